From an optimization exercise on the open Yosys and OpenROAD flow, aimed at small area, a short achievable clock period and few clock cycles per item; shortcuts taken in it are not production practice.
The RTL was checked by simulation tests, not by an equivalence proof against the original design.
Order is by start time. A run may have started before the one above it ended, and the first run may already hold edits.
The series may have gaps, and a smaller design here may also do less where the tests do not look.
Power and IR drop assume default switching activity.

==> flow/design.v <==
package lobm_pkg;
	localparam int LEVELS_PER_SIDE_DEF  = 8;
	localparam int ORDERS_PER_LEVEL_DEF = 4;
	localparam int PRICE_W = 20;
	localparam int QTY_W   = 16;
	localparam int ID_W    = 32;
	localparam int KIND_W  = 2;
	localparam logic [KIND_W-1:0] KIND_MARKET = 2'd0;
	localparam logic [KIND_W-1:0] KIND_GTC    = 2'd1;
	typedef enum logic [3:0] {
		ST_IDLE,
		ST_OPP_INIT,
		ST_OPP_SCAN,
		ST_OPP_EVAL,
		ST_MSLOT_SCAN,
		ST_MSLOT_EVAL,
		ST_FILL,
		ST_REST_CHK,
		ST_OWN_SCAN,
		ST_OWN_EVAL,
		ST_RSLOT_SCAN,
		ST_RSLOT_EVAL,
		ST_REF_BID,
		ST_REF_ASK,
		ST_DONE
	} state_t;
	typedef enum logic [1:0] {
		SCAN_OPP,
		SCAN_OWN,
		SCAN_BID,
		SCAN_ASK
	} scan_sel_t;
	typedef struct packed {
		logic      load;
		logic      lscan_init;
		scan_sel_t lscan_sel;
		logic      lscan_step;
		logic      take_best;
		logic      take_own;
		logic      sscan_init;
		logic      sscan_step;
		logic      clear_level;
		logic      fill;
		logic      set_full;
		logic      rest_write;
		logic      save_bid;
		logic      emit_sum;
	} cmd_t;
	typedef struct packed {
		logic scan_last;
		logic best_found;
		logic limit_bad;
		logic slot_done;
		logic min_found;
		logic rem_zero;
		logic rest_wanted;
		logic own_avail;
		logic free_slot_found;
	} sts_t;
endpackage
module lobm_ram
	#(
		parameter int WIDTH = 16,
		parameter int DEPTH = 64
	)
	(
		input  logic                     clk,
		input  logic                     we,
		input  logic [$clog2(DEPTH)-1:0] waddr,
		input  logic [WIDTH-1:0]         wdata,
		input  logic [$clog2(DEPTH)-1:0] raddr,
		output logic [WIDTH-1:0]         rdata
	);
	logic [WIDTH-1:0] mem_q [DEPTH];
	always_ff @(posedge clk) begin
		if (we) begin
			mem_q[waddr] <= wdata;
		end
		rdata <= mem_q[raddr];
	end
endmodule
module lobm_ctrl
	(
		input  logic clk,
		input  logic arst_n,
		input  logic start,
		input  lobm_pkg::sts_t sts,
		output lobm_pkg::cmd_t cmd,
		output logic busy
	);
	lobm_pkg::state_t state_q, state_d;
	always_ff @(posedge clk or negedge arst_n) begin
		if (!arst_n) begin
			state_q <= lobm_pkg::ST_IDLE;
		end else begin
			state_q <= state_d;
		end
	end
	always_comb begin
		state_d = state_q;
		case (state_q)
			lobm_pkg::ST_IDLE:       if (start) state_d = lobm_pkg::ST_OPP_INIT;
			lobm_pkg::ST_OPP_INIT:   state_d = sts.rem_zero ? lobm_pkg::ST_REST_CHK : lobm_pkg::ST_OPP_SCAN;
			lobm_pkg::ST_OPP_SCAN:   if (sts.scan_last) state_d = lobm_pkg::ST_OPP_EVAL;
			lobm_pkg::ST_OPP_EVAL: begin
				if (!sts.best_found || sts.limit_bad) state_d = lobm_pkg::ST_REST_CHK;
				else state_d = lobm_pkg::ST_MSLOT_SCAN;
			end
			lobm_pkg::ST_MSLOT_SCAN: if (sts.slot_done) state_d = lobm_pkg::ST_MSLOT_EVAL;
			lobm_pkg::ST_MSLOT_EVAL: begin
				if (!sts.min_found) state_d = lobm_pkg::ST_OPP_INIT;
				else if (sts.rem_zero) state_d = lobm_pkg::ST_REST_CHK;
				else state_d = lobm_pkg::ST_FILL;
			end
			lobm_pkg::ST_FILL:       state_d = lobm_pkg::ST_MSLOT_SCAN;
			lobm_pkg::ST_REST_CHK:   state_d = sts.rest_wanted ? lobm_pkg::ST_OWN_SCAN : lobm_pkg::ST_REF_BID;
			lobm_pkg::ST_OWN_SCAN:   if (sts.scan_last) state_d = lobm_pkg::ST_OWN_EVAL;
			lobm_pkg::ST_OWN_EVAL:   state_d = sts.own_avail ? lobm_pkg::ST_RSLOT_SCAN : lobm_pkg::ST_REF_BID;
			lobm_pkg::ST_RSLOT_SCAN: if (sts.slot_done) state_d = lobm_pkg::ST_RSLOT_EVAL;
			lobm_pkg::ST_RSLOT_EVAL: state_d = lobm_pkg::ST_REF_BID;
			lobm_pkg::ST_REF_BID:    if (sts.scan_last) state_d = lobm_pkg::ST_REF_ASK;
			lobm_pkg::ST_REF_ASK:    if (sts.scan_last) state_d = lobm_pkg::ST_DONE;
			lobm_pkg::ST_DONE:       state_d = lobm_pkg::ST_IDLE;
			default:       state_d = lobm_pkg::ST_IDLE;
		endcase
	end
	always_comb begin
		cmd = '0;
		cmd.lscan_sel = lobm_pkg::SCAN_OPP;
		case (state_q)
			lobm_pkg::ST_IDLE:     cmd.load = start;
			lobm_pkg::ST_OPP_INIT: begin
				cmd.lscan_init = !sts.rem_zero;
				cmd.lscan_sel  = lobm_pkg::SCAN_OPP;
			end
			lobm_pkg::ST_OPP_SCAN: cmd.lscan_step = 1'b1;
			lobm_pkg::ST_OPP_EVAL: begin
				if (sts.best_found && !sts.limit_bad) begin
					cmd.take_best  = 1'b1;
					cmd.sscan_init = 1'b1;
				end
			end
			lobm_pkg::ST_MSLOT_SCAN: cmd.sscan_step = 1'b1;
			lobm_pkg::ST_MSLOT_EVAL: cmd.clear_level = !sts.min_found;
			lobm_pkg::ST_FILL: begin
				cmd.fill       = 1'b1;
				cmd.sscan_init = 1'b1;
			end
			lobm_pkg::ST_REST_CHK: begin
				cmd.lscan_init = 1'b1;
				cmd.lscan_sel  = sts.rest_wanted ? lobm_pkg::SCAN_OWN : lobm_pkg::SCAN_BID;
			end
			lobm_pkg::ST_OWN_SCAN: cmd.lscan_step = 1'b1;
			lobm_pkg::ST_OWN_EVAL: begin
				cmd.take_own   = sts.own_avail;
				cmd.sscan_init = sts.own_avail;
				cmd.set_full   = !sts.own_avail;
				cmd.lscan_init = !sts.own_avail;
				cmd.lscan_sel  = lobm_pkg::SCAN_BID;
			end
			lobm_pkg::ST_RSLOT_SCAN: cmd.sscan_step = 1'b1;
			lobm_pkg::ST_RSLOT_EVAL: begin
				cmd.rest_write = sts.free_slot_found;
				cmd.set_full   = !sts.free_slot_found;
				cmd.lscan_init = 1'b1;
				cmd.lscan_sel  = lobm_pkg::SCAN_BID;
			end
			lobm_pkg::ST_REF_BID: begin
				cmd.lscan_step = 1'b1;
				if (sts.scan_last) begin
					cmd.save_bid   = 1'b1;
					cmd.lscan_init = 1'b1;
					cmd.lscan_sel  = lobm_pkg::SCAN_ASK;
				end
			end
			lobm_pkg::ST_REF_ASK: cmd.lscan_step = 1'b1;
			lobm_pkg::ST_DONE:    cmd.emit_sum = 1'b1;
			default:    cmd = '0;
		endcase
	end
	assign busy = (state_q != lobm_pkg::ST_IDLE);
endmodule
module lobm_dp
	#(
		parameter int LEVELS_PER_SIDE  = lobm_pkg::LEVELS_PER_SIDE_DEF,
		parameter int ORDERS_PER_LEVEL = lobm_pkg::ORDERS_PER_LEVEL_DEF
	)
	(
		input  logic                clk,
		input  logic                arst_n,
		input  lobm_pkg::cmd_t                cmd,
		output lobm_pkg::sts_t                sts,
		input  logic                side,
		input  logic [lobm_pkg::KIND_W-1:0]   order_kind,
		input  logic [lobm_pkg::PRICE_W-1:0]  limit_price,
		input  logic [lobm_pkg::QTY_W-1:0]    quantity,
		input  logic [lobm_pkg::ID_W-1:0]     order_id,
		output logic                result_strobe,
		output logic                is_fill,
		output logic [lobm_pkg::ID_W-1:0]     maker_id,
		output logic [lobm_pkg::PRICE_W-1:0]  fill_price,
		output logic [lobm_pkg::QTY_W-1:0]    fill_quantity,
		output logic [lobm_pkg::QTY_W-1:0]    remaining,
		output logic                rested,
		output logic                status,
		output logic [lobm_pkg::PRICE_W-1:0]  reference_price,
		output logic                last
	);
	localparam int NLEV  = 2 * LEVELS_PER_SIDE;
	localparam int NSLOT = NLEV * ORDERS_PER_LEVEL;
	localparam int LW    = $clog2(NLEV);
	localparam int SW    = $clog2(NSLOT);
	localparam int IW    = (LEVELS_PER_SIDE > 1) ? $clog2(LEVELS_PER_SIDE) : 1;
	localparam int JW    = $clog2(ORDERS_PER_LEVEL + 1);
	localparam int JOW   = (ORDERS_PER_LEVEL > 1) ? $clog2(ORDERS_PER_LEVEL) : 1;
	logic               side_q;
	logic [lobm_pkg::KIND_W-1:0]  kind_q;
	logic [lobm_pkg::PRICE_W-1:0] limit_q;
	logic [lobm_pkg::QTY_W-1:0]   rem_q;
	logic [lobm_pkg::ID_W-1:0]    id_q;
	logic               rested_q, full_q;
	logic [lobm_pkg::PRICE_W-1:0] level_price_q [NLEV];
	logic [NLEV-1:0]    level_valid_q;
	logic [NSLOT-1:0]   slot_written_q;
	logic [IW-1:0]      i_q;
	logic               scan_side_q;
	logic [LW-1:0]      best_q;
	logic               best_found_q;
	logic [lobm_pkg::PRICE_W-1:0] best_price_q;
	logic [lobm_pkg::PRICE_W-1:0] bid_price_q;
	logic               bid_found_q;
	logic [LW-1:0]      match_lv_q, free_lv_q;
	logic               match_found_q, free_lv_found_q;
	logic [LW-1:0]      tgt_q;
	logic [lobm_pkg::PRICE_W-1:0] cur_price_q;
	logic [JW-1:0]      j_q;
	logic               rd_s1, qv_s1;
	logic [JOW-1:0]     rj_s1;
	logic [SW-1:0]      sa_s1;
	logic [SW-1:0]      min_slot_q, free_slot_q;
	logic               min_found_q, free_slot_found_q;
	logic [lobm_pkg::ID_W-1:0]    min_id_q;
	logic [lobm_pkg::QTY_W-1:0]   min_qty_q;
	logic               out_valid_q, out_fill_q, out_rested_q, out_status_q, out_last_q;
	logic [lobm_pkg::ID_W-1:0]    out_maker_q;
	logic [lobm_pkg::PRICE_W-1:0] out_price_q, out_ref_q;
	logic [lobm_pkg::QTY_W-1:0]   out_fq_q, out_rem_q;
	logic [LW-1:0]      lv;
	logic               lv_valid;
	logic [lobm_pkg::PRICE_W-1:0] lv_price;
	logic               lv_better;
	logic               issue;
	logic [SW-1:0]      raddr, waddr;
	logic [lobm_pkg::ID_W-1:0]    rd_id;
	logic [lobm_pkg::QTY_W-1:0]   rd_qty, slot_q, fq;
	logic               ram_we, id_we;
	logic [lobm_pkg::QTY_W-1:0]   qty_wdata;
	logic [lobm_pkg::PRICE_W:0]   mid_sum;
	logic [lobm_pkg::PRICE_W-1:0] ref_price;
	logic               scan_side_d;
	assign lv       = LW'(scan_side_q) * LW'(LEVELS_PER_SIDE) + LW'(i_q);
	assign lv_valid = level_valid_q[lv];
	assign lv_price = level_price_q[lv];
	assign lv_better = !best_found_q ||
		(!scan_side_q && lv_price > best_price_q) ||
		( scan_side_q && lv_price < best_price_q);
	assign issue  = j_q < JW'(ORDERS_PER_LEVEL);
	assign raddr  = SW'(tgt_q) * SW'(ORDERS_PER_LEVEL) + SW'(j_q);
	assign slot_q = qv_s1 ? rd_qty : '0;
	assign fq     = (rem_q < min_qty_q) ? rem_q : min_qty_q;
	assign ram_we    = cmd.fill || cmd.rest_write;
	assign id_we     = cmd.rest_write;
	assign waddr     = cmd.fill ? min_slot_q : free_slot_q;
	assign qty_wdata = cmd.fill ? (min_qty_q - fq) : rem_q;
	assign mid_sum = {1'b0, bid_price_q} + {1'b0, best_price_q};
	always_comb begin
		if (bid_found_q && best_found_q) ref_price = mid_sum[lobm_pkg::PRICE_W:1];
		else if (bid_found_q) ref_price = bid_price_q;
		else if (best_found_q) ref_price = best_price_q;
		else ref_price = '0;
	end
	always_comb begin
		case (cmd.lscan_sel)
			lobm_pkg::SCAN_OPP: scan_side_d = !side_q;
			lobm_pkg::SCAN_OWN: scan_side_d = side_q;
			lobm_pkg::SCAN_BID: scan_side_d = 1'b0;
			lobm_pkg::SCAN_ASK: scan_side_d = 1'b1;
			default:  scan_side_d = 1'b0;
		endcase
	end
	lobm_ram #(.WIDTH(lobm_pkg::ID_W), .DEPTH(NSLOT)) u_id_ram (
		.clk   (clk),
		.we    (id_we),
		.waddr (waddr),
		.wdata (id_q),
		.raddr (raddr),
		.rdata (rd_id)
	);
	lobm_ram #(.WIDTH(lobm_pkg::QTY_W), .DEPTH(NSLOT)) u_qty_ram (
		.clk   (clk),
		.we    (ram_we),
		.waddr (waddr),
		.wdata (qty_wdata),
		.raddr (raddr),
		.rdata (rd_qty)
	);
	always_ff @(posedge clk or negedge arst_n) begin
		if (!arst_n) begin
			level_valid_q  <= '0;
			slot_written_q <= '0;
			out_valid_q    <= 1'b0;
			rd_s1          <= 1'b0;
		end else begin
			out_valid_q <= cmd.fill || cmd.emit_sum;
			if (cmd.clear_level) level_valid_q[tgt_q] <= 1'b0;
			if (cmd.rest_write) level_valid_q[tgt_q] <= 1'b1;
			if (ram_we) slot_written_q[waddr] <= 1'b1;
			if (cmd.sscan_init) rd_s1 <= 1'b0;
			else if (cmd.sscan_step) rd_s1 <= issue;
		end
	end
	always_ff @(posedge clk) begin
		if (cmd.load) begin
			side_q   <= side;
			kind_q   <= order_kind;
			limit_q  <= limit_price;
			rem_q    <= quantity;
			id_q     <= order_id;
			rested_q <= 1'b0;
			full_q   <= 1'b0;
		end
		if (cmd.set_full) full_q <= 1'b1;
		if (cmd.rest_write) begin
			rested_q             <= 1'b1;
			level_price_q[tgt_q] <= limit_q;
		end
		if (cmd.save_bid) begin
			if (lv_valid && lv_better) begin
				bid_price_q <= lv_price;
				bid_found_q <= 1'b1;
			end else begin
				bid_price_q <= best_price_q;
				bid_found_q <= best_found_q;
			end
		end
		if (cmd.lscan_init) begin
			i_q             <= '0;
			scan_side_q     <= scan_side_d;
			best_found_q    <= 1'b0;
			match_found_q   <= 1'b0;
			free_lv_found_q <= 1'b0;
		end else if (cmd.lscan_step) begin
			i_q <= i_q + IW'(1);
			if (lv_valid && lv_better) begin
				best_q       <= lv;
				best_price_q <= lv_price;
				best_found_q <= 1'b1;
			end
			if (lv_valid && lv_price == limit_q && !match_found_q) begin
				match_lv_q    <= lv;
				match_found_q <= 1'b1;
			end
			if (!lv_valid && !free_lv_found_q) begin
				free_lv_q       <= lv;
				free_lv_found_q <= 1'b1;
			end
		end
		if (cmd.take_best) begin
			tgt_q       <= best_q;
			cur_price_q <= best_price_q;
		end
		if (cmd.take_own) tgt_q <= match_found_q ? match_lv_q : free_lv_q;
		if (cmd.sscan_init) begin
			j_q               <= '0;
			min_found_q       <= 1'b0;
			free_slot_found_q <= 1'b0;
		end else if (cmd.sscan_step) begin
			if (issue) j_q <= j_q + JW'(1);
			rj_s1 <= JOW'(j_q);
			sa_s1 <= raddr;
			qv_s1 <= slot_written_q[raddr];
			if (rd_s1) begin
				if (slot_q != '0 && (!min_found_q || rd_id < min_id_q)) begin
					min_found_q <= 1'b1;
					min_slot_q  <= sa_s1;
					min_id_q    <= rd_id;
					min_qty_q   <= slot_q;
				end
				if (slot_q == '0 && !free_slot_found_q) begin
					free_slot_found_q <= 1'b1;
					free_slot_q       <= sa_s1;
				end
			end
		end
		if (cmd.fill) begin
			rem_q        <= rem_q - fq;
			out_fill_q   <= 1'b1;
			out_maker_q  <= min_id_q;
			out_price_q  <= cur_price_q;
			out_fq_q     <= fq;
			out_rem_q    <= '0;
			out_rested_q <= 1'b0;
			out_status_q <= 1'b0;
			out_ref_q    <= '0;
			out_last_q   <= 1'b0;
		end else if (cmd.emit_sum) begin
			out_fill_q   <= 1'b0;
			out_maker_q  <= '0;
			out_price_q  <= '0;
			out_fq_q     <= '0;
			out_rem_q    <= rem_q;
			out_rested_q <= rested_q;
			out_status_q <= full_q;
			out_ref_q    <= ref_price;
			out_last_q   <= 1'b1;
		end
	end
	assign sts.scan_last       = (i_q == IW'(LEVELS_PER_SIDE - 1));
	assign sts.best_found      = best_found_q;
	assign sts.limit_bad       = (kind_q != lobm_pkg::KIND_MARKET) &&
		((!side_q && best_price_q > limit_q) || (side_q && best_price_q < limit_q));
	assign sts.slot_done       = rd_s1 && (rj_s1 == JOW'(ORDERS_PER_LEVEL - 1));
	assign sts.min_found       = min_found_q;
	assign sts.rem_zero        = (rem_q == '0);
	assign sts.rest_wanted     = (kind_q == lobm_pkg::KIND_GTC) && (rem_q != '0);
	assign sts.own_avail       = match_found_q || free_lv_found_q;
	assign sts.free_slot_found = free_slot_found_q;
	assign result_strobe   = out_valid_q;
	assign is_fill         = out_fill_q;
	assign maker_id        = out_maker_q;
	assign fill_price      = out_price_q;
	assign fill_quantity   = out_fq_q;
	assign remaining       = out_rem_q;
	assign rested          = out_rested_q;
	assign status          = out_status_q;
	assign reference_price = out_ref_q;
	assign last            = out_last_q;
endmodule
module limit_order_book_matcher
	#(
		parameter int LEVELS_PER_SIDE  = lobm_pkg::LEVELS_PER_SIDE_DEF,
		parameter int ORDERS_PER_LEVEL = lobm_pkg::ORDERS_PER_LEVEL_DEF
	)
	(
		input  logic               clk,
		input  logic               arst_n,
		input  logic               start,
		output logic               busy,
		input  logic               side,
		input  logic [lobm_pkg::KIND_W-1:0]  order_kind,
		input  logic [lobm_pkg::PRICE_W-1:0] limit_price,
		input  logic [lobm_pkg::QTY_W-1:0]   quantity,
		input  logic [lobm_pkg::ID_W-1:0]    order_id,
		output logic               result_strobe,
		output logic               is_fill,
		output logic [lobm_pkg::ID_W-1:0]    maker_id,
		output logic [lobm_pkg::PRICE_W-1:0] fill_price,
		output logic [lobm_pkg::QTY_W-1:0]   fill_quantity,
		output logic [lobm_pkg::QTY_W-1:0]   remaining,
		output logic               rested,
		output logic               status,
		output logic [lobm_pkg::PRICE_W-1:0] reference_price,
		output logic               last
	);
	lobm_pkg::cmd_t cmd;
	lobm_pkg::sts_t sts;
	lobm_ctrl u_ctrl (
		.clk    (clk),
		.arst_n (arst_n),
		.start  (start),
		.sts    (sts),
		.cmd    (cmd),
		.busy   (busy)
	);
	lobm_dp #(
		.LEVELS_PER_SIDE  (LEVELS_PER_SIDE),
		.ORDERS_PER_LEVEL (ORDERS_PER_LEVEL)
	) u_dp (
		.clk             (clk),
		.arst_n          (arst_n),
		.cmd             (cmd),
		.sts             (sts),
		.side            (side),
		.order_kind      (order_kind),
		.limit_price     (limit_price),
		.quantity        (quantity),
		.order_id        (order_id),
		.result_strobe   (result_strobe),
		.is_fill         (is_fill),
		.maker_id        (maker_id),
		.fill_price      (fill_price),
		.fill_quantity   (fill_quantity),
		.remaining       (remaining),
		.rested          (rested),
		.status          (status),
		.reference_price (reference_price),
		.last            (last)
	);
endmodule
==> flow/run.sh <==
#!/bin/bash
# synth_recipe.tcl (not shown) runs the flow's synth.tcl, then flattens the netlist and writes it again
# the make line also repeats each setting of config.mk as NAME=value (left out here)
make -C /OpenROAD-flow-scripts/flow DESIGN_CONFIG=/design/flow/config.mk WORK_HOME=/design/flow/orfs CLKGATE_MAP_FILE= SYNTH_SCRIPT=/design/flow/synth_recipe.tcl finish
==> flow/config.mk <==
export PLATFORM = sky130hd
export DESIGN_NAME = limit_order_book_matcher
export DESIGN_NICKNAME = limit_order_book_matcher
export VERILOG_FILES = /design/flow/design.v
export SDC_FILE = /design/flow/constraint.sdc
export NUM_CORES = 4
export LEC_CHECK = 0
export CAP_MARGIN = 20
export CORE_MARGIN = 2
export CORE_UTILIZATION = 40
export SLEW_MARGIN = 20
==> flow/constraint.sdc <==
create_clock -name core_clock -period 8.0 [get_ports {clk}]
set_input_delay 1.6000 -clock core_clock [delete_from_list [all_inputs] [get_ports {clk}]]
set_output_delay 1.6000 -clock core_clock [all_outputs]
set_load 0.01 [all_outputs]
==> summary.txt, run 1 <==
- Min Tclk post-route: ~6.1 ns
- CP dominant cell by count: inv_1
- Fin crit share: 76.46%
- Final setup violating endpoints: 0
- Critical path peak fanout: 33
- Status: finished clean
- Static leakage: 0.05472 uW
- Residual DRC: 0
- IO Count: 184
- Net Sw Frac: 28.96%
- Initial antenna violation count: 32
- GPL Wtd Cong: 0.8787
- Worst-margin pin slew: 1.097 ns
- Die Y: 619.4 um
- Clk Latency, worst-skew pair: 0.93 ns
- Fmax: 163.5 MHz
- Cell Rows: between 200 and 250
- Pins over their slew limit: 0
- Clock transition at path regs: about 0.060 ns
- Share of cells above drive strength 1: 27.19%
- CP Capture Type: register
- Net Switching: 16590 uW
- Die Wd: 619.4 um
- CTS Sinks: 3863
- Slowest-stage cell, CP: o21ai_4
- DR WL/cell: 30.61 um
- Relative slew slack: 24.97%
- Unique cell type count in the Yosys netlist: 97
- Total GRT Usage: 20.17%
- Setup TNS: 0 ns
- Grt total ovfl: 0
- Internal cell power: 40700 uW
- Synth Register Bits: 3863
- Postcts setup bufs: 0
- Final Hold Viols: 0
- Hold depth: 0
- Worst r2r dst: u_dp.u_qty_ram.mem_q[62][12]
- Final nets: 7663
- Clock skew: 0.08278 ns
- Cell area after synthesis: 151500 um^2
- RSZ-0062 raised after global routing: false
- Clock Power Share: 31.3%
- CTS Buf Count: slightly below 400
- Seq pwr share: 43.0%
- # fillers: 30810
- Final instance area: 173700 um^2
- Clock tree root driver cell: clkbuf_16
- # H-tree levels: 5
- Post-route ant nets: 0
- Critical path required time: 8.68 ns
- Cell count after synthesis: 6986
- Via Count: 73690
- Pin count of the biggest net entering global routing: 131
- PwrDens: 329.8 nW/um^2
- Min-delay src: u_dp.u_id_ram.rdata[0]
- DRT Pass-1 Iters: 6
- MaxCap Viol Count: 0
- WP data arrival: about 6.8 ns
- DRT Wirelength: 390900 um
- Hold Crit Class: reg2reg
- Main synth FF type: edfxtp_1
- Combinational cell fraction of total power: around a quarter
- Mean number of vias per cell: 5.770
- Number of global-route vias before repair: 74250
- Die ar.: around 380000 um^2
- Cell Chain, Critical Path: inv_1 > ha_1 > and4_4 > and3_1 > nor3_1 > nand3_2 > mux2i_1 > inv_1 > fa_1 > inv_1 > a211oi_1 > or3_4 > o211ai_2 > o31a_4 > a32oi_1 > xor2_1 > o21ai_4 > buf_4
- Maximum vdd ir drop: 221.9 uV
- Mean Syn Cell Area: 21.69 um^2
- CTS resizes: 0
- Worst r2r src: u_dp.min_qty_q[11]
- Hold Path End: u_dp.min_id_q[0]
- Core area: 376400 um^2
- Global-route wire length before repair: about 560000 um
- Clock tree from TritonCTS: done
- Clock buffer depth: 4
- Hold-fix buffers, CTS: 0
- Final HPWL DP: 224100 um
- Reg2reg setup slack: 1.88 ns
- P&R area growth vs syn: 14.67%
- Post-synth EDFFs: 3676
- FFs w/ async S/R, synth: between 2 and 2.5%
- Seq/Total Area, Yosys: 75.62%
- Iter 0 DRT Violations: 8893
- Syn. warnings: 4
- Placed Area: 161200 um^2
- R2R cell count: 18
- Startpoint types: register
- CP peak stage delay: 0.69 ns
- Starting Density: between 40% and 50%
- IO buf count: 183
- Kind of critical path: reg2reg
- Final design utilization: 46.15%
sequential cells by signal (all words and copies together) (netlist names), 20 cells and up:
name and count:
u_dp.u_qty_ram.mem_q 1024, u_dp.u_id_ram.mem_q 2048, u_dp.id_q 32, u_dp.slot_written_q 64, u_dp.best_price_q 20, u_dp.limit_q 20
u_dp.out_ref_q 20, u_dp.bid_price_q 20, u_dp.cur_price_q 20, u_dp.level_price_q 320, u_dp.min_id_q 32, u_dp.u_id_ram.rdata 32
u_dp.out_maker_q 32, u_dp.out_price_q 20
worst max-delay path: cells and delay by family, from the launching register on:
family / cells / cell delay (ns)
AOI/OAI and AO/OA: 5 / 1.40
DFF: 1 / 0.65
and+or+nand+nor: 5 / 1.40
adders and majority gates: 2 / 0.89
muxes: 1 / 0.39
buffers and inverters: 4 / 0.88
xor gates and xnor gates: 1 / 0.19
layout by cell type, fill, tap and decap left out, types with 38 or more instances in the layout:
master,instances
nand2_1,235
o21bai_1,64
o21ai_0,105
nor2_4,91
dfxtp_1,96
clkdlybuf4s50_1,182
bufinv_16,38
buf_4,224
nand3_1,47
clkbuf_16,398
xnor2_1,48
and2_1,47
clkinv_1,81
mux4_2,1125
ha_1,128
inv_1,120
a21oi_1,90
clkbuf_1,79
dfrtp_1,86
a21o_1,52
edfxtp_1,3676
nor2_1,207
clkinv_2,58
cells by family (layout without fill, tap and decap cells):
| group | Yosys count | count (layout) | share of synthesized area, % |
|---|---|---|---|
| compound gates | 471 | 471 | 2.099 |
| xor+xnor | 67 | 67 | 0.3873 |
| fa+ha+maj | 136 | 136 | 1.133 |
| buf+inv | 465 | 1243 | 1.217 |
| flops | 3863 | 3863 | 75.62 |
| mux | 1193 | 1193 | 17.20 |
| other cells | 0 | 13 | 0 |
| simple gates | 791 | 791 | 2.345 |
per-stage QoR:
stage	hold slack, ns	setup WS (ns)	instances	power (uW)
final	0.4281	1.884	12770	57290
after global routing	0.4484	1.448	12760	59380
after CTS	0.4340	1.799	12760	57770
after detailed placement	0.4197	1.822	12060	39890
after global placement	0.4101	1.845	12060	39710
after floorplan	0.3995	0.1322	6986	34460
synthesized netlist by cell type, types with 15 or more instances:
master,instances,share of area (%)
edfxtp_1,3676,73
mux4_2,1125,17
nor2_1,303,0.75
nand2_1,237,0.59
clkbuf_1,214,0.53
ha_1,130,1.1
inv_1,122,0.30
o21ai_0,108,0.36
dfxtp_1,101,1.3
a21oi_1,95,0.31
buf_1,89,0.22
dfrtp_1,86,1.4
o21bai_1,64,0.32
a21o_1,52,0.26
nand3_1,49,0.16
xnor2_1,48,0.28
and2_1,47,0.19
mux2i_1,37,0.24
nor3_1,31,0.10
mux2_2,29,0.22
buf_2,25,0.083
nand4_1,22,0.091
nand2b_1,21,0.087
xor2_1,19,0.11
a31oi_1,15,0.062
metal layers:
layer	part of all wire (%)	global-route usage [%]
met1	43	29.05
met2	48	32.42
met3	7.5	3.571
met4	1.8	4.068
met5	0.0087	0
area by class of cell:
cell class              count  area [um^2]  area share, %
diodes                     13        32.53        0.01873
clock buffers             487        10390          5.983
clock inverters           209         2074          1.194
inverters                 124        470.5         0.2708
multi-input cells        2658        36080          20.77
flip-flops and latches   3863       114600          65.96
well taps                4994         6248          3.597
repair buffers            423         3844          2.213
power groups by stage:
stage | clock, uW | combinational, uW | sequential, uW
after floorplan | 0 | 9570 | 24900
after global placement | 0 | 14700 | 25100
after detailed placement | 0 | 14800 | 25100
after CTS | 18300 | 14800 | 24700
after global routing | 19000 | 15700 | 24700
final | 17900 | 14700 | 24600
worst max path at each step:
| stage | from | endpoint | slack [ns] | depth (start not counted) |
|---|---|---|---|---|
| finish | u_dp.min_qty_q[11] | u_dp.u_qty_ram.mem_q[62][12] | 1.88 | 18 |
| global route | u_dp.i_q[0] | u_dp.bid_price_q[10] | 1.45 | 14 |
| global placement | u_dp.i_q[0] | u_dp.best_price_q[5] | 1.85 | 14 |
| floorplan | u_dp.min_qty_q[11] | u_dp.u_qty_ram.mem_q[0][10] | 0.13 | 22 |
| detailed placement | u_dp.i_q[0] | u_dp.best_q[1] | 1.82 | 14 |
| CTS | u_dp.i_q[0] | u_dp.best_price_q[4] | 1.80 | 14 |
Testbench counts, summed over its fixed seeds: cycles 338,715, orders 8,000.
==> run 2, diff against run 1 <==
==> flow/design.v (replaced) <==
package lobm_pkg;
	localparam int LEVELS_PER_SIDE_DEF  = 8;
	localparam int ORDERS_PER_LEVEL_DEF = 4;
	localparam int PRICE_W = 20;
	localparam int QTY_W   = 16;
	localparam int ID_W    = 32;
	localparam int KIND_W  = 2;
	localparam logic [KIND_W-1:0] KIND_MARKET = 2'd0;
	localparam logic [KIND_W-1:0] KIND_GTC    = 2'd1;
	function automatic logic [1:0] cmp32(input logic [31:0] a, input logic [31:0] b);
		logic [31:0] g, e;
		g = a & ~b;
		e = ~(a ^ b);
		for (int w = 1; w < 32; w = w * 2)
			for (int i = 0; i + w < 32; i = i + 2 * w) begin
				g[i] = g[i+w] | (e[i+w] & g[i]);
				e[i] = e[i+w] & e[i];
			end
		cmp32 = {g[0], e[0]};
	endfunction
endpackage
module lobm_ctrl
	(
		input  logic                          clk,
		input  logic                          arst_n,
		input  logic                          start,
		input  logic                          side,
		input  logic [lobm_pkg::KIND_W-1:0]   order_kind,
		input  logic [lobm_pkg::PRICE_W-1:0]  limit_price,
		input  logic [lobm_pkg::QTY_W-1:0]    quantity,
		input  logic [lobm_pkg::ID_W-1:0]     order_id,
		input  logic                          take,
		output logic                          ord_valid,
		output logic                          ord_side,
		output logic [lobm_pkg::KIND_W-1:0]   ord_kind,
		output logic [lobm_pkg::PRICE_W-1:0]  ord_limit,
		output logic [lobm_pkg::QTY_W-1:0]    ord_qty,
		output logic [lobm_pkg::ID_W-1:0]     ord_id,
		output logic                          busy
	);
	logic                         pv_q;
	logic                         p_side_q;
	logic [lobm_pkg::KIND_W-1:0]  p_kind_q;
	logic [lobm_pkg::PRICE_W-1:0] p_limit_q;
	logic [lobm_pkg::QTY_W-1:0]   p_qty_q;
	logic [lobm_pkg::ID_W-1:0]    p_id_q;
	always_ff @(posedge clk or negedge arst_n) begin
		if (!arst_n) begin
			pv_q <= 1'b0;
		end else begin
			if (take) pv_q <= 1'b0;
			else if (start) pv_q <= 1'b1;
		end
	end
	always_ff @(posedge clk) begin
		if (!pv_q) begin
			p_side_q  <= side;
			p_kind_q  <= order_kind;
			p_limit_q <= limit_price;
			p_qty_q   <= quantity;
			p_id_q    <= order_id;
		end
	end
	assign busy      = pv_q;
	assign ord_valid = pv_q || start;
	assign ord_side  = pv_q ? p_side_q  : side;
	assign ord_kind  = pv_q ? p_kind_q  : order_kind;
	assign ord_limit = pv_q ? p_limit_q : limit_price;
	assign ord_qty   = pv_q ? p_qty_q   : quantity;
	assign ord_id    = pv_q ? p_id_q    : order_id;
endmodule
module lobm_dp
	(
		input  logic                          clk,
		input  logic                          arst_n,
		output logic                          take,
		input  logic                          ord_valid,
		input  logic                          ord_side,
		input  logic [lobm_pkg::KIND_W-1:0]   ord_kind,
		input  logic [lobm_pkg::PRICE_W-1:0]  ord_limit,
		input  logic [lobm_pkg::QTY_W-1:0]    ord_qty,
		input  logic [lobm_pkg::ID_W-1:0]     ord_id,
		output logic                          result_strobe,
		output logic                          is_fill,
		output logic [lobm_pkg::ID_W-1:0]     maker_id,
		output logic [lobm_pkg::PRICE_W-1:0]  fill_price,
		output logic [lobm_pkg::QTY_W-1:0]    fill_quantity,
		output logic [lobm_pkg::QTY_W-1:0]    remaining,
		output logic                          rested,
		output logic                          status,
		output logic [lobm_pkg::PRICE_W-1:0]  reference_price,
		output logic                          last
	);
	localparam int PW = lobm_pkg::PRICE_W;
	localparam int QW = lobm_pkg::QTY_W;
	localparam int IW = lobm_pkg::ID_W;
	localparam int NL = 16;
	localparam int NS = 64;
	logic                        cv_q;
	logic                        c_side_q;
	logic [lobm_pkg::KIND_W-1:0] c_kind_q;
	logic [PW-1:0]               c_limit_q;
	logic [QW-1:0]               c_rem_q;
	logic [IW-1:0]               c_id_q;
	logic [NL-1:0]               gt_q, eq_q;
	logic [PW-1:0] price_q [NL];
	logic [NL-1:0] lval_q;
	logic [NL-1:0] best_q;
	logic [QW-1:0] qty_q [NS];
	logic [IW-1:0] id_q [NS];
	logic [NS-1:0] occ_q;
	logic          bt_q [2][8][8];
	logic          pr_q [NL][4][4];
	logic          pw_q;
	logic [3:0]    pw_lvl_q;
	logic [1:0]    pw_slot_q;
	logic [QW-1:0] pw_qty_q;
	logic          out_valid_q, out_fill_q, out_rested_q, out_status_q, out_last_q;
	logic [IW-1:0] out_maker_q;
	logic [PW-1:0] out_price_q, out_ref_q;
	logic [QW-1:0] out_fq_q, out_rem_q;
	logic [NL-1:0] gt, eq, lim_better, gt_d, eq_d;
	logic [1:0]    cmp_new;
	logic          fin, new_level;
	logic [NL-1:0] tgt_oh;
	always_comb begin
		cmp_new = lobm_pkg::cmp32(32'(ord_limit), 32'(c_limit_q));
		for (int l = 0; l < NL; l++) begin
			logic [1:0] c;
			c = lobm_pkg::cmp32(32'(ord_limit), 32'(price_q[l]));
			if (fin && new_level && tgt_oh[l]) c = cmp_new;
			gt_d[l] = c[1];
			eq_d[l] = c[0];
		end
		gt = gt_q;
		eq = eq_q;
		for (int l = 0; l < NL; l++)
			lim_better[l] = (l < 8) ? gt[l] : (!gt[l] && !eq[l]);
	end
	logic          bid_any, ask_any;
	logic [PW-1:0] bid_px, ask_px;
	logic [NL-1:0] best2;
	always_comb begin
		bid_any = |lval_q[7:0];
		ask_any = |lval_q[15:8];
		bid_px = '0;
		ask_px = '0;
		for (int i = 0; i < 8; i++) begin
			bid_px = bid_px | (best_q[i]   ? price_q[i]   : '0);
			ask_px = ask_px | (best_q[8+i] ? price_q[8+i] : '0);
		end
		for (int s = 0; s < 2; s++)
			for (int i = 0; i < 8; i++) begin
				logic b;
				b = lval_q[s*8+i] && !best_q[s*8+i];
				for (int j = 0; j < 8; j++) begin
					if (j < i) b = b && (!lval_q[s*8+j] || best_q[s*8+j] || !bt_q[s][j][i]);
					if (j > i) b = b && (!lval_q[s*8+j] || best_q[s*8+j] ||  bt_q[s][i][j]);
				end
				best2[s*8+i] = b;
			end
	end
	logic [NL-1:0] opp_oh;
	logic          opp_any, px_ok, can_fill;
	logic [PW-1:0] opp_px;
	logic [3:0]    mo [NL];
	logic [NL-1:0] one;
	logic [NS-1:0] fsel;
	logic [3:0]    fslot;
	logic [QW-1:0] qsel, fq, rem_next;
	logic          take_all;
	logic [1:0]    qcmp;
	logic [3:0]    flvl_enc;
	logic [1:0]    fslot_enc;
	always_comb begin
		for (int l = 0; l < NL; l++) opp_oh[l] = best_q[l] && ((l >= 8) != c_side_q);
		opp_any = c_side_q ? bid_any : ask_any;
		opp_px  = c_side_q ? bid_px : ask_px;
		px_ok = 1'b0;
		for (int l = 0; l < NL; l++) begin
			px_ok = px_ok || (opp_oh[l] && ((l >= 8) ? (gt[l] || eq[l]) : !gt[l]));
		end
		can_fill = cv_q && (c_rem_q != '0) && opp_any &&
			(c_kind_q == lobm_pkg::KIND_MARKET || px_ok);
		fin = cv_q && !can_fill;
		for (int l = 0; l < NL; l++) begin
			for (int a = 0; a < 4; a++) begin
				logic b;
				b = occ_q[l*4+a];
				for (int c = 0; c < 4; c++) begin
					if (c < a) b = b && (!occ_q[l*4+c] || !pr_q[l][c][a]);
					if (c > a) b = b && (!occ_q[l*4+c] ||  pr_q[l][a][c]);
				end
				mo[l][a] = b;
			end
			one[l] = (occ_q[l*4 +: 4] == 4'b0001) || (occ_q[l*4 +: 4] == 4'b0010) ||
				(occ_q[l*4 +: 4] == 4'b0100) || (occ_q[l*4 +: 4] == 4'b1000);
		end
		fslot = '0;
		qsel  = '0;
		flvl_enc = '0;
		for (int l = 0; l < NL; l++) begin
			for (int a = 0; a < 4; a++) begin
				fsel[l*4+a] = opp_oh[l] && mo[l][a];
				qsel = qsel | (fsel[l*4+a] ? qty_q[l*4+a] : '0);
			end
			fslot = fslot | (opp_oh[l] ? mo[l] : 4'b0);
			flvl_enc = flvl_enc | (opp_oh[l] ? 4'(l) : 4'd0);
		end
		fslot_enc = {fslot[3] | fslot[2], fslot[3] | fslot[1]};
		qcmp     = lobm_pkg::cmp32(32'(qsel), 32'(c_rem_q));
		take_all = !qcmp[1];
		fq       = take_all ? qsel : c_rem_q;
		rem_next = take_all ? (c_rem_q - qsel) : '0;
	end
	logic          rest_want, match_any, free_any, tgt_room, rest_ok, full;
	logic [NL-1:0] m_hit, free_oh;
	logic [3:0]    fs [NL];
	logic [3:0]    wslot;
	logic [NS-1:0] rsel;
	always_comb begin
		rest_want = (c_kind_q == lobm_pkg::KIND_GTC) && (c_rem_q != '0);
		free_any  = 1'b0;
		for (int l = 0; l < NL; l++) begin
			m_hit[l]   = lval_q[l] && eq[l] && ((l >= 8) == c_side_q);
			free_oh[l] = !lval_q[l] && ((l >= 8) == c_side_q) && !free_any;
			free_any   = free_any || free_oh[l];
		end
		match_any = |m_hit;
		tgt_oh    = match_any ? m_hit : free_oh;
		wslot     = '0;
		tgt_room  = 1'b0;
		for (int l = 0; l < NL; l++) begin
			fs[l][0] = !occ_q[l*4];
			fs[l][1] = occ_q[l*4] && !occ_q[l*4+1];
			fs[l][2] = occ_q[l*4] && occ_q[l*4+1] && !occ_q[l*4+2];
			fs[l][3] = occ_q[l*4] && occ_q[l*4+1] && occ_q[l*4+2] && !occ_q[l*4+3];
			wslot    = wslot | (tgt_oh[l] ? fs[l] : 4'b0);
			tgt_room = tgt_room || (m_hit[l] && !(&occ_q[l*4 +: 4]));
		end
		rest_ok   = rest_want && (match_any ? tgt_room : free_any);
		full      = rest_want && !rest_ok;
		new_level = rest_ok && !match_any;
		for (int l = 0; l < NL; l++)
			for (int a = 0; a < 4; a++)
				rsel[l*4+a] = tgt_oh[l] && wslot[a];
	end
	logic [NL-1:0] lsel;
	logic [IW-1:0] lid_b [4];
	logic [IW-1:0] lid_a [4];
	logic [IW-1:0] lid_own [4];
	logic [IW-1:0] maker;
	logic [3:0]    id_lt, id_eq;
	always_comb begin
		for (int l = 0; l < NL; l++)
			lsel[l] = ((l >= 8) == c_side_q) ? tgt_oh[l] : best_q[l];
		maker = '0;
		for (int a = 0; a < 4; a++) begin
			lid_b[a] = '0;
			lid_a[a] = '0;
			for (int l = 0; l < 8; l++) begin
				lid_b[a] = lid_b[a] | (lsel[l]   ? id_q[l*4+a]     : '0);
				lid_a[a] = lid_a[a] | (lsel[8+l] ? id_q[(8+l)*4+a] : '0);
			end
			lid_own[a] = c_side_q ? lid_a[a] : lid_b[a];
			maker = maker | (fslot[a] ? (c_side_q ? lid_b[a] : lid_a[a]) : '0);
			{id_lt[a], id_eq[a]} = lobm_pkg::cmp32(lid_own[a], c_id_q);
		end
	end
	logic          own_any, lim_beats_own, lim_best;
	logic          bid_any2, ask_any2;
	logic [PW-1:0] bid_px2, ask_px2, ref_px;
	logic [PW:0]   mid_sum;
	always_comb begin
		own_any       = c_side_q ? ask_any : bid_any;
		lim_beats_own = 1'b0;
		for (int l = 0; l < NL; l++)
			if ((l >= 8) == c_side_q) lim_beats_own = lim_beats_own || (best_q[l] && lim_better[l]);
		lim_best = new_level && (!own_any || lim_beats_own);
		bid_any2 = bid_any || (!c_side_q && rest_ok);
		ask_any2 = ask_any || ( c_side_q && rest_ok);
		bid_px2  = (!c_side_q && lim_best) ? c_limit_q : bid_px;
		ask_px2  = ( c_side_q && lim_best) ? c_limit_q : ask_px;
		mid_sum  = {1'b0, bid_px2} + {1'b0, ask_px2};
		if (bid_any2 && ask_any2) ref_px = mid_sum[PW:1];
		else if (bid_any2) ref_px = bid_px2;
		else if (ask_any2) ref_px = ask_px2;
		else ref_px = '0;
	end
	logic          rest_fire, lvl_clear;
	logic [NS-1:0] pw_sel;
	logic [QW-1:0] wq;
	always_comb begin
		take      = !cv_q || fin;
		rest_fire = fin && rest_ok;
		lvl_clear = can_fill && take_all && |(opp_oh & one);
		for (int l = 0; l < NL; l++)
			for (int a = 0; a < 4; a++)
				pw_sel[l*4+a] = pw_q && pw_lvl_q == 4'(l) && pw_slot_q == 2'(a);
		wq = pw_q ? (pw_qty_q - out_fq_q) : c_rem_q;
	end
	always_ff @(posedge clk or negedge arst_n) begin
		if (!arst_n) begin
			cv_q        <= 1'b0;
			lval_q      <= '0;
			best_q      <= '0;
			occ_q       <= '0;
			out_valid_q <= 1'b0;
			pw_q        <= 1'b0;
		end else begin
			out_valid_q <= cv_q;
			pw_q        <= can_fill && !take_all;
			if (take) cv_q <= ord_valid;
			for (int l = 0; l < NL; l++) begin
				if (can_fill && opp_oh[l] && take_all && one[l]) lval_q[l] <= 1'b0;
				if (rest_fire && new_level && tgt_oh[l]) lval_q[l] <= 1'b1;
			end
			for (int k = 0; k < NS; k++) begin
				if (can_fill && fsel[k] && take_all) occ_q[k] <= 1'b0;
				if (rest_fire && rsel[k]) occ_q[k] <= 1'b1;
			end
			for (int s = 0; s < 2; s++) begin
				if (lvl_clear && (s == 1) != c_side_q)
					best_q[s*8 +: 8] <= best2[s*8 +: 8];
				if (rest_fire && lim_best && (s == 1) == c_side_q)
					best_q[s*8 +: 8] <= tgt_oh[s*8 +: 8];
			end
		end
	end
	always_ff @(posedge clk) begin
		if (take) begin
			gt_q      <= gt_d;
			eq_q      <= eq_d;
			c_side_q  <= ord_side;
			c_kind_q  <= ord_kind;
			c_limit_q <= ord_limit;
			c_rem_q   <= ord_qty;
			c_id_q    <= ord_id;
		end else begin
			c_rem_q   <= rem_next;
		end
		pw_lvl_q  <= flvl_enc;
		pw_slot_q <= fslot_enc;
		pw_qty_q  <= qsel;
		for (int k = 0; k < NS; k++) begin
			if (pw_sel[k] || (rest_fire && rsel[k])) qty_q[k] <= wq;
			if (rest_fire && rsel[k]) id_q[k] <= c_id_q;
		end
		for (int l = 0; l < NL; l++) begin
			if (rest_fire && new_level && tgt_oh[l]) price_q[l] <= c_limit_q;
			if (rest_fire && tgt_oh[l]) begin
				for (int a = 0; a < 4; a++)
					for (int b = a + 1; b < 4; b++) begin
						if (wslot[a]) pr_q[l][a][b] <= id_lt[b] || id_eq[b];
						if (wslot[b]) pr_q[l][a][b] <= !id_lt[a];
					end
			end
		end
		for (int s = 0; s < 2; s++)
			for (int i = 0; i < 8; i++)
				for (int j = i + 1; j < 8; j++) begin
					if (rest_fire && new_level && tgt_oh[s*8+i]) bt_q[s][i][j] <= lim_better[s*8+j];
					if (rest_fire && new_level && tgt_oh[s*8+j]) bt_q[s][i][j] <= !lim_better[s*8+i];
				end
		out_fill_q <= can_fill;
		out_last_q <= !can_fill;
		if (can_fill) begin
			out_maker_q  <= maker;
			out_price_q  <= opp_px;
			out_fq_q     <= fq;
			out_rem_q    <= '0;
			out_rested_q <= 1'b0;
			out_status_q <= 1'b0;
			out_ref_q    <= '0;
		end else begin
			out_maker_q  <= '0;
			out_price_q  <= '0;
			out_fq_q     <= '0;
			out_rem_q    <= c_rem_q;
			out_rested_q <= rest_ok;
			out_status_q <= full;
			out_ref_q    <= ref_px;
		end
	end
	assign result_strobe   = out_valid_q;
	assign is_fill         = out_fill_q;
	assign maker_id        = out_maker_q;
	assign fill_price      = out_price_q;
	assign fill_quantity   = out_fq_q;
	assign remaining       = out_rem_q;
	assign rested          = out_rested_q;
	assign status          = out_status_q;
	assign reference_price = out_ref_q;
	assign last            = out_last_q;
endmodule
module limit_order_book_matcher
	(
		input  logic               clk,
		input  logic               arst_n,
		input  logic               start,
		output logic               busy,
		input  logic               side,
		input  logic [lobm_pkg::KIND_W-1:0]  order_kind,
		input  logic [lobm_pkg::PRICE_W-1:0] limit_price,
		input  logic [lobm_pkg::QTY_W-1:0]   quantity,
		input  logic [lobm_pkg::ID_W-1:0]    order_id,
		output logic               result_strobe,
		output logic               is_fill,
		output logic [lobm_pkg::ID_W-1:0]    maker_id,
		output logic [lobm_pkg::PRICE_W-1:0] fill_price,
		output logic [lobm_pkg::QTY_W-1:0]   fill_quantity,
		output logic [lobm_pkg::QTY_W-1:0]   remaining,
		output logic               rested,
		output logic               status,
		output logic [lobm_pkg::PRICE_W-1:0] reference_price,
		output logic               last
	);
	logic                         take;
	logic                         ord_valid;
	logic                         ord_side;
	logic [lobm_pkg::KIND_W-1:0]  ord_kind;
	logic [lobm_pkg::PRICE_W-1:0] ord_limit;
	logic [lobm_pkg::QTY_W-1:0]   ord_qty;
	logic [lobm_pkg::ID_W-1:0]    ord_id;
	lobm_ctrl u_ctrl (
		.clk         (clk),
		.arst_n      (arst_n),
		.start       (start),
		.side        (side),
		.order_kind  (order_kind),
		.limit_price (limit_price),
		.quantity    (quantity),
		.order_id    (order_id),
		.take        (take),
		.ord_valid   (ord_valid),
		.ord_side    (ord_side),
		.ord_kind    (ord_kind),
		.ord_limit   (ord_limit),
		.ord_qty     (ord_qty),
		.ord_id      (ord_id),
		.busy        (busy)
	);
	lobm_dp u_dp (
		.clk             (clk),
		.arst_n          (arst_n),
		.take            (take),
		.ord_valid       (ord_valid),
		.ord_side        (ord_side),
		.ord_kind        (ord_kind),
		.ord_limit       (ord_limit),
		.ord_qty         (ord_qty),
		.ord_id          (ord_id),
		.result_strobe   (result_strobe),
		.is_fill         (is_fill),
		.maker_id        (maker_id),
		.fill_price      (fill_price),
		.fill_quantity   (fill_quantity),
		.remaining       (remaining),
		.rested          (rested),
		.status          (status),
		.reference_price (reference_price),
		.last            (last)
	);
endmodule
--- a/flow/config.mk
+++ b/flow/config.mk
@@ -5,7 +5,9 @@
 export SDC_FILE = /design/flow/constraint.sdc
 export NUM_CORES = 4
 export LEC_CHECK = 0
+export ABC_CLOCK_PERIOD_IN_PS = 5000
 export CAP_MARGIN = 20
 export CORE_MARGIN = 2
 export CORE_UTILIZATION = 40
+export SETUP_SLACK_MARGIN = 3.0
 export SLEW_MARGIN = 20
==> run 2 against run 1 <==
Sequential share of layout area fell by 7.0 points. Core utilization rose by 2.6 points. Register-to-register slack got worse by 0.26 ns. Die area rose by 6.7%. Critical path depth rose by 2. Clock power rose by 7%. Combinational power rose by 84%. Final area rose by 13%. Flip-flop and latch count rose by 85. Routed wire length rose by 69%. Cell count rose by 37%. Largest power group unchanged. Highest routed layer unchanged.
==> summary.txt, run 2 <==
- Seq/Total Area, Yosys: 71.63% (was 75.62%)
- Relative slew slack: 15.72% (was 24.97%)
- Fmax: 156.8 MHz (was 163.5 MHz)
- GPL Wtd Cong: 0.9815 (was 0.8787)
- Starting Density: 40.18% (was 40.25%)
- MaxCap Viol Count: 0 (unchanged)
- Clock skew: 0.1144 ns (was 0.08278 ns)
- Worst-margin pin slew: 1.264 ns (was 1.097 ns)
- DRT Pass-1 Iters: 10 (was 6)
- Setup TNS: 0 ns (unchanged)
- Grt total ovfl: 0 (unchanged)
- Largest area contributor in the netlist: edfxtp_1 (unchanged)
- Initial antenna violation count: 35 (was 32)
- IO Count: 184 (unchanged)
- Number of flip-flops in the largest register: 2048 (unchanged)
- Biggest register: u_dp.id_q (was u_dp.u_id_ram.mem_q)
- Fin crit share: 79.70% (was 76.46%)
- Worst r2r src: u_dp.c_side_q (was u_dp.min_qty_q[11])
- Final nets: 12330 (was 7663)
- Via Count: 114900 (was 73690)
- Clock transition at path regs: 0.06 ns (about the same)
- Cell count after synthesis: 10700 (was 6986)
- Slowest-stage cell, CP: a222oi_1 (was o21ai_4)
- Post-synth EDFFs: 3631 (was 3676)
- Clk Latency, worst-skew pair: 1.04 ns (was 0.93 ns)
- Critical Path Start: u_dp.c_side_q (was u_dp.min_qty_q[11])
- Unique cell type count in the Yosys netlist: 102 (was 97)
- Die ar.: 409500 um^2 (was 383700 um^2)
- Top Registers: u_dp.id_q: 2048 flops, u_dp.qty_q: 1024 flops, u_dp.price_q: 320 flops (was u_dp.u_id_ram.mem_q: 2048 flops, u_dp.u_qty_ram.mem_q: 1024 flops, u_dp.level_price_q: 320 flops)
- Critical path peak fanout: 16 (was 33)
- Pins over their slew limit: 0 (unchanged)
- Mean number of vias per cell: 6.563 (was 5.770)
- Status: finished clean (unchanged)
- Core area: 402600 um^2 (was 376400 um^2)
- Clock tree root driver cell: clkbuf_16 (unchanged)
- Number of global-route vias before repair: 106800 (was 74250)
- Area of the multi-input gates: 46070 um^2 (was 36080 um^2)
- WP data arrival: 7.15 ns (was 6.79 ns)
- Die Wd: 640.0 um (was 619.4 um)
- CP dominant cell by count: buf_6 (was inv_1)
- Kind of critical path: reg2reg (unchanged)
- Residual DRC: 0 (unchanged)
- Synth Register Bits: 3948 (was 3863)
- Iter 0 DRT Violations: 20860 (was 8893)
- IO buf count: 183 (unchanged)
- Total Power: 73920 uW (was 57290 uW)
- RSZ-0062 raised after global routing: true (was false)
- DRT Wirelength: 660100 um (was 390900 um)
- Pre-CTS WS: -0.05220 ns (was 1.822 ns)
- FF+latch area: 115900 um^2 (was 114600 um^2)
- Hold Crit Class: reg2reg (unchanged)
- Cell Chain, Critical Path: buf_6 > and3b_1 > or4_4 > a211oi_4 > buf_6 > a21oi_4 > nand2_8 > buf_6 > a222oi_1 > nand2_1 > a221oi_1 > mux2i_1 > ha_1 > nand4_1 > nor4_1 > buf_4 > o31a_1 > nor3_4 > a22oi_2 > buf_4 (was inv_1 > ha_1 > and4_4 > and3_1 > nor3_1 > nand3_2 > mux2i_1 > inv_1 > fa_1 > inv_1 > a211oi_1 > or3_4 > o211ai_2 > o31a_4 > a32oi_1 > xor2_1 > o21ai_4 > buf_4)
- CTS Sinks: 3948 (was 3863)
- Final setup violating endpoints: 0 (unchanged)
- FFs w/ async S/R, synth: 2.533% (was 2.226%)
- Commonest non-fill, non-tap cell in the layout: edfxtp_1 (unchanged)
- Static leakage: 0.06984 uW (was 0.05472 uW)
- Cell area after synthesis: 161800 um^2 (was 151500 um^2)
- P&R area growth vs syn: 21.42% (was 14.67%)
- PwrDens: 376.3 nW/um^2 (was 329.8 nW/um^2)
- Final HPWL DP: 412300 um (was 224100 um)
- Syn. warnings: 12 (was 4)
- Die Y: 640.0 um (was 619.4 um)
- CP Capture Type: register (unchanged)
- Clock buffer depth: 4 (unchanged)
- # H-tree levels: 5 (unchanged)
- # fillers: 33900 (was 30810)
- Maximum vdd ir drop: 367.5 uV (was 221.9 uV)
- Startpoint types: register (unchanged)
- Critical path required time: 8.77 ns (was 8.68 ns)
- DR WL/cell: 37.71 um (was 30.61 um)
- Main synth FF type: edfxtp_1 (unchanged)
- Post-route ant nets: 0 (unchanged)
- Share of cells above drive strength 1: 19.76% (was 27.19%)
- Global-route wire length before repair: 873800 um (was 555200 um)
- CP peak stage delay: 0.67 ns (was 0.69 ns)
- Synth cell count leaders: edfxtp_1, nand2_1, inv_1 (was edfxtp_1, mux4_2, nor2_1)
- Final worst setup slack: 1.624 ns (was 1.884 ns)
- Final Hold Viols: 0 (unchanged)
- Total GRT Usage: 30.52% (was 20.17%)
- Most frequent cell after synthesis: edfxtp_1 (unchanged)
- Cell Rows: 233 (was 225)
- Top post-synthesis cells by area: edfxtp_1, ha_1, dfxtp_1 (was edfxtp_1, mux4_2, dfrtp_1)
- Top cell type's share of synthesized area: 67.40% (was 72.86%)
- Mean Syn Cell Area: 15.12 um^2 (was 21.69 um^2)
- Min Tclk post-route: 6.376 ns (was 6.116 ns)
- Min-delay src: u_ctrl.p_id_q[13] (was u_dp.u_id_ram.rdata[0])
- Commonest non-fill, non-tap cells in the layout: edfxtp_1, buf_4, nand2_1, inv_1, ha_1 (was edfxtp_1, mux4_2, clkbuf_16, nand2_1, buf_4)
- CTS Buf Count: 401 (was 386)
- Pin count of the biggest net entering global routing: 102 (was 131)
- Clock tree from TritonCTS: done (unchanged)
-- run 2: worst paths after layout --
check | slack, ns | end | depth (start not counted)
min in group asynchronous | 0.70 | u_dp.occ_q[10] | 1
hold / removal | 0.47 | u_ctrl.p_id_q[13] | 1
max in group asynchronous | 5.72 | u_ctrl.pv_q | 2
setup reg to reg | 1.62 | u_dp.pr_q[6] | 20
setup / recovery | 1.62 | u_dp.pr_q[6] | 20
hold reg to reg | 0.47 | u_ctrl.p_id_q[13] | 1
-- run 2: critical path: cells and delay by family (launching register included) --
| kind | cells | cell delay (ns) |
|---|---|---|
| AOI/OAI and AO/OA | 6 | 2.11 |
| adders and majority gates | 1 | 0.34 |
| DFF | 1 | 0.46 |
| and+or+nand+nor | 7 | 1.90 |
| buffers and inverters | 5 | 1.15 |
| muxes | 1 | 0.16 |
-- run 2: power by group --
group	leakage (uW)	internal [uW]	switching [uW]	total, uW
clock network	0.00642	10800	8350	19100
logic	0.0275	8470	18600	27000
registers	0.0359	26700	1120	27800
total	0.0698	45900	28000	73900
-- run 2: repair_timing --
action | 4_1_cts | 5_1_grt
pin swaps | 36 | 187
hold buffers | 0 | 0
setup buffers | 102 | 324
gates cloned | 26 | 28
setup endpoints to repair | 3407 | 3472
gates resized for setup | 206 | 541
-- run 2: final cells by class --
| type | count | share of cell area, % |
|---|---|---|
| multi-input cells | 5617 | 23.45 |
| repair buffers | 1217 | 6.284 |
| well taps | 5405 | 3.443 |
| clock buffers | 493 | 5.368 |
| clock inverters | 250 | 1.364 |
| inverters | 540 | 1.045 |
| diodes | 33 | 0.04204 |
| flip-flops and latches | 3948 | 59.00 |
-- run 2: routing by layer --
layer / routed length, um / vias up / global-route usage, % / share of wire (%)
li1: - / 45470 / - / -
met5: 487 / - / 0.2600 / 0.074
met4: 43340 / 20 / 15.97 / 6.6
met1: 236800 / 58510 / 39.42 / 36
met3: 85310 / 1848 / 7.784 / 13
met2: 294200 / 9018 / 47.42 / 45
-- run 2: kinds of logic (layout without fill, tap and decap cells) --
group | Yosys count | count (layout) | synth area share [%]
and+or+nand+nor | 1864 | 1883 | 5.576
xor gates and xnor gates | 48 | 48 | 0.2599
DFF | 3948 | 3948 | 71.63
other | 0 | 33 | 0
adders and majority gates | 530 | 530 | 4.108
buffers and inverters | 1160 | 2500 | 2.785
muxes | 242 | 242 | 1.570
AOI/OAI and AO/OA | 2910 | 2914 | 14.07
-- run 2: through the flow --
stage	cells	utilization, %	cell area [um^2]	hold slack, ns
6_report	17500	48.79	196400	0.4732
5_1_grt	17480	48.78	196400	0.4855
4_1_cts	17110	47.32	190500	0.4752
3_5_place_dp	16240	43.38	174700	0.4568
3_3_place_gp	16230	43.33	174500	0.4600
2_1_floorplan	10700	-	162200	0.4229
Testbench counts for the RTL of run 2, summed over its fixed seeds: cycles 12,943, orders 8,000.
==> run 3, diff against run 2 <==
--- a/flow/design.v
+++ b/flow/design.v
@@ -19,6 +19,37 @@
 		cmp32 = {g[0], e[0]};
 	endfunction
 endpackage
+module lobm_cmp
+	#(
+		parameter int W = 32
+	)
+	(
+		input  logic [W-1:0] a,
+		input  logic [W-1:0] b,
+		output logic         gt,
+		output logic         eq
+	);
+	logic [1:0] c;
+	assign c  = lobm_pkg::cmp32(32'(a), 32'(b));
+	assign gt = c[1];
+	assign eq = c[0];
+endmodule
+module lobm_add
+	#(
+		parameter int W   = 16,
+		parameter bit SUB = 1'b0
+	)
+	(
+		input  logic [W-1:0] a,
+		input  logic [W-1:0] b,
+		output logic [W-1:0] s
+	);
+	if (SUB) begin : g_sub
+		assign s = a - b;
+	end else begin : g_add
+		assign s = a + b;
+	end
+endmodule
 module lobm_ctrl
 	(
 		input  logic                          clk,
@@ -48,12 +79,11 @@
 		if (!arst_n) begin
 			pv_q <= 1'b0;
 		end else begin
-			if (take) pv_q <= 1'b0;
-			else if (start) pv_q <= 1'b1;
+			if (!pv_q || take) pv_q <= start;
 		end
 	end
 	always_ff @(posedge clk) begin
-		if (!pv_q) begin
+		if (!pv_q || take) begin
 			p_side_q  <= side;
 			p_kind_q  <= order_kind;
 			p_limit_q <= limit_price;
@@ -61,13 +91,13 @@
 			p_id_q    <= order_id;
 		end
 	end
-	assign busy      = pv_q;
-	assign ord_valid = pv_q || start;
-	assign ord_side  = pv_q ? p_side_q  : side;
-	assign ord_kind  = pv_q ? p_kind_q  : order_kind;
-	assign ord_limit = pv_q ? p_limit_q : limit_price;
-	assign ord_qty   = pv_q ? p_qty_q   : quantity;
-	assign ord_id    = pv_q ? p_id_q    : order_id;
+	assign busy      = pv_q && !take;
+	assign ord_valid = pv_q;
+	assign ord_side  = p_side_q;
+	assign ord_kind  = p_kind_q;
+	assign ord_limit = p_limit_q;
+	assign ord_qty   = p_qty_q;
+	assign ord_id    = p_id_q;
 endmodule
 module lobm_dp
 	(
@@ -103,6 +133,7 @@
 	logic [QW-1:0]               c_rem_q;
 	logic [IW-1:0]               c_id_q;
 	logic [NL-1:0]               gt_q, eq_q;
+	logic [NL-1:0]               okm_q;
 	logic [PW-1:0] price_q [NL];
 	logic [NL-1:0] lval_q;
 	logic [NL-1:0] best_q;
@@ -119,7 +150,7 @@
 	logic [IW-1:0] out_maker_q;
 	logic [PW-1:0] out_price_q, out_ref_q;
 	logic [QW-1:0] out_fq_q, out_rem_q;
-	logic [NL-1:0] gt, eq, lim_better, gt_d, eq_d;
+	logic [NL-1:0] gt, eq, lim_better, gt_d, eq_d, okm_d;
 	logic [1:0]    cmp_new;
 	logic          fin, new_level;
 	logic [NL-1:0] tgt_oh;
@@ -131,6 +162,7 @@
 			if (fin && new_level && tgt_oh[l]) c = cmp_new;
 			gt_d[l] = c[1];
 			eq_d[l] = c[0];
+			okm_d[l] = ord_kind == lobm_pkg::KIND_MARKET || ((l >= 8) ? (c[1] || c[0]) : !c[1]);
 		end
 		gt = gt_q;
 		eq = eq_q;
@@ -161,27 +193,24 @@
 			end
 	end
 	logic [NL-1:0] opp_oh;
-	logic          opp_any, px_ok, can_fill;
+	logic          can_fill, rem_nz, fill_b, fill_a;
 	logic [PW-1:0] opp_px;
 	logic [3:0]    mo [NL];
 	logic [NL-1:0] one;
 	logic [NS-1:0] fsel;
-	logic [3:0]    fslot;
-	logic [QW-1:0] qsel, fq, rem_next;
+	logic [3:0]    fslot, fslot_b, fslot_a;
+	logic [QW-1:0] qsel, qsel_b, qsel_a, fq, rem_next, rem_diff;
 	logic          take_all;
 	logic [1:0]    qcmp;
 	logic [3:0]    flvl_enc;
 	logic [1:0]    fslot_enc;
 	always_comb begin
 		for (int l = 0; l < NL; l++) opp_oh[l] = best_q[l] && ((l >= 8) != c_side_q);
-		opp_any = c_side_q ? bid_any : ask_any;
-		opp_px  = c_side_q ? bid_px : ask_px;
-		px_ok = 1'b0;
-		for (int l = 0; l < NL; l++) begin
-			px_ok = px_ok || (opp_oh[l] && ((l >= 8) ? (gt[l] || eq[l]) : !gt[l]));
-		end
-		can_fill = cv_q && (c_rem_q != '0) && opp_any &&
-			(c_kind_q == lobm_pkg::KIND_MARKET || px_ok);
+		opp_px = c_side_q ? bid_px : ask_px;
+		fill_b = |(best_q[7:0] & okm_q[7:0]);
+		fill_a = |(best_q[15:8] & okm_q[15:8]);
+		rem_nz = c_rem_q != '0;
+		can_fill = cv_q && rem_nz && (c_side_q ? fill_b : fill_a);
 		fin = cv_q && !can_fill;
 		for (int l = 0; l < NL; l++) begin
 			for (int a = 0; a < 4; a++) begin
@@ -196,48 +225,73 @@
 			one[l] = (occ_q[l*4 +: 4] == 4'b0001) || (occ_q[l*4 +: 4] == 4'b0010) ||
 				(occ_q[l*4 +: 4] == 4'b0100) || (occ_q[l*4 +: 4] == 4'b1000);
 		end
-		fslot = '0;
-		qsel  = '0;
-		flvl_enc = '0;
-		for (int l = 0; l < NL; l++) begin
+		fslot_b = '0;
+		fslot_a = '0;
+		qsel_b  = '0;
+		qsel_a  = '0;
+		for (int l = 0; l < 8; l++) begin
 			for (int a = 0; a < 4; a++) begin
-				fsel[l*4+a] = opp_oh[l] && mo[l][a];
-				qsel = qsel | (fsel[l*4+a] ? qty_q[l*4+a] : '0);
+				qsel_b = qsel_b | ((best_q[l]   && mo[l][a])   ? qty_q[l*4+a]     : '0);
+				qsel_a = qsel_a | ((best_q[8+l] && mo[8+l][a]) ? qty_q[(8+l)*4+a] : '0);
 			end
-			fslot = fslot | (opp_oh[l] ? mo[l] : 4'b0);
+			fslot_b = fslot_b | (best_q[l]   ? mo[l]   : 4'b0);
+			fslot_a = fslot_a | (best_q[8+l] ? mo[8+l] : 4'b0);
+		end
+		qsel  = c_side_q ? qsel_b : qsel_a;
+		fslot = c_side_q ? fslot_b : fslot_a;
+		flvl_enc = '0;
+		for (int l = 0; l < NL; l++) begin
+			for (int a = 0; a < 4; a++) fsel[l*4+a] = opp_oh[l] && mo[l][a];
 			flvl_enc = flvl_enc | (opp_oh[l] ? 4'(l) : 4'd0);
 		end
 		fslot_enc = {fslot[3] | fslot[2], fslot[3] | fslot[1]};
-		qcmp     = lobm_pkg::cmp32(32'(qsel), 32'(c_rem_q));
 		take_all = !qcmp[1];
 		fq       = take_all ? qsel : c_rem_q;
-		rem_next = take_all ? (c_rem_q - qsel) : '0;
+		rem_next = take_all ? rem_diff : '0;
 	end
+	lobm_cmp #(.W(QW)) u_cmp_q (.a(qsel), .b(c_rem_q), .gt(qcmp[1]), .eq(qcmp[0]));
+	lobm_add #(.W(QW), .SUB(1'b1)) u_sub_rem (.a(c_rem_q), .b(qsel), .s(rem_diff));
 	logic          rest_want, match_any, free_any, tgt_room, rest_ok, full;
-	logic [NL-1:0] m_hit, free_oh;
+	logic          mh_b, mh_a, fr_b, fr_a, rm_b, rm_a;
+	logic [NL-1:0] m_hit, free_oh, tgt_side;
 	logic [3:0]    fs [NL];
-	logic [3:0]    wslot;
+	logic [3:0]    wslot, ws_b, ws_a;
 	logic [NS-1:0] rsel;
 	always_comb begin
-		rest_want = (c_kind_q == lobm_pkg::KIND_GTC) && (c_rem_q != '0);
-		free_any  = 1'b0;
+		rest_want = (c_kind_q == lobm_pkg::KIND_GTC) && rem_nz;
 		for (int l = 0; l < NL; l++) begin
-			m_hit[l]   = lval_q[l] && eq[l] && ((l >= 8) == c_side_q);
-			free_oh[l] = !lval_q[l] && ((l >= 8) == c_side_q) && !free_any;
-			free_any   = free_any || free_oh[l];
-		end
-		match_any = |m_hit;
-		tgt_oh    = match_any ? m_hit : free_oh;
-		wslot     = '0;
-		tgt_room  = 1'b0;
+			m_hit[l]   = lval_q[l] && eq[l];
+			free_oh[l] = !lval_q[l];
+			for (int j = 0; j < 8; j++)
+				if (j < l % 8) free_oh[l] = free_oh[l] && lval_q[(l / 8) * 8 + j];
+		end
+		mh_b = |m_hit[7:0];
+		mh_a = |m_hit[15:8];
+		fr_b = |free_oh[7:0];
+		fr_a = |free_oh[15:8];
+		tgt_side[7:0]  = mh_b ? m_hit[7:0]  : free_oh[7:0];
+		tgt_side[15:8] = mh_a ? m_hit[15:8] : free_oh[15:8];
 		for (int l = 0; l < NL; l++) begin
 			fs[l][0] = !occ_q[l*4];
 			fs[l][1] = occ_q[l*4] && !occ_q[l*4+1];
 			fs[l][2] = occ_q[l*4] && occ_q[l*4+1] && !occ_q[l*4+2];
 			fs[l][3] = occ_q[l*4] && occ_q[l*4+1] && occ_q[l*4+2] && !occ_q[l*4+3];
-			wslot    = wslot | (tgt_oh[l] ? fs[l] : 4'b0);
-			tgt_room = tgt_room || (m_hit[l] && !(&occ_q[l*4 +: 4]));
 		end
+		ws_b = '0;
+		ws_a = '0;
+		rm_b = 1'b0;
+		rm_a = 1'b0;
+		for (int l = 0; l < 8; l++) begin
+			ws_b = ws_b | (tgt_side[l]   ? fs[l]   : 4'b0);
+			ws_a = ws_a | (tgt_side[8+l] ? fs[8+l] : 4'b0);
+			rm_b = rm_b || (m_hit[l]   && !(&occ_q[l*4 +: 4]));
+			rm_a = rm_a || (m_hit[8+l] && !(&occ_q[(8+l)*4 +: 4]));
+		end
+		for (int l = 0; l < NL; l++) tgt_oh[l] = tgt_side[l] && ((l >= 8) == c_side_q);
+		match_any = c_side_q ? mh_a : mh_b;
+		free_any  = c_side_q ? fr_a : fr_b;
+		tgt_room  = c_side_q ? rm_a : rm_b;
+		wslot     = c_side_q ? ws_a : ws_b;
 		rest_ok   = rest_want && (match_any ? tgt_room : free_any);
 		full      = rest_want && !rest_ok;
 		new_level = rest_ok && !match_any;
@@ -253,7 +307,7 @@
 	logic [3:0]    id_lt, id_eq;
 	always_comb begin
 		for (int l = 0; l < NL; l++)
-			lsel[l] = ((l >= 8) == c_side_q) ? tgt_oh[l] : best_q[l];
+			lsel[l] = ((l >= 8) == c_side_q) ? m_hit[l] : best_q[l];
 		maker = '0;
 		for (int a = 0; a < 4; a++) begin
 			lid_b[a] = '0;
@@ -264,32 +318,31 @@
 			end
 			lid_own[a] = c_side_q ? lid_a[a] : lid_b[a];
 			maker = maker | (fslot[a] ? (c_side_q ? lid_b[a] : lid_a[a]) : '0);
-			{id_lt[a], id_eq[a]} = lobm_pkg::cmp32(lid_own[a], c_id_q);
 		end
 	end
-	logic          own_any, lim_beats_own, lim_best;
-	logic          bid_any2, ask_any2;
-	logic [PW-1:0] bid_px2, ask_px2, ref_px;
-	logic [PW:0]   mid_sum;
+	for (genvar ga = 0; ga < 4; ga++) begin : g_icmp
+		lobm_cmp #(.W(IW)) u_cmp (.a(lid_own[ga]), .b(c_id_q), .gt(id_lt[ga]), .eq(id_eq[ga]));
+	end
+	logic          own_any, opp_any, lim_beats_own, lim_best, own_any2;
+	logic [PW-1:0] own_px, ref_px;
+	logic [PW:0]   sum_cur, sum_lim;
 	always_comb begin
-		own_any       = c_side_q ? ask_any : bid_any;
-		lim_beats_own = 1'b0;
-		for (int l = 0; l < NL; l++)
-			if ((l >= 8) == c_side_q) lim_beats_own = lim_beats_own || (best_q[l] && lim_better[l]);
+		own_any  = c_side_q ? ask_any : bid_any;
+		opp_any  = c_side_q ? bid_any : ask_any;
+		own_px   = c_side_q ? ask_px : bid_px;
+		lim_beats_own = c_side_q ? |(best_q[15:8] & lim_better[15:8]) : |(best_q[7:0] & lim_better[7:0]);
 		lim_best = new_level && (!own_any || lim_beats_own);
-		bid_any2 = bid_any || (!c_side_q && rest_ok);
-		ask_any2 = ask_any || ( c_side_q && rest_ok);
-		bid_px2  = (!c_side_q && lim_best) ? c_limit_q : bid_px;
-		ask_px2  = ( c_side_q && lim_best) ? c_limit_q : ask_px;
-		mid_sum  = {1'b0, bid_px2} + {1'b0, ask_px2};
-		if (bid_any2 && ask_any2) ref_px = mid_sum[PW:1];
-		else if (bid_any2) ref_px = bid_px2;
-		else if (ask_any2) ref_px = ask_px2;
+		own_any2 = own_any || rest_ok;
+		if (own_any2 && opp_any) ref_px = lim_best ? sum_lim[PW:1] : sum_cur[PW:1];
+		else if (own_any2) ref_px = lim_best ? c_limit_q : own_px;
+		else if (opp_any) ref_px = opp_px;
 		else ref_px = '0;
 	end
+	lobm_add #(.W(PW+1)) u_add_cur (.a({1'b0, bid_px}), .b({1'b0, ask_px}), .s(sum_cur));
+	lobm_add #(.W(PW+1)) u_add_lim (.a({1'b0, c_limit_q}), .b({1'b0, opp_px}), .s(sum_lim));
 	logic          rest_fire, lvl_clear;
 	logic [NS-1:0] pw_sel;
-	logic [QW-1:0] wq;
+	logic [QW-1:0] wq, pw_diff;
 	always_comb begin
 		take      = !cv_q || fin;
 		rest_fire = fin && rest_ok;
@@ -297,8 +350,9 @@
 		for (int l = 0; l < NL; l++)
 			for (int a = 0; a < 4; a++)
 				pw_sel[l*4+a] = pw_q && pw_lvl_q == 4'(l) && pw_slot_q == 2'(a);
-		wq = pw_q ? (pw_qty_q - out_fq_q) : c_rem_q;
+		wq = pw_q ? pw_diff : c_rem_q;
 	end
+	lobm_add #(.W(QW), .SUB(1'b1)) u_sub_pw (.a(pw_qty_q), .b(out_fq_q), .s(pw_diff));
 	always_ff @(posedge clk or negedge arst_n) begin
 		if (!arst_n) begin
 			cv_q        <= 1'b0;
@@ -330,6 +384,7 @@
 	always_ff @(posedge clk) begin
 		if (take) begin
 			gt_q      <= gt_d;
+			okm_q     <= okm_d;
 			eq_q      <= eq_d;
 			c_side_q  <= ord_side;
 			c_kind_q  <= ord_kind;
==> flow/config.mk (replaced) <==
export PLATFORM = sky130hd
export DESIGN_NAME = limit_order_book_matcher
export DESIGN_NICKNAME = limit_order_book_matcher
export VERILOG_FILES = /design/flow/design.v
export SDC_FILE = /design/flow/constraint.sdc
export NUM_CORES = 4
export LEC_CHECK = 0
export CAP_MARGIN = 20
export CORE_MARGIN = 2
export CORE_UTILIZATION = 60
export SETUP_SLACK_MARGIN = 3.5
export SLEW_MARGIN = 20
export SYNTH_HIERARCHICAL = 1
==> run 3 against run 2 <==
Synthesized cell count up 10%. Final area rose by 3.0%. Flip-flop and latch count rose by 16. Combinational power increased by 46%. Highest routed layer unchanged. Count of clock-buffer cells in the layout is 7 higher. Critical path depth decreased by 4. Routed wire length increased by 0.96%. Die area fell by 30%. Global-route usage rose by 15 points. Largest power group is now combinational logic.
==> summary.txt, run 3 <==
- Startpoint types: register (unchanged)
- CP Capture Type: register (unchanged)
- Slowest-stage cell, CP: nor3_4 (was a222oi_1)
- Mean number of vias per cell: 7.378 (was 6.563)
- Post-route ant nets: 0 (unchanged)
- Pins over their slew limit: 0 (unchanged)
- Hold-fix buffers, CTS: 0 (unchanged)
- RSZ-0062 raised after global routing: true (unchanged)
- Clock skew: 0.1291 ns (was 0.1144 ns)
- Seq pwr share: 33.0% (was 37.6%)
- P&R area growth vs syn: 20.12% (was 21.42%)
- Residual DRC: 0 (unchanged)
- Share of cells above drive strength 1: 19.93% (was 19.76%)
- Global-route wire length before repair: 898500 um (was 873800 um)
- PwrDens: 429.8 nW/um^2 (was 376.3 nW/um^2)
- Final HPWL DP: 387600 um (was 412300 um)
- Grt total ovfl: 0 (unchanged)
- Final design utilization: 72.43% (was 48.79%)
- Fin crit share: 62.49% (was 79.70%)
- CP bufs+invs: 4 (was 5)
- Top Registers: u_dp.id_q: 2048 flops, u_dp.qty_q: 1024 flops, u_dp.price_q: 320 flops (unchanged)
- DRT Wirelength: 666500 um (was 660100 um)
- Relative slew slack: 5.360% (was 15.72%)
- Die Y: 533.9 um (was 640.0 um)
- IO buf count: 183 (unchanged)
- Mean Syn Cell Area: 14.28 um^2 (was 15.12 um^2)
- Total GRT Usage: 45.08% (was 30.52%)
- CTS Buf Count: 395 (was 401)
- Total Power: 86980 uW (was 73920 uW)
- CP peak stage delay: 0.48 ns (was 0.67 ns)
- Setup TNS: 0 ns (unchanged)
- Worst-margin pin slew: 1.409 ns (was 1.264 ns)
- Die ar.: 285000 um^2 (was 409500 um^2)
- Via Count: 124100 (was 114900)
- Cell count after synthesis: 11800 (was 10700)
- MaxCap Viol Count: 0 (unchanged)
- Cell Chain, Critical Path: buf_12 > buf_16 > and3_4 > or2_4 > buf_16 > a22o_1 > nor3_4 > a21oi_2 > ha_1 > a21o_1 > a21o_1 > a221o_1 > a211o_1 > a21o_4 > mux2i_4 > buf_8 (was buf_6 > and3b_1 > or4_4 > a211oi_4 > buf_6 > a21oi_4 > nand2_8 > buf_6 > a222oi_1 > nand2_1 > a221oi_1 > mux2i_1 > ha_1 > nand4_1 > nor4_1 > buf_4 > o31a_1 > nor3_4 > a22oi_2 > buf_4)
- Die Wd: 533.9 um (was 640.0 um)
- Critical path peak fanout: 8 (was 16)
- IO Count: 184 (unchanged)
- WP data arrival: 5.79 ns (was 7.15 ns)
- Final instance area: 202400 um^2 (was 196400 um^2)
- DR WL/cell: 39.62 um (was 37.71 um)
- Kind of critical path: reg2reg (unchanged)
- Net Switching: 36120 uW (was 28030 uW)
- Clock tree from TritonCTS: done (unchanged)
- Placed Area: 177800 um^2 (was 174700 um^2)
- Biggest register: u_dp.id_q (unchanged)
- Static leakage: 0.07031 uW (was 0.06984 uW)
- Clock Power Share: 21.7% (was 25.9%)
- Status: finished clean (unchanged)
- Final Hold Viols: 0 (unchanged)
- CTS Sinks: 3964 (was 3948)
- Min Tclk post-route: 4.999 ns (was 6.376 ns)
- Clk Latency, worst-skew pair: 1.07 ns (was 1.04 ns)
- Commonest non-fill, non-tap cell in the layout: edfxtp_1 (unchanged)
- # H-tree levels: 5 (unchanged)
- Final setup violating endpoints: 0 (unchanged)
- Net Sw Frac: 41.52% (was 37.92%)
- Initial antenna violation count: 56 (was 35)
- Number of flip-flops in the largest register: 2048 (unchanged)
- CP top delay family: compound AO/OA/AOI/OAI gates (unchanged)
- Syn. warnings: 30 (was 12)
- Core area: 279400 um^2 (was 402600 um^2)
- Combinational cell fraction of total power: 45.2% (was 36.6%)
- Starting Density: 60.30% (was 40.18%)
- Internal cell power: 50860 uW (was 45890 uW)
- Clock tree root driver cell: clkbuf_16 (unchanged)
- Clock buffer depth: 4 (unchanged)
- Cell Rows: 194 (was 233)
- DRT Pass-1 Iters: 16 (was 10)
- Number of global-route vias before repair: 115400 (was 106800)
- Final nets: 13380 (was 12330)
- Clock transition at path regs: 0.06 ns (about the same)
- Critical path required time: 8.79 ns (was 8.77 ns)
- Pin count of the biggest net entering global routing: 97 (was 102)
- Hold Crit Class: reg2reg (unchanged)
- Fmax: 200.0 MHz (was 156.8 MHz)
- Maximum vdd ir drop: 573.7 uV (was 367.5 uV)
- GPL Wtd Cong: 1.080 (was 0.9815)
- Cell area after synthesis: 168500 um^2 (was 161800 um^2)
- Commonest non-fill, non-tap cells in the layout: edfxtp_1, a22oi_1, buf_4, inv_1, ha_1 (was edfxtp_1, buf_4, nand2_1, inv_1, ha_1)
- Iter 0 DRT Violations: 24000 (was 20860)
[run 3: metal layers]
metal / vias to the layer above / GRT usage (%) / share of wire [%]
li1: 49290 / - / -
met1: 61100 / 57.57 / 33
met2: 11120 / 66.44 / 43
met3: 2545 / 13.36 / 14
met4: 40 / 31.69 / 8.9
met5: - / 0.1999 / 0.048
[run 3: area by class of cell]
class	count	area [um^2]
sequential	3964	117200
fill	17710	77030
multi-input combinational	6510	51750
timing repair buffer	1248	13190
clock buffer	500	10520
tap	3724	4659
clock inverter	231	2584
inverter	621	2384
antenna	18	45.04
timing repair inverter	4	30.03
[run 3: path summary, 6_finish.rpt]
check	from	endpoint	slack, ns	cells after the start
worst max register to register	u_dp.c_side_q	u_dp.pr_q[113]	3.00	16
worst max-delay path	u_dp.c_side_q	u_dp.pr_q[113]	3.00	16
worst min register to register	u_ctrl.p_id_q[9]	u_dp.c_id_q[9]	0.42	0
worst min-delay path	u_ctrl.p_id_q[9]	u_dp.c_id_q[9]	0.42	0
min in group asynchronous	arst_n	u_dp.occ_q[7]	0.59	1
max in group asynchronous	arst_n	u_dp.best_q[11]	5.85	2
[run 3: power groups by stage]
stage	Clock (uW)	Sequential [uW]	Combinational, uW
2_1_floorplan	0	29700	15700
3_3_place_gp	0	29100	30300
3_5_place_dp	0	29100	30900
4_1_cts	18800	28700	34500
5_1_grt	19700	28800	40200
6_report	18900	28700	39300
[run 3: per-stage QoR]
| step | setup WS (ns) | hold WS, ns | instances |
|---|---|---|---|
| after floorplan | 3.371 | 0.3662 | 11800 |
| after global placement | 1.408 | 0.4014 | 15470 |
| after detailed placement | 1.446 | 0.4045 | 15470 |
| after CTS | 3.175 | 0.4178 | 16550 |
| after global routing | 3.021 | 0.4217 | 16810 |
| final | 3.001 | 0.4151 | 16820 |
[run 3: repair_timing]
item	in CTS	in global routing
pin swaps	164	229
cloned	55	32
setup endpoints to repair	3598	1700
gates resized for setup	724	564
setup buffers	296	211
Testbench counts for the RTL of run 3, summed over its fixed seeds: cycles 12,951, orders 8,000.
==> run 4, diff against run 3 <==
--- a/flow/design.v
+++ b/flow/design.v
@@ -66,8 +66,7 @@
 		output logic [lobm_pkg::KIND_W-1:0]   ord_kind,
 		output logic [lobm_pkg::PRICE_W-1:0]  ord_limit,
 		output logic [lobm_pkg::QTY_W-1:0]    ord_qty,
-		output logic [lobm_pkg::ID_W-1:0]     ord_id,
-		output logic                          busy
+		output logic [lobm_pkg::ID_W-1:0]     ord_id
 	);
 	logic                         pv_q;
 	logic                         p_side_q;
@@ -91,7 +90,6 @@
 			p_id_q    <= order_id;
 		end
 	end
-	assign busy      = pv_q && !take;
 	assign ord_valid = pv_q;
 	assign ord_side  = p_side_q;
 	assign ord_kind  = p_kind_q;
@@ -103,7 +101,9 @@
 	(
 		input  logic                          clk,
 		input  logic                          arst_n,
+		input  logic                          start,
 		output logic                          take,
+		output logic                          busy,
 		input  logic                          ord_valid,
 		input  logic                          ord_side,
 		input  logic [lobm_pkg::KIND_W-1:0]   ord_kind,
@@ -134,6 +134,7 @@
 	logic [IW-1:0]               c_id_q;
 	logic [NL-1:0]               gt_q, eq_q;
 	logic [NL-1:0]               okm_q;
+	logic [NL-1:0]               m_hit_q;
 	logic [PW-1:0] price_q [NL];
 	logic [NL-1:0] lval_q;
 	logic [NL-1:0] best_q;
@@ -200,7 +201,7 @@
 	logic [NS-1:0] fsel;
 	logic [3:0]    fslot, fslot_b, fslot_a;
 	logic [QW-1:0] qsel, qsel_b, qsel_a, fq, rem_next, rem_diff;
-	logic          take_all;
+	logic          take_all, rem_more;
 	logic [1:0]    qcmp;
 	logic [3:0]    flvl_enc;
 	logic [1:0]    fslot_enc;
@@ -246,6 +247,7 @@
 		end
 		fslot_enc = {fslot[3] | fslot[2], fslot[3] | fslot[1]};
 		take_all = !qcmp[1];
+		rem_more = !qcmp[1] && !qcmp[0];
 		fq       = take_all ? qsel : c_rem_q;
 		rem_next = take_all ? rem_diff : '0;
 	end
@@ -260,7 +262,7 @@
 	always_comb begin
 		rest_want = (c_kind_q == lobm_pkg::KIND_GTC) && rem_nz;
 		for (int l = 0; l < NL; l++) begin
-			m_hit[l]   = lval_q[l] && eq[l];
+			m_hit[l]   = m_hit_q[l];
 			free_oh[l] = !lval_q[l];
 			for (int j = 0; j < 8; j++)
 				if (j < l % 8) free_oh[l] = free_oh[l] && lval_q[(l / 8) * 8 + j];
@@ -343,6 +345,8 @@
 	logic          rest_fire, lvl_clear;
 	logic [NS-1:0] pw_sel;
 	logic [QW-1:0] wq, pw_diff;
+	logic [NL-1:0] lval_d, best_r, best_d;
+	logic          pv_d, cf_a, cf_b, cf_f2, busy_d, busy_q;
 	always_comb begin
 		take      = !cv_q || fin;
 		rest_fire = fin && rest_ok;
@@ -351,6 +355,29 @@
 			for (int a = 0; a < 4; a++)
 				pw_sel[l*4+a] = pw_q && pw_lvl_q == 4'(l) && pw_slot_q == 2'(a);
 		wq = pw_q ? pw_diff : c_rem_q;
+		lval_d = lval_q;
+		best_r = best_q;
+		for (int l = 0; l < NL; l++)
+			if (rest_fire && new_level && tgt_oh[l]) lval_d[l] = 1'b1;
+		for (int s = 0; s < 2; s++)
+			if (rest_fire && lim_best && (s == 1) == c_side_q)
+				best_r[s*8 +: 8] = tgt_oh[s*8 +: 8];
+		best_d = best_r;
+		for (int l = 0; l < NL; l++)
+			if (can_fill && opp_oh[l] && take_all && one[l]) lval_d[l] = 1'b0;
+		for (int s = 0; s < 2; s++)
+			if (lvl_clear && (s == 1) != c_side_q)
+				best_d[s*8 +: 8] = best2[s*8 +: 8];
+		pv_d = (!ord_valid || take) ? start : ord_valid;
+		cf_a = 1'b0;
+		cf_f2 = 1'b0;
+		for (int l = 0; l < NL; l++) begin
+			cf_a  = cf_a  || (best_r[l] && ((l >= 8) != ord_side) && okm_d[l]);
+			cf_f2 = cf_f2 || (best2[l] && ((l >= 8) != c_side_q) && okm_q[l]);
+		end
+		cf_a = cf_a && (ord_qty != '0);
+		cf_b = rem_more && (!(|(opp_oh & one)) || cf_f2);
+		busy_d = pv_d && (take ? (ord_valid && cf_a) : cf_b);
 	end
 	lobm_add #(.W(QW), .SUB(1'b1)) u_sub_pw (.a(pw_qty_q), .b(out_fq_q), .s(pw_diff));
 	always_ff @(posedge clk or negedge arst_n) begin
@@ -361,30 +388,25 @@
 			occ_q       <= '0;
 			out_valid_q <= 1'b0;
 			pw_q        <= 1'b0;
+			busy_q      <= 1'b0;
 		end else begin
 			out_valid_q <= cv_q;
 			pw_q        <= can_fill && !take_all;
 			if (take) cv_q <= ord_valid;
-			for (int l = 0; l < NL; l++) begin
-				if (can_fill && opp_oh[l] && take_all && one[l]) lval_q[l] <= 1'b0;
-				if (rest_fire && new_level && tgt_oh[l]) lval_q[l] <= 1'b1;
-			end
+			lval_q <= lval_d;
 			for (int k = 0; k < NS; k++) begin
 				if (can_fill && fsel[k] && take_all) occ_q[k] <= 1'b0;
 				if (rest_fire && rsel[k]) occ_q[k] <= 1'b1;
 			end
-			for (int s = 0; s < 2; s++) begin
-				if (lvl_clear && (s == 1) != c_side_q)
-					best_q[s*8 +: 8] <= best2[s*8 +: 8];
-				if (rest_fire && lim_best && (s == 1) == c_side_q)
-					best_q[s*8 +: 8] <= tgt_oh[s*8 +: 8];
-			end
+			best_q <= best_d;
+			busy_q <= busy_d;
 		end
 	end
 	always_ff @(posedge clk) begin
 		if (take) begin
 			gt_q      <= gt_d;
 			okm_q     <= okm_d;
+			m_hit_q   <= eq_d & lval_d;
 			eq_q      <= eq_d;
 			c_side_q  <= ord_side;
 			c_kind_q  <= ord_kind;
@@ -437,6 +459,7 @@
 			out_ref_q    <= ref_px;
 		end
 	end
+	assign busy            = busy_q;
 	assign result_strobe   = out_valid_q;
 	assign is_fill         = out_fill_q;
 	assign maker_id        = out_maker_q;
@@ -492,13 +515,14 @@
 		.ord_kind    (ord_kind),
 		.ord_limit   (ord_limit),
 		.ord_qty     (ord_qty),
-		.ord_id      (ord_id),
-		.busy        (busy)
+		.ord_id      (ord_id)
 	);
 	lobm_dp u_dp (
 		.clk             (clk),
 		.arst_n          (arst_n),
+		.start           (start),
 		.take            (take),
+		.busy            (busy),
 		.ord_valid       (ord_valid),
 		.ord_side        (ord_side),
 		.ord_kind        (ord_kind),
--- a/flow/config.mk
+++ b/flow/config.mk
@@ -8,6 +8,8 @@
 export CAP_MARGIN = 20
 export CORE_MARGIN = 2
 export CORE_UTILIZATION = 60
+export CTS_CLUSTER_DIAMETER = 80
+export CTS_CLUSTER_SIZE = 20
 export SETUP_SLACK_MARGIN = 3.5
 export SLEW_MARGIN = 20
 export SYNTH_HIERARCHICAL = 1
==> run 4 against run 3 <==
Still clean on timing, DRC and antenna. Worst setup slack improved by 0.21 ns. Register-to-register slack improved by 0.21 ns. First-iteration DRC count fell by 12%. Synthesized area fell by 1.6%. Clock skew fell by 0.059 ns. Sequential share of layout area rose by 4.2 points. Synthesized cell count fell by 1.7%. Worst hold slack improved by 0.0028 ns. Combinational power rose by 18%. Core utilization fell by 3.5 points. Critical path type unchanged. Critical endpoint is now u_dp.occ_q[16]. Highest routed layer unchanged.
==> summary.txt, run 4 <==
- Slowest-stage cell, CP: a2111oi_4 (was nor3_4)
- Net Sw Frac: 45.41% (was 41.52%)
- Commonest non-fill, non-tap cells in the layout: edfxtp_1, a22oi_1, nor2_1, inv_1, buf_4 (was edfxtp_1, a22oi_1, buf_4, inv_1, ha_1)
- Final nets: 12890 (was 13380)
- Die Y: 529.6 um (was 533.9 um)
- Clock Power Share: 14.0% (was 21.7%)
- Number of global-route vias before repair: 108200 (was 115400)
- Final instance area: 188900 um^2 (was 202400 um^2)
- P&R area growth vs syn: 13.99% (was 20.12%)
- RSZ-0062 raised after global routing: true (unchanged)
- Mean number of vias per cell: 7.209 (was 7.378)
- CP peak stage delay: 0.64 ns (was 0.48 ns)
- DRT Pass-1 Iters: 10 (was 16)
- Clk Latency, worst-skew pair: 0.97 ns (was 1.07 ns)
- CTS Buf Count: 231 (was 395)
- Internal cell power: 48310 uW (was 50860 uW)
- Commonest non-fill, non-tap cell in the layout: edfxtp_1 (unchanged)
- CP Capture Type: register (unchanged)
- Pins over their slew limit: 0 (unchanged)
- Min Tclk post-route: 4.792 ns (was 4.999 ns)
- Static leakage: 0.06563 uW (was 0.07031 uW)
- Final setup violating endpoints: 0 (unchanged)
- Critical path peak fanout: 17 (was 8)
- Net Switching: 40190 uW (was 36120 uW)
- Setup TNS: 0 ns (unchanged)
- # H-tree levels: 4 (was 5)
- Clock tree from TritonCTS: done (unchanged)
- Placed Cells: 15240 (was 15470)
- Share of cells above drive strength 1: 15.11% (was 19.93%)
- DRT Wirelength: 607900 um (was 666500 um)
- CTS Sinks: 3973 (was 3964)
- Mean Syn Cell Area: 14.29 um^2 (was 14.28 um^2)
- Total GRT Usage: 42.18% (was 45.08%)
- Post-route ant nets: 0 (unchanged)
- Biggest register: u_dp.id_q (unchanged)
- PwrDens: 468.4 nW/um^2 (was 429.8 nW/um^2)
- Global-route wire length before repair: 829700 um (was 898500 um)
- Cell count after synthesis: 11600 (was 11800)
- MaxCap Viol Count: 0 (unchanged)
- Die Wd: 529.6 um (was 533.9 um)
- Final HPWL DP: 374900 um (was 387600 um)
- Iter 0 DRT Violations: 21050 (was 24000)
- Cell Rows: 192 (was 194)
- Top Registers: u_dp.id_q: 2048 flops, u_dp.qty_q: 1024 flops, u_dp.price_q: 320 flops (unchanged)
- # fillers: 18470 (was 17710)
- Cell Chain, Critical Path: inv_1 > a222oi_1 > and3_1 > buf_8 > a22o_1 > a221oi_2 > nand4_1 > a2111oi_4 > a31oi_2 > ha_1 > nand2_1 > nor2_1 > a211oi_1 > o211ai_1 > buf_6 > nor2_4 > buf_12 > buf_16 > nand3_4 > o41ai_2 > nand2_1 (was buf_12 > buf_16 > and3_4 > or2_4 > buf_16 > a22o_1 > nor3_4 > a21oi_2 > ha_1 > a21o_1 > a21o_1 > a221o_1 > a211o_1 > a21o_4 > mux2i_4 > buf_8)
- Seq pwr share: 33.5% (was 33.0%)
- CP bufs+invs: 5 (was 4)
- Relative slew slack: 19.27% (was 5.360%)
- IO Count: 184 (unchanged)
- Startpoint types: register (unchanged)
- Starting Density: 60.47% (was 60.30%)
- Maximum vdd ir drop: 609.3 uV (was 573.7 uV)
- GPL Wtd Cong: 0.9854 (was 1.080)
- Clock skew: 0.07060 ns (was 0.1291 ns)
- Final design utilization: 68.93% (was 72.43%)
- Grt total ovfl: 0 (unchanged)
- Via Count: 116200 (was 124100)
- CP top delay family: compound AO/OA/AOI/OAI gates (unchanged)
- Hold Crit Class: reg2reg (unchanged)
- Core area: 274100 um^2 (was 279400 um^2)
- Fin crit share: 59.90% (was 62.49%)
- Fmax: 208.7 MHz (was 200.0 MHz)
- Syn. warnings: 30 (unchanged)
- Residual DRC: 0 (unchanged)
- Clock buffer depth: 4 (unchanged)
- Clock transition at path regs: 0.08 ns (was 0.06 ns)
- Worst-margin pin slew: 1.206 ns (was 1.409 ns)
- Final Hold Viols: 0 (unchanged)
- Cell area after synthesis: 165700 um^2 (was 168500 um^2)
- Die ar.: 280500 um^2 (was 285000 um^2)
- CP dominant cell by count: nand2_1
- Number of flip-flops in the largest register: 2048 (unchanged)
- Hold-fix buffers, CTS: 0 (unchanged)
- Pin count of the biggest net entering global routing: 191 (was 97)
- WP data arrival: 5.57 ns (was 5.79 ns)
- Clock tree root driver cell: clkbuf_16 (unchanged)
- Placed Area: 174100 um^2 (was 177800 um^2)
- DR WL/cell: 37.73 um (was 39.62 um)
- Non-Filler Instances: 16110 (was 16820)
- Initial antenna violation count: 31 (was 56)
- IO buf count: 183 (unchanged)
- Combinational cell fraction of total power: 52.5% (was 45.2%)
- Kind of critical path: reg2reg (unchanged)
- Status: finished clean (unchanged)
- Critical path required time: 8.78 ns (was 8.79 ns)
-- run 4: path summary, 6_finish.rpt --
kind	from	end	slack (ns)	cells after the start
setup reg to reg	u_dp.pr_q[59]	u_dp.occ_q[16]	3.21	21
max in group asynchronous	arst_n	u_dp.best_q[5]	5.76	2
hold reg to reg	u_ctrl.p_id_q[10]	u_dp.c_id_q[10]	0.42	0
min in group asynchronous	arst_n	u_dp.pw_q	0.76	1
setup / recovery	u_dp.pr_q[59]	u_dp.occ_q[16]	3.21	21
hold / removal	u_ctrl.p_id_q[10]	u_dp.c_id_q[10]	0.42	0
-- run 4: stage by stage --
stage          setup slack [ns]  hold slack, ns  total power [uW]
3_3_place_gp              1.396          0.4016             67920
5_1_grt                   3.163          0.4304             90870
4_1_cts                   3.116          0.4241             84470
6_report                  3.208          0.4179             88500
2_1_floorplan             3.499          0.4003             50890
3_5_place_dp              1.481          0.4045             68620
-- run 4: worst register-to-register path, stage by stage, from the launching register on --
cell and delay (ns):
edfxtp_1 0.42, inv_1 0.10, a222oi_1 0.11, and3_1 0.24, buf_8 0.19, a22o_1 0.28, a221oi_2 0.19, nand4_1 0.30
a2111oi_4 0.64, a31oi_2 0.19, ha_1 0.32, nand2_1 0.12, nor2_1 0.06, a211oi_1 0.20, o211ai_1 0.16, buf_6 0.19
nor2_4 0.15, buf_12 0.19, buf_16 0.18, nand3_4 0.12, o41ai_2 0.25, nand2_1 0.08
-- run 4: power by group through the flow --
stage	registers, uW	clock network [uW]	logic, uW
final	29600	12400	46500
after global routing	29700	13000	48100
after CTS	29500	12300	42600
after detailed placement	30100	0	38500
after global placement	30000	0	37900
after floorplan	30600	0	20300
-- run 4: per-layer routing --
metal | vias to the layer above | part of all wire, % | global-route usage (%)
li1 | 47040 | - | -
met1 | 57820 | 36 | 58.52
met2 | 9674 | 43 | 60.57
met3 | 1582 | 16 | 13.89
met4 | 30 | 5.8 | 19.68
met5 | - | 0.033 | 0
-- run 4: repair_timing --
| action | CTS | global route |
|---|---|---|
| pin swaps | 166 | 120 |
| setup endpoints to repair | 3182 | 1262 |
| gates cloned | 22 | 18 |
| resized for setup | 499 | 356 |
| setup buffers | 307 | 118 |
-- run 4: final cells by class --
type                       count  area, um^2  area share, %
antenna                       14       35.03        0.01854
clock buffer                 349        6255          3.311
clock inverter                42       494.2         0.2616
inverter                     694        2769          1.466
multi-input combinational   6333       47030          24.89
sequential                  3973      117400          62.15
tap                         3686        4612          2.441
timing repair buffer        1018       10290          5.448
timing repair inverter         3       22.52        0.01192
Testbench counts for the RTL of run 4, summed over its fixed seeds: cycles 12,951, orders 8,000.
==> run 5, diff against run 4 <==
--- a/flow/config.mk
+++ b/flow/config.mk
@@ -10,6 +10,6 @@
 export CORE_UTILIZATION = 60
 export CTS_CLUSTER_DIAMETER = 80
 export CTS_CLUSTER_SIZE = 20
-export SETUP_SLACK_MARGIN = 3.5
+export SETUP_SLACK_MARGIN = 3.0
 export SLEW_MARGIN = 20
 export SYNTH_HIERARCHICAL = 1
==> run 5 against run 4 <==
Largest power group unchanged. Via count shrank 1.8%. Routed wire length shrank 3.6%. Worst hold slack lost 0.012 ns. Global-route usage shrank 1.5 points. Final area shrank 2.0%. Combinational power shrank 7.5%. Flip-flop and latch count is the same. Critical path type unchanged. Die area is the same.
==> summary.txt, run 5 <==
- Status: finished clean (unchanged)
- Final worst setup slack: 2.995 ns (was 3.208 ns)
- Startpoint types: register (unchanged)
- Global-route wire length before repair: 804100 um (was 829700 um)
- Mean number of vias per cell: 7.204 (was 7.209)
- Number of global-route vias before repair: 105900 (was 108200)
- Non-Filler Instances: 15840 (was 16110)
- Hold Path End: u_dp.c_id_q[6] (was u_dp.c_id_q[10])
- WP data arrival: 5.82 ns (was 5.57 ns)
- Biggest register: u_dp.id_q (unchanged)
- Syn. warnings: 30 (unchanged)
- Die Y: 529.6 um (unchanged)
- Cell count after synthesis: 11600 (unchanged)
- Final nets: 12670 (was 12890)
- Clock tree root driver cell: clkbuf_16 (unchanged)
- CTS Sinks: 3973 (unchanged)
- MaxCap Viol Count: 0 (unchanged)
- Final hold slack: 0.4064 ns (was 0.4179 ns)
- Reg2reg setup slack: 2.99 ns (was 3.21 ns)
- Post-route ant nets: 0 (unchanged)
- Total Power: 84850 uW (was 88500 uW)
- Cell Rows: 192 (unchanged)
- Hold depth: 0 (unchanged)
- Static leakage: 0.06417 uW (was 0.06563 uW)
- Worst r2r dst: u_dp.out_ref_q[19] (was u_dp.occ_q[16])
- Pin count of the biggest net entering global routing: 169 (was 191)
- RSZ-0062 raised after global routing: true (unchanged)
- Pins over their slew limit: 0 (unchanged)
- Hold-fix buffers, CTS: 0 (unchanged)
- Clk Latency, worst-skew pair: 0.98 ns (was 0.97 ns)
- P&R area growth vs syn: 11.69% (was 13.99%)
- Mean Syn Cell Area: 14.29 um^2 (unchanged)
- Hold Crit Class: reg2reg (unchanged)
- Die Wd: 529.6 um (unchanged)
- DRT Pass-1 Iters: 7 (was 10)
- DRT Wirelength: 586300 um (was 607900 um)
- Commonest non-fill, non-tap cells in the layout: edfxtp_1, a22oi_1, nor2_1, inv_1, nand2_1 (was edfxtp_1, a22oi_1, nor2_1, inv_1, buf_4)
- Kind of critical path: reg2reg (unchanged)
- Cell area after synthesis: 165700 um^2 (unchanged)
- CTS Buf Count: 231 (unchanged)
- Fin crit share: 62.57% (was 59.90%)
- Starting Density: 60.47% (unchanged)
- IO buf count: 183 (unchanged)
- # H-tree levels: 4 (unchanged)
- Share of cells above drive strength 1: 12.14% (was 15.11%)
- Core area: 274100 um^2 (unchanged)
- Worst r2r src: u_dp.best_q[1] (was u_dp.pr_q[59])
- PwrDens: 458.3 nW/um^2 (was 468.4 nW/um^2)
- Final setup violating endpoints: 0 (unchanged)
- Residual DRC: 0 (unchanged)
- Iter 0 DRT Violations: 20560 (was 21050)
- DR WL/cell: 37.02 um (was 37.73 um)
- Top Registers: u_dp.id_q: 2048 flops, u_dp.qty_q: 1024 flops, u_dp.price_q: 320 flops (unchanged)
- Clock skew: 0.07766 ns (was 0.07060 ns)
- Total GRT Usage: 40.69% (was 42.18%)
- Clock transition at path regs: 0.09 ns (was 0.08 ns)
- Placed Cells: 15220 (was 15240)
- Relative slew slack: 18.21% (was 19.27%)
- R2R cell count: 15 (was 21)
- Fmax: 199.8 MHz (was 208.7 MHz)
- Min Tclk post-route: 5.005 ns (was 4.792 ns)
- Clock buffer depth: 4 (unchanged)
- # fillers: 19080 (was 18470)
- Maximum vdd ir drop: 773.9 uV (was 609.3 uV)
- Worst-margin pin slew: 1.227 ns (was 1.206 ns)
- Setup TNS: 0 ns (unchanged)
- IO Count: 184 (unchanged)
- Die ar.: 280500 um^2 (unchanged)
- CP Capture Type: register (unchanged)
- Final Hold Viols: 0 (unchanged)
- Via Count: 114100 (was 116200)
- GPL Wtd Cong: 0.9917 (was 0.9854)
- Initial antenna violation count: 20 (was 31)
- Final HPWL DP: 361500 um (was 374900 um)
- Grt total ovfl: 0 (unchanged)
- Critical path required time: 8.82 ns (was 8.78 ns)
- Number of flip-flops in the largest register: 2048 (unchanged)
- Critical path peak fanout: 26 (was 17)
- Commonest non-fill, non-tap cell in the layout: edfxtp_1 (unchanged)
- Pre-CTS WS: 1.764 ns (was 1.481 ns)
- Min-delay src: u_ctrl.p_id_q[6] (was u_ctrl.p_id_q[10])
- Clock tree from TritonCTS: done (unchanged)
run 5: how the worst max path moves through the flow:
stage,startpoint,end,slack [ns],depth (start not counted)
after detailed placement,u_dp.occ_q[6],u_dp.best_q[2],1.76,17
after global routing,u_dp.occ_q[12],u_dp.occ_q[40],2.88,21
after global placement,u_dp.occ_q[28],u_dp.occ_q[13],1.83,19
after floorplan,u_dp.c_side_q,u_dp.pr_q[114],3.16,16
after CTS,u_dp.c_side_q,u_dp.pr_q[81],2.94,19
final,u_dp.best_q[1],u_dp.out_ref_q[19],2.99,15
run 5: final cells by class:
type | count | area [um^2] | area share, %
Antenna cell | 12 | 30.03 | 0.01622
Timing Repair inverter | 2 | 20.02 | 0.01081
Inverter | 694 | 2705 | 1.461
Multi-Input combinational cell | 6335 | 45860 | 24.77
Clock inverter | 36 | 460.4 | 0.2487
Timing Repair Buffer | 800 | 7884 | 4.259
Tap cell | 3686 | 4612 | 2.491
Sequential cell | 3973 | 117400 | 63.42
Clock buffer | 301 | 6146 | 3.320
run 5: what timing repair did:
item	in CTS	in global routing
setup buffers	86	139
pin swaps	67	79
setup endpoints to repair	3406	1003
resized for setup	196	199
cloned	27	11
run 5: layer usage:
layer	global-route usage, %	share of wire [%]
met1	58.90	37
met2	57.32	42
met3	12.62	15
met4	16.88	5.0
met5	0	0.0070
run 5: critical path: stages, from the launching register on:
cell,delay [ns]
dfrtp_1,0.55
buf_4,0.36
a22oi_1,0.33
nand4_1,0.56
mux2i_1,0.44
inv_1,0.12
ha_1,0.40
and3_1,0.29
and4bb_1,0.27
o31ai_4,0.11
a31oi_1,0.39
nor4b_2,0.10
nor3_2,0.16
nand2_1,0.06
a311o_1,0.37
a21oi_1,0.33
run 5: where the power goes:
group / switching (uW) / internal (uW) / leakage, uW
registers: 1260 / 28200 / 0.0362
clock network: 6750 / 5530 / 0.00320
logic: 30100 / 13000 / 0.0247
total: 38100 / 46700 / 0.0642
run 5: through the flow:
step | instance area [um^2] | utilization (%)
after floorplan | 165800 | -
after global placement | 173900 | 63.43
after detailed placement | 174000 | 63.47
after CTS | 182700 | 66.67
after global routing | 185100 | 67.53
final | 185100 | 67.54
==> run 6, diff against run 5 <==
--- a/flow/config.mk
+++ b/flow/config.mk
@@ -7,9 +7,9 @@
 export LEC_CHECK = 0
 export CAP_MARGIN = 20
 export CORE_MARGIN = 2
-export CORE_UTILIZATION = 60
+export CORE_UTILIZATION = 70
 export CTS_CLUSTER_DIAMETER = 80
 export CTS_CLUSTER_SIZE = 20
-export SETUP_SLACK_MARGIN = 3.0
+export SETUP_SLACK_MARGIN = 3.2
 export SLEW_MARGIN = 20
 export SYNTH_HIERARCHICAL = 1
==> run 6 against run 5 <==
Still clean. Register-to-register slack worse by 0.03 ns. Power fell by 0.74%. Worst hold slack better by 0.021 ns. Highest routed layer unchanged.
==> summary.txt, run 6 <==
- Cell Chain, Critical Path: a222oi_1 > and3_4 > buf_8 > a222oi_1 > nand4_1 > or3_4 > nor2b_4 > ha_4 > a21oi_1 > o221ai_1 > o21ai_1 > o211ai_1 > nor2_4 > buf_12 > buf_4 > clkbuf_16 > a21oi_1 > and2_1 (was buf_4 > a22oi_1 > nand4_1 > mux2i_1 > inv_1 > ha_1 > and3_1 > and4bb_1 > o31ai_4 > a31oi_1 > nor4b_2 > nor3_2 > nand2_1 > a311o_1 > a21oi_1)
- Mean Syn Cell Area: 14.29 um^2 (unchanged)
- Fmax: 198.6 MHz (was 199.8 MHz)
- Die Wd: 490.6 um (was 529.6 um)
- Number of flip-flops in the largest register: 2048 (unchanged)
- Pins over their slew limit: 0 (unchanged)
- Slowest-stage cell, CP: a222oi_1 (was nand4_1)
- Fin crit share: 62.95% (was 62.57%)
- Critical Path Start: u_dp.occ_q[58] (was u_dp.best_q[1])
- Seq pwr share: 35.1% (was 34.8%)
- Initial antenna violation count: 29 (was 20)
- Net Switching: 37910 uW (was 38120 uW)
- Iter 0 DRT Violations: 23720 (was 20560)
- CTS Buf Count: 223 (was 231)
- # H-tree levels: 4 (unchanged)
- Global-route wire length before repair: 796100 um (was 804100 um)
- Status: finished clean (unchanged)
- RSZ-0062 raised after global routing: true (unchanged)
- Worst-margin pin slew: 1.305 ns (was 1.227 ns)
- Final HPWL DP: 347900 um (was 361500 um)
- Placed Cells: 14710 (was 15220)
- Static leakage: 0.06402 uW (was 0.06417 uW)
- Net Sw Frac: 45.02% (was 44.92%)
- Die Y: 490.6 um (was 529.6 um)
- Kind of critical path: reg2reg (unchanged)
- Hold-fix buffers, CTS: 0 (unchanged)
- DR WL/cell: 37.59 um (was 37.02 um)
- Min Tclk post-route: 5.036 ns (was 5.005 ns)
- Worst r2r src: u_dp.occ_q[58] (was u_dp.best_q[1])
- Die ar.: 240700 um^2 (was 280500 um^2)
- CTS Sinks: 3973 (unchanged)
- Clock tree root driver cell: clkbuf_16 (unchanged)
- Clk Latency, worst-skew pair: 0.98 ns (about the same)
- Mean number of vias per cell: 7.685 (was 7.204)
- Clock Power Share: 14.2% (was 14.5%)
- Total GRT Usage: 46.52% (was 40.69%)
- Clock skew: 0.1006 ns (was 0.07766 ns)
- Commonest non-fill, non-tap cell in the layout: edfxtp_1 (unchanged)
- DRT Wirelength: 576200 um (was 586300 um)
- Combinational cell fraction of total power: 50.7% (about the same)
- P&R area growth vs syn: 11.05% (was 11.69%)
- Maximum vdd ir drop: 576.1 uV (was 773.9 uV)
- Reg2reg setup slack: 2.96 ns (was 2.99 ns)
- Biggest register: u_dp.id_q (unchanged)
- Non-Filler Instances: 15330 (was 15840)
- Core area: 235400 um^2 (was 274100 um^2)
- Total Power: 84220 uW (was 84850 uW)
- Cell area after synthesis: 165700 um^2 (unchanged)
- Final Hold Viols: 0 (unchanged)
- IO buf count: 183 (unchanged)
- Worst r2r dst: u_dp.m_hit_q[12] (was u_dp.out_ref_q[19])
- Critical path required time: 8.66 ns (was 8.82 ns)
- Final setup violating endpoints: 0 (unchanged)
- Final hold slack: 0.4278 ns (was 0.4064 ns)
- Critical path peak fanout: 13 (was 26)
- DRT Pass-1 Iters: 12 (was 7)
- CP Capture Type: register (unchanged)
- Cell count after synthesis: 11600 (unchanged)
- Min-delay src: u_ctrl.p_id_q[31] (was u_ctrl.p_id_q[6])
- Commonest non-fill, non-tap cells in the layout: edfxtp_1, a22oi_1, nor2_1, inv_1, nand2_1 (unchanged)
- Post-route ant nets: 0 (unchanged)
- Clock tree from TritonCTS: done (unchanged)
- Residual DRC: 0 (unchanged)
- Internal cell power: 46310 uW (was 46730 uW)
- Hold depth: 0 (unchanged)
- Relative slew slack: 13.02% (was 18.21%)
- CP peak stage delay: 0.73 ns (was 0.56 ns)
- Cell Rows: 178 (was 192)
- Hold Crit Class: reg2reg (unchanged)
- Starting Density: 70.41% (was 60.47%)
- Share of cells above drive strength 1: 12.11% (was 12.14%)
- R2R cell count: 18 (was 15)
- GPL Wtd Cong: 1.005 (was 0.9917)
- Number of global-route vias before repair: 110800 (was 105900)
- PwrDens: 457.6 nW/um^2 (was 458.3 nW/um^2)
- Grt total ovfl: 0 (unchanged)
- Setup TNS: 0 ns (unchanged)
- # fillers: 13210 (was 19080)
- Syn. warnings: 30 (unchanged)
- Final nets: 12670 (unchanged)
- MaxCap Viol Count: 0 (unchanged)
- WP data arrival: 5.70 ns (was 5.82 ns)
- Startpoint types: register (unchanged)
- IO Count: 184 (unchanged)
- Top Registers: u_dp.id_q: 2048 flops, u_dp.qty_q: 1024 flops, u_dp.price_q: 320 flops (unchanged)
- Pin count of the biggest net entering global routing: 99 (was 169)
- Clock buffer depth: 3 (was 4)
- Hold Path End: u_dp.c_id_q[31] (was u_dp.c_id_q[6])
- Clock transition at path regs: 0.09 ns (about the same)
- Via Count: 117800 (was 114100)
==> run 6: layout make-up <==
cell class | count | area (um^2) | area share, %
antenna | 22 | 55.05 | 0.02991
sequential | 3973 | 117400 | 63.79
timing repair buffer | 810 | 7672 | 4.168
tap | 3150 | 3941 | 2.141
inverter | 694 | 2675 | 1.453
clock buffer | 307 | 5927 | 3.220
clock inverter | 36 | 571.8 | 0.3106
multi-input combinational | 6333 | 45800 | 24.88
timing repair inverter | 2 | 17.52 | 0.009516
==> run 6: timing repair <==
| item | 4_1_cts | 5_1_grt |
|---|---|---|
| gates cloned | 24 | 9 |
| endpoints found under the setup margin | 2024 | 992 |
| setup buffers | 119 | 93 |
| resized for setup | 261 | 174 |
| pin swaps | 89 | 58 |
==> run 6: per-stage QoR <==
step                      worst slack (ns)  util (%)  cell area (um^2)
final                                2.964     78.19            184100
after global routing                 3.004     78.18            184000
after global placement               2.038     73.58            173200
after detailed placement             1.834     73.61            173300
after CTS                            3.083     77.46            182300
after floorplan                      3.155         -            165800
==> run 6: critical path: cells and delay by family (launching register included) <==
family | cells | cell delay (ns)
AOI/OAI and AO/OA | 7 | 1.64
adders and majority gates | 1 | 0.25
buffers and inverters | 4 | 0.65
DFF | 1 | 0.40
and+or+nand+nor | 6 | 1.83
==> run 6: how the worst max path moves through the flow <==
stage / to / depth (start not counted)
after floorplan: u_dp.pr_q[114] / 16
after global placement: u_dp.pr_q[86] / 15
after detailed placement: u_dp.pr_q[86] / 16
after CTS: u_dp.id_q[1][12] / 10
after global routing: u_dp.m_hit_q[11] / 18
final: u_dp.m_hit_q[12] / 18
==> run 6: power groups by stage <==
stage          sequential (uW)  clock [uW]  combinational [uW]
4_1_cts                  29600       11800               39200
5_1_grt                  29600       12500               44100
2_1_floorplan            30600           0               20300
3_3_place_gp             29900           0               35600
3_5_place_dp             30000           0               36500
6_report                 29600       12000               42700
==> run 6: layer usage <==
layer | wire (um) | GRT usage (%) | up-vias
li1 | - | - | 46530
met1 | 189600 | 62.90 | 56960
met2 | 242100 | 65.67 | 12200
met3 | 106200 | 18.18 | 2086
met4 | 38170 | 24.49 | 16
met5 | 146 | 0.1786 | -
==> run 7, diff against run 6 <==
--- a/flow/config.mk
+++ b/flow/config.mk
@@ -7,9 +7,9 @@
 export LEC_CHECK = 0
 export CAP_MARGIN = 20
 export CORE_MARGIN = 2
-export CORE_UTILIZATION = 70
+export CORE_UTILIZATION = 60
 export CTS_CLUSTER_DIAMETER = 80
 export CTS_CLUSTER_SIZE = 20
-export SETUP_SLACK_MARGIN = 3.2
+export SETUP_SLACK_MARGIN = 4.0
 export SLEW_MARGIN = 20
 export SYNTH_HIERARCHICAL = 1
==> run 7 against run 6 <==
Worst hold slack got worse by 0.0035 ns. Critical path depth up 5. Worst setup slack better by 0.22 ns. Core utilization is 5.8 points lower. Via count grew 2.5%. Sequential power is essentially flat. Highest routed layer unchanged.
==> summary.txt, run 7 <==
- Worst-margin pin slew: 1.210 ns (was 1.305 ns)
- Critical path peak fanout: 7 (was 13)
- # H-tree levels: 4 (unchanged)
- Pin count of the biggest net entering global routing: 95 (was 99)
- Min Tclk post-route: 4.811 ns (was 5.036 ns)
- Die ar.: 280500 um^2 (was 240700 um^2)
- Hold Crit Class: reg2reg (unchanged)
- Global-route wire length before repair: 861900 um (was 796100 um)
- Startpoint types: register (unchanged)
- Grt total ovfl: 0 (unchanged)
- Fmax: 207.8 MHz (was 198.6 MHz)
- CTS Buf Count: 231 (was 223)
- Clock tree root driver cell: clkbuf_16 (unchanged)
- Starting Density: 60.47% (was 70.41%)
- Setup TNS: 0 ns (unchanged)
- Kind of critical path: reg2reg (unchanged)
- P&R area growth vs syn: 19.65% (was 11.05%)
- Slowest-stage cell, CP: nor4_4 (was a222oi_1)
- # fillers: 17610 (was 13210)
- CTS Sinks: 3973 (unchanged)
- Die Y: 529.6 um (was 490.6 um)
- Clock skew: 0.1238 ns (was 0.1006 ns)
- Share of cells above drive strength 1: 21.89% (was 12.11%)
- RSZ-0062 raised after global routing: true (unchanged)
- Placed Area: 174200 um^2 (was 173300 um^2)
- Die Wd: 529.6 um (was 490.6 um)
- Static leakage: 0.06953 uW (was 0.06402 uW)
- Commonest non-fill, non-tap cell in the layout: edfxtp_1 (unchanged)
- Via Count: 120700 (was 117800)
- Initial antenna violation count: 26 (was 29)
- Iter 0 DRT Violations: 23340 (was 23720)
- Number of flip-flops in the largest register: 2048 (unchanged)
- Final instance area: 198300 um^2 (was 184100 um^2)
- CP peak stage delay: 0.82 ns (was 0.73 ns)
- Status: finished clean (unchanged)
- Cell area after synthesis: 165700 um^2 (unchanged)
- Pins over their slew limit: 0 (unchanged)
- Final Hold Viols: 0 (unchanged)
- Cell Rows: 192 (was 178)
- DRT Pass-1 Iters: 12 (unchanged)
- Mean number of vias per cell: 7.248 (was 7.685)
- Relative slew slack: 19.05% (was 13.02%)
- Commonest non-fill, non-tap cells in the layout: edfxtp_1, a22oi_1, buf_4, nor2_1, inv_1 (was edfxtp_1, a22oi_1, nor2_1, inv_1, nand2_1)
- DR WL/cell: 38.19 um (was 37.59 um)
- Total GRT Usage: 44.13% (was 46.52%)
- Placed Cells: 15250 (was 14710)
- Final setup violating endpoints: 0 (unchanged)
- CP Capture Type: register (unchanged)
- IO buf count: 183 (unchanged)
- PwrDens: 491.4 nW/um^2 (was 457.6 nW/um^2)
- Reg2reg setup slack: 3.19 ns (was 2.96 ns)
- Critical path required time: 8.89 ns (was 8.66 ns)
- DRT Wirelength: 636100 um (was 576200 um)
- Clock buffer depth: 4 (was 3)
- CP top delay family: simple AND/OR/NAND/NOR gates (unchanged)
- CP bufs+invs: 7 (was 4)
- Core area: 274100 um^2 (was 235400 um^2)
- Biggest register: u_dp.id_q (unchanged)
- WP data arrival: 5.70 ns (about the same)
- CP dominant cell by count: buf_4
- IO Count: 184 (unchanged)
- MaxCap Viol Count: 0 (unchanged)
- Syn. warnings: 30 (unchanged)
- Cell count after synthesis: 11600 (unchanged)
- Clock transition at path regs: 0.09 ns (about the same)
- Maximum vdd ir drop: 481.8 uV (was 576.1 uV)
- Number of global-route vias before repair: 111700 (was 110800)
- Post-route ant nets: 0 (unchanged)
- Final HPWL DP: 375000 um (was 347900 um)
- Top Registers: u_dp.id_q: 2048 flops, u_dp.qty_q: 1024 flops, u_dp.price_q: 320 flops (unchanged)
- Residual DRC: 0 (unchanged)
- Clock tree from TritonCTS: done (unchanged)
- GPL Wtd Cong: 1.017 (was 1.005)
- Non-Filler Instances: 16660 (was 15330)
- Clk Latency, worst-skew pair: 1.00 ns (was 0.98 ns)
- Fin crit share: 60.14% (was 62.95%)
- Cell Chain, Critical Path: buf_4 > nor2_4 > nor4_4 > a22o_1 > a221oi_1 > nand3_1 > nor4_2 > buf_4 > a22oi_2 > ha_1 > nand4_2 > o221ai_1 > o21ai_1 > o211ai_1 > buf_4 > nor2_4 > buf_12 > buf_16 > buf_12 > buf_6 > nand3_4 > o41ai_2 > nand2_1 (was a222oi_1 > and3_4 > buf_8 > a222oi_1 > nand4_1 > or3_4 > nor2b_4 > ha_4 > a21oi_1 > o221ai_1 > o21ai_1 > o211ai_1 > nor2_4 > buf_12 > buf_4 > clkbuf_16 > a21oi_1 > and2_1)
- Final nets: 13450 (was 12670)
- Mean Syn Cell Area: 14.29 um^2 (unchanged)
- Hold-fix buffers, CTS: 0 (unchanged)
run 7: worst paths after layout:
check / from / to / cells past startpoint
worst max register to register: u_dp.pr_q[131] / u_dp.occ_q[16] / 23
worst min register to register: u_ctrl.p_id_q[31] / u_dp.c_id_q[31] / 0
worst max-delay path: u_dp.pr_q[131] / u_dp.occ_q[16] / 23
min in group asynchronous: arst_n / u_dp.occ_q[62] / 1
worst min-delay path: u_ctrl.p_id_q[31] / u_dp.c_id_q[31] / 0
max in group asynchronous: arst_n / u_dp.occ_q[0] / 2
run 7: timing repair:
item	CTS	global route
endpoints found under the setup margin	3524	2659
pin swaps	446	354
setup buffers	736	196
cloned	61	20
gates resized for setup	1165	551
run 7: cell type report:
cell class                      count  area (um^2)  area share, %
Sequential cell                  3973       117400          59.21
Multi-Input combinational cell   6334        49640          25.03
Timing Repair Buffer             1583        17050          8.598
Clock buffer                      322         6185          3.119
Tap cell                         3686         4612          2.326
Inverter                          694         2831          1.428
Clock inverter                     39        485.5         0.2448
Antenna cell                       20        50.05        0.02524
Timing Repair inverter              4        40.04        0.02019
run 7: power breakdown:
part           total, uW  leakage, uW  switching, uW  internal, uW
Clock              12400      0.00320           6810          5560
Sequential         29500       0.0362           1300         28300
Combinational      55500       0.0301          35800         19700
run 7: stage by stage:
stage	hold WS, ns	util [%]	total power, uW	setup WS (ns)
after global routing	0.4306	72.34	99420	3.109
after CTS	0.4253	70.55	90270	3.473
after detailed placement	0.4059	63.56	68760	1.832
final	0.4243	72.35	97460	3.189
after floorplan	0.4003	-	51040	3.672
after global placement	0.4013	63.53	67970	1.773
run 7: metal layers:
| metal | up-vias | track usage, % | wire, um |
|---|---|---|---|
| met2 | 10800 | 63.08 | 270400 |
| met3 | 1868 | 15.75 | 106600 |
| met4 | 12 | 23.05 | 41320 |
| met1 | 59810 | 59.59 | 217700 |
| li1 | 48220 | - | - |
| met5 | - | 0 | 87 |

[what the ideal ports hide]
How much do the figures lean on ideal ports? The routed layouts below were timed once more, with nothing changed but the port constraints. Step 1 sets driving cells, clkbuf_16 on the clock port and buf_2 on the other inputs (assumed; they add their load-dependent delay and slew). Step 2 adds t to the input delays and takes it off the output delays; t is the mean of the earliest and latest rising clock arrival at the registers after step 1. Input paths then give back, and output paths get back, about the clock's delay inside the block. Slacks: no drivers / after step 1 / after step 2; pairs: no drivers / after step 1.
run | t, ns | setup WS [ns] | worst setup path after step 2 | latest minus earliest clock arrival (ns) | pins driven straight from the clock port
run 1 | 1.002 | 1.884 / 1.884 / 1.884 | register to register | 0.083 / 0.083 | 1
run 2 | 1.097 | 1.624 / 1.624 / 1.624 | register to register | 0.115 / 0.114 | 1
run 3 | 1.098 | 3.001 / 3.001 / 3.001 | register to register | 0.130 / 0.130 | 1
run 4 | 1.042 | 3.208 / 3.208 / 3.208 | register to register | 0.071 / 0.071 | 1
run 5 | 1.036 | 2.995 / 2.995 / 2.995 | register to register | 0.078 / 0.077 | 1
run 6 | 1.036 | 2.964 / 2.964 / 2.964 | register to register | 0.101 / 0.102 | 1
run 7 | 1.045 | 3.189 / 3.189 / 3.189 | register to register | 0.126 / 0.126 | 1
After both steps every run listed still meets setup and hold.
